What follows belongs to an exercise in optimizing a design on an open flow for small area; a production flow would make more cautious choices. Where RTL was checked, it was by simulation tests only, not by an equivalence proof against the original. Order is by start time. A run may have started before the one above it ended, and the first run may already hold edits. The series may have gaps, and a smaller design here may also do less where the tests do not look. The RTL of runs 1 to 3 was laid out without a check of its function.

<file path="run.sh">
#!/bin/bash
# synth_recipe.tcl (not shown) runs the flow's synth.tcl, then flattens the netlist and writes it again
# the make line also repeats each setting of config.mk as NAME=value (left out here)
make -C /OpenROAD-flow-scripts/flow DESIGN_CONFIG=/design/flow/config.mk WORK_HOME=/design/flow/orfs CLKGATE_MAP_FILE= SYNTH_SCRIPT=/design/flow/synth_recipe.tcl finish
</file>
<file path="config.mk">
export PLATFORM = sky130hd
export DESIGN_NAME = gpp_param
export DESIGN_NICKNAME = gpp_param
export VERILOG_FILES = /design/flow/design.v
export SDC_FILE = /design/flow/constraint.sdc
export NUM_CORES = 4
export LEC_CHECK = 0
export CAP_MARGIN = 20
export CORE_AREA = 4 4 596 596
export DIE_AREA = 0 0 600 600
export SLEW_MARGIN = 20
</file>
<file path="constraint.sdc">
create_clock -name core_clock -period 10.0 [get_ports {clk}]
set_input_delay 2.0000 -clock core_clock [delete_from_list [all_inputs] [get_ports {clk}]]
set_output_delay 2.0000 -clock core_clock [all_outputs]
set_load 0.01 [all_outputs]
</file>
<file path="design.v">
package gpp_pkg;
   localparam int unsigned BEAT_W = 134;
   localparam int unsigned PAY_W  = 128;
   localparam int unsigned MD_W   = 256;
   localparam int unsigned CLS_W  = 384;
   localparam logic [1:0] TYPE_HEAD = 2'b01;
   localparam logic [1:0] TYPE_BODY = 2'b11;
   localparam logic [1:0] TYPE_TAIL = 2'b10;
   localparam logic [15:0] ETH_IPV4 = 16'h0800;
   localparam logic [15:0] ETH_IPV6 = 16'h86DD;
   localparam logic [15:0] ETH_ARP  = 16'h0806;
   localparam logic [15:0] ETH_VLAN = 16'h8100;
   localparam logic [7:0]  PROTO_TCP = 8'd6;
   localparam logic [7:0]  PROTO_UDP = 8'd17;
   localparam logic [7:0] PST_NONE     = 8'h00;
   localparam logic [7:0] PST_V4_TCP   = 8'h01;
   localparam logic [7:0] PST_V4       = 8'h02;
   localparam logic [7:0] PST_ARP      = 8'h03;
   localparam logic [7:0] PST_V4_UDP   = 8'h07;
   localparam logic [7:0] PST_V6_TCP   = 8'h81;
   localparam logic [7:0] PST_V6       = 8'h82;
   localparam logic [7:0] PST_V6_UDP   = 8'h83;
   localparam logic [7:0] PST_VLAN_BIT = 8'h40;
   typedef enum logic [1:0] {
      PS_IDLE    = 2'd0,
      PS_TRANS   = 2'd1,
      PS_DISCARD = 2'd2
   } parse_state_t;
   typedef enum logic [2:0] {
      CS_IDLE  = 3'd0,
      CS_WRITE = 3'd1,
      CS_READ  = 3'd2,
      CS_WAIT  = 3'd3,
      CS_ACK   = 3'd4
   } cfg_state_t;
   localparam logic [7:0] REG_STATUS = 8'h01;
   localparam logic [7:0] REG_IN_PKT = 8'h03;
   localparam logic [7:0] REG_MD     = 8'h05;
   localparam logic [7:0] REG_PHV    = 8'h07;
   localparam logic [7:0] REG_CACHE  = 8'h09;
   localparam logic [7:0] REG_DROP   = 8'h0B;
   localparam logic [7:0] REG_ERR    = 8'h0D;
   localparam logic [7:0] REG_BEATS  = 8'h0F;
   function automatic logic [7:0] pst_of(input logic [15:0] etype,
                                         input logic [7:0]  v4_proto,
                                         input logic [7:0]  v6_nh);
      logic [7:0] pst;
      pst = PST_NONE;
      if (etype == ETH_IPV6) begin
         if (v6_nh == PROTO_TCP)      pst = PST_V6_TCP;
         else if (v6_nh == PROTO_UDP) pst = PST_V6_UDP;
         else                         pst = PST_V6;
      end else if (etype == ETH_IPV4) begin
         if (v4_proto == PROTO_TCP)      pst = PST_V4_TCP;
         else if (v4_proto == PROTO_UDP) pst = PST_V4_UDP;
         else                            pst = PST_V4;
      end else if (etype == ETH_ARP) begin
         pst = PST_ARP;
      end
      pst_of = pst;
   endfunction
endpackage
import gpp_pkg::*;
module gpp_pst_cls (
   input  logic [CLS_W-1:0] i_hdr,
   output logic [7:0]       o_pst
);
   logic [15:0] w_etype;
   logic        w_unused;
   assign w_etype  = i_hdr[287:272];
   assign w_unused = ^i_hdr;
   assign o_pst = gpp_pkg::pst_of(w_etype, i_hdr[199:192], i_hdr[223:216]);
endmodule
import gpp_pkg::*;
module gpp_param #(
   parameter logic [7:0]  LMID      = 8'd1,
   parameter logic [7:0]  NMID      = 8'd2,
   parameter int unsigned PHV_BEATS = 8,
   parameter logic [7:0]  DROP_LO   = 8'd2,
   parameter logic [7:0]  DROP_HI   = 8'd4
) (
   input  logic                         clk,
   input  logic                         rst,
   input  logic                         pktin_data_wr,
   input  logic [BEAT_W-1:0]            pktin_data,
   input  logic                         pktin_valid_wr,
   input  logic                         pktin_data_valid,
   output logic                         pktin_ready,
   output logic [PAY_W*PHV_BEATS-1:0]   out_gpp_phv,
   output logic                         out_gpp_phv_wr,
   input  logic                         in_gpp_phv_alf,
   output logic [MD_W-1:0]              out_gpp_md,
   output logic                         out_gpp_md_wr,
   input  logic                         in_gpp_md_alf,
   output logic                         out_gpp_data_wr,
   output logic [BEAT_W-1:0]            out_gpp_data,
   output logic                         out_gpp_valid_wr,
   output logic                         out_gpp_valid,
   input  logic                         in_gpp_data_alf,
   input  logic                         cfg2gpp_cs_n,
   output logic                         gpp2cfg_ack_n,
   input  logic                         cfg2gpp_rw,
   input  logic [31:0]                  cfg2gpp_addr,
   input  logic [31:0]                  cfg2gpp_wdata,
   output logic [31:0]                  gpp2cfg_rdata
);
   localparam int unsigned PHV_W = PAY_W * PHV_BEATS;
   gpp_pkg::parse_state_t     r_state;
   gpp_pkg::cfg_state_t       r_cfg_state;
   logic [7:0]       r_step;
   logic [MD_W-1:0]  r_md;
   logic [PHV_W-1:0] r_phv;
   logic [31:0]      r_in_pkt_cnt, r_md_cnt, r_phv_cnt, r_cache_cnt, r_drop_cnt, r_err_cnt;
   logic             r_cs_s1, r_cs_s2;
   logic [1:0]       w_type;
   logic [PAY_W-1:0] w_pay;
   logic             w_drop;
   logic [MD_W-1:0]  w_md_nxt, w_md_out;
   logic [PHV_W-1:0] w_phv_nxt;
   logic [CLS_W-1:0] w_cls_in;
   logic [7:0]       w_pst;
   logic [31:0]      w_rd_mux;
   logic             w_unused;
   assign w_type      = pktin_data[133:132];
   assign w_pay       = pktin_data[PAY_W-1:0];
   assign w_drop      = (w_pay[87:80] >= DROP_LO) && (w_pay[87:80] <= DROP_HI);
   assign pktin_ready = ~(in_gpp_md_alf | in_gpp_phv_alf | in_gpp_data_alf);
   assign w_unused    = ^{cfg2gpp_wdata, cfg2gpp_addr[31:10], cfg2gpp_addr[1:0]};
   always_comb begin
      w_md_nxt  = r_md;
      w_phv_nxt = r_phv;
      if (r_step == 8'd1) w_md_nxt[MD_W-1:PAY_W] = w_pay;
      for (int unsigned k = 0; k < PHV_BEATS; k++) begin
         if (r_step == 8'(k + 2)) w_phv_nxt[PHV_W-1-PAY_W*k -: PAY_W] = w_pay;
      end
   end
   if (PHV_W >= CLS_W) begin : g_cls_full
      assign w_cls_in = w_phv_nxt[PHV_W-1 -: CLS_W];
   end else begin : g_cls_pad
      assign w_cls_in = {w_phv_nxt, {(CLS_W-PHV_W){1'b0}}};
   end
   gpp_pst_cls u_cls (
      .i_hdr (w_cls_in),
      .o_pst (w_pst)
   );
   always_comb begin
      w_md_out = w_md_nxt;
      if (w_md_nxt[87:80] == LMID) begin
         w_md_out[87:80] = NMID;
         w_md_out[79:72] = w_pst;
      end
   end
   always_ff @(posedge clk) begin
      if (rst) begin
         r_state          <= PS_IDLE;
         r_step           <= 8'd0;
         r_md             <= '0;
         r_phv            <= '0;
         r_in_pkt_cnt     <= 32'd0;
         r_md_cnt         <= 32'd0;
         r_phv_cnt        <= 32'd0;
         r_cache_cnt      <= 32'd0;
         r_drop_cnt       <= 32'd0;
         r_err_cnt        <= 32'd0;
         out_gpp_data     <= '0;
         out_gpp_data_wr  <= 1'b0;
         out_gpp_valid_wr <= 1'b0;
         out_gpp_valid    <= 1'b0;
         out_gpp_md       <= '0;
         out_gpp_md_wr    <= 1'b0;
         out_gpp_phv      <= '0;
         out_gpp_phv_wr   <= 1'b0;
      end else begin
         out_gpp_data_wr  <= 1'b0;
         out_gpp_valid_wr <= 1'b0;
         out_gpp_md_wr    <= 1'b0;
         out_gpp_phv_wr   <= 1'b0;
         if (pktin_valid_wr) r_in_pkt_cnt <= r_in_pkt_cnt + 32'd1;
         if (pktin_data_wr) begin
            if (r_state == PS_TRANS) begin
               if (w_type == TYPE_HEAD) begin
                  out_gpp_data     <= {TYPE_TAIL, pktin_data[BEAT_W-3:0]};
                  out_gpp_data_wr  <= 1'b1;
                  out_gpp_valid_wr <= 1'b1;
                  out_gpp_valid    <= 1'b0;
                  r_err_cnt        <= r_err_cnt + 32'd1;
                  r_cache_cnt      <= r_cache_cnt + 32'd1;
                  r_state          <= PS_DISCARD;
               end else begin
                  out_gpp_data    <= pktin_data;
                  out_gpp_data_wr <= 1'b1;
                  r_md            <= w_md_nxt;
                  r_phv           <= w_phv_nxt;
                  if (r_step != 8'hFF) r_step <= r_step + 8'd1;
                  if (w_type == TYPE_TAIL) begin
                     out_gpp_valid_wr <= 1'b1;
                     out_gpp_valid    <= pktin_data_valid;
                     r_cache_cnt      <= r_cache_cnt + 32'd1;
                     r_state          <= PS_IDLE;
                     if (pktin_data_valid) begin
                        out_gpp_md     <= w_md_out;
                        out_gpp_md_wr  <= 1'b1;
                        out_gpp_phv    <= w_phv_nxt;
                        out_gpp_phv_wr <= 1'b1;
                        r_md_cnt       <= r_md_cnt + 32'd1;
                        r_phv_cnt      <= r_phv_cnt + 32'd1;
                     end
                  end
               end
            end else if (w_type == TYPE_HEAD) begin
               if (w_drop) begin
                  r_drop_cnt <= r_drop_cnt + 32'd1;
                  r_state    <= PS_DISCARD;
               end else begin
                  out_gpp_data    <= pktin_data;
                  out_gpp_data_wr <= 1'b1;
                  r_md            <= {{(MD_W-PAY_W){1'b0}}, w_pay};
                  r_phv           <= '0;
                  r_step          <= 8'd1;
                  r_state         <= PS_TRANS;
               end
            end else if (r_state == PS_DISCARD && w_type == TYPE_TAIL) begin
               r_state <= PS_IDLE;
            end
         end
      end
   end
   always_comb begin
      w_rd_mux = 32'd0;
      case (cfg2gpp_addr[9:2])
         REG_STATUS: w_rd_mux = {r_state, 26'd0, pktin_ready, in_gpp_md_alf,
                                 in_gpp_phv_alf, in_gpp_data_alf};
         REG_IN_PKT: w_rd_mux = r_in_pkt_cnt;
         REG_MD:     w_rd_mux = r_md_cnt;
         REG_PHV:    w_rd_mux = r_phv_cnt;
         REG_CACHE:  w_rd_mux = r_cache_cnt;
         REG_DROP:   w_rd_mux = r_drop_cnt;
         REG_ERR:    w_rd_mux = r_err_cnt;
         REG_BEATS:  w_rd_mux = 32'(PHV_BEATS);
         default:    w_rd_mux = 32'd0;
      endcase
   end
   always_ff @(posedge clk) begin
      if (rst) begin
         r_cs_s1       <= 1'b1;
         r_cs_s2       <= 1'b1;
         r_cfg_state   <= CS_IDLE;
         gpp2cfg_ack_n <= 1'b1;
         gpp2cfg_rdata <= 32'd0;
      end else begin
         r_cs_s1 <= cfg2gpp_cs_n;
         r_cs_s2 <= r_cs_s1;
         case (r_cfg_state)
            CS_IDLE: if (!r_cs_s2) r_cfg_state <= cfg2gpp_rw ? CS_READ : CS_WRITE;
            CS_WRITE: begin
               gpp2cfg_ack_n <= 1'b0;
               r_cfg_state   <= CS_ACK;
            end
            CS_READ: begin
               gpp2cfg_rdata <= w_rd_mux;
               r_cfg_state   <= CS_WAIT;
            end
            CS_WAIT: begin
               gpp2cfg_ack_n <= 1'b0;
               r_cfg_state   <= CS_ACK;
            end
            CS_ACK: if (r_cs_s2) begin
               gpp2cfg_ack_n <= 1'b1;
               r_cfg_state   <= CS_IDLE;
            end
            default: r_cfg_state <= CS_IDLE;
         endcase
      end
   end
endmodule
</file>
==> metrics.md, run 1 <==
| Metric | Value |
|---|---|
| Root Buffer | `clkbuf_16` |
| Required time worst endpoint | `about 8 ns` |
| Clock sink count | `between 2000 and 3000` |
| Commonest cells post-synth | `dfxtp_1 (2938), nor2_1 (1473), a22o_1 (1161), nand2_1 (1058), mux2i_1 (962)` |
| Worst hold path class | `flop to flop` |
| Avg Cell Area, Syn | `a little under 10 um2` |
| Post-Syn Area | `about 110000 um2` |
| Largest net degree at the start of global routing | `between 200 and 250` |
| Post_cts resized | `0` |
| CORE AREA | `~350000 um2` |
| CTS tree | `done` |
| Final Skew | `between 0.05 and 0.06 ns` |
| Initial antenna violation count | `39` |
| Detail Route Antenna Nets | `0` |
| Syn Nets | `roughly 12000` |
| GPL Wtd Cong | `0.8551` |
| Initial DRC count | `8061` |
| Cell Chain, Critical Path | `clkdlybuf4s50_1 -> nor3_1 -> clkdlybuf4s50_1` |
| Nets | `12491` |
| CP arrival | `4.26 ns` |
| Final setup fails | `0` |
| Crit-path max FO | `2` |
| Critical setup path kind | `input pin to output pin` |
| Fin. max-slew vios | `0` |
| Area grow syn2layout | `27.69%` |
| Starting density of the core | `31.85%` |
| Critical path's slowest cell | `nor3_1` |
| Vias/cell | `5.424` |
| Total grt overflow | `0` |
| Fraction of layout cells with a size suffix above 1 | `7.468%` |
| Final min period | `6.259 ns` |
| Post-DP HPWL | `308.7 mm` |
| Startpoint Class | `input pin` |
| Post-synthesis async set-or-reset flop share | `0%` |
| Buffers on Ports | `between 1500 and 2000` |
| Yosys warns | `2` |
| Hold Vio Cnt, Final | `0` |
| Post-CTS Setup Bufs | `0` |
| CP most frequent cell | `clkdlybuf4s50_1` |
| Yosys top cell area share | `52.89%` |
| First-pass GRT wire length | `~660 mm` |
| Worst slew pin tran | `1.239 ns` |
| Total CTS buffers | `330` |
| Run status | `complete, no violations` |
| Largest cells by area after synthesis | `dfxtp_1 (53%), a22o_1 (9.1%), mux2i_1 (8.7%)` |
| Die area | `360000 um2` |
| Fmax | `159.8 MHz` |
| Avg WL per Cell | `~28 um` |
| Total track usage | `between 20% and 30%` |
| Vias post-DR | `93071` |
| Die H | `600 um` |
| Hold_ws | `between 0.4 and 0.5 ns` |
| Sequential share of the synthesized area | `52.89%` |
| FF+latch count, synth | `2938` |
| Critical Path End Type | `output pin` |
| CTS Buffer Depth | `4` |
| WL final | `478.2 mm` |
| H-tree depth | `5` |
| Number of max-cap violations | `0` |
| Syn Inst Count | `roughly 11000` |
| Setup TNS | `0 ns` |
| DR DRC count | `0` |
| Synth cell types | `87` |
| Cts-stage hold buffer count | `0` |
| Clk Latency, worst-skew pair | `just over 0.9 ns` |
| Synth Flop Type | `dfxtp_1` |
| RSZ-0062 raised after global routing | `no` |
| Yosys top cell by area | `dfxtp_1` |
| Number of synthesized flops with an enable pin | `0` |
| # rows | `217` |
| Largest stage delay on the critical path | `between 0.9 and 1 ns` |
| Most common cell in the synthesized netlist | `dfxtp_1` |
| Period utilisation layout | `62.59%` |
| TritonRoute pass-1 iters | `6` |
| Fillers | `roughly 34000` |
| Die span in x | `600 um` |
| Vias in the first global route | `85844` |
| Num ports | `approximately 1700` |
| Normalized max-slew margin | `between 10% and 20%` |
| CTS clock-pin slew for the worst setup and hold paths | `approximately 0.06 ns` |
## cells in the final DEF, fill, tap and decap left out, types with 65 or more instances in the layout
master,instances
dfxtp_1,2938
clkdlybuf4s50_1,1572
nor2_1,1464
a22o_1,1161
nand2_1,1056
mux2i_1,962
a211oi_1,941
a21oi_1,338
clkbuf_16,333
buf_4,223
a311oi_1,222
a22oi_1,160
xnor2_1,91
clkbuf_8,84
o21ai_0,78
nand3_1,65
## stage by stage
step,util (%),instances,setup WS (ns),instance area [um2]
2_1_floorplan,-,11346,5.654,111200
3_3_place_gp,37.32,16532,3.291,130300
3_5_place_dp,37.32,16533,3.288,130300
4_1_cts,40.65,17133,3.844,141900
5_1_grt,40.66,17146,3.857,142000
6_report,40.67,17160,3.741,142000
## sequential cells by signal, summed over array words and instances, names as in the netlist, 2 cells and up
register / count
r_cfg_state: 3
r_md: 256
r_phv: 1024
gpp2cfg_rdata: 32
r_md_cnt: 32
out_gpp_data: 134
r_cache_cnt: 32
r_drop_cnt: 32
r_phv_cnt: 32
r_state: 2
r_step: 8
r_in_pkt_cnt: 32
out_gpp_phv: 1024
out_gpp_md: 256
r_err_cnt: 32
## cell type report
| type | instances | area, um2 | share of cell area (%) |
|---|---|---|---|
| Sequential cell | 2938 | 58820 | 41.42 |
| Multi-Input combinational cell | 7090 | 47300 | 33.31 |
| Timing Repair Buffer | 1861 | 18270 | 12.87 |
| Clock buffer | 479 | 9722 | 6.847 |
| Tap cell | 4599 | 5754 | 4.053 |
| Clock inverter | 121 | 1892 | 1.332 |
| Inverter | 45 | 168.9 | 0.1190 |
| Antenna cell | 27 | 67.56 | 0.04758 |
## critical path: cells and delay by family
kind,cells,cell delay [ns]
buf+inv,2,1.26
simple gates,1,0.99
## logic make-up (layout without fill, tap and decap cells)
family	after synthesis	after routing	share of synthesized area [%]
buffers and inverters	1318	2506	4.842
XOR/XNOR	124	124	0.9767
other	0	27	0
AO/OA/AOI/OAI	2980	2980	20.83
AND/OR/NAND/NOR	2961	2961	11.10
multiplexers	1008	1008	9.169
adder cells (fa/ha/maj)	17	17	0.1913
flip-flops	2938	2938	52.89
## layer usage
layer  track usage, %  share of wire [%]
met1            30.46                 40
met2            40.66                 46
met3            6.094                7.5
met4            14.01                6.3
met5                0              0.026
## path summary, 6_finish.rpt
check                               from                      end  slack [ns]  depth (start not counted)
setup / recovery           in_gpp_md_alf              pktin_ready        3.74                          3
hold reg to reg       r_cs_s1$_SDFF_PP1_       r_cs_s2$_SDFF_PP1_        0.41                          1
setup reg to reg  r_step[3]$_SDFFE_PP0P_  r_phv[669]$_SDFFE_PP0P_        5.13                          7
hold / removal        r_cs_s1$_SDFF_PP1_       r_cs_s2$_SDFF_PP1_        0.41                          1
Power of run 1 is not shown: the default activity estimate is doubtful for this run.
==> inputs of run 2 (changes only) <==
--- a/design.v
+++ b/design.v
@@ -106,19 +106,22 @@
 );
-   localparam int unsigned PHV_W = PAY_W * PHV_BEATS;
-   gpp_pkg::parse_state_t     r_state;
-   gpp_pkg::cfg_state_t       r_cfg_state;
-   logic [7:0]       r_step;
-   logic [MD_W-1:0]  r_md;
-   logic [PHV_W-1:0] r_phv;
-   logic [31:0]      r_in_pkt_cnt, r_md_cnt, r_phv_cnt, r_cache_cnt, r_drop_cnt, r_err_cnt;
-   logic             r_cs_s1, r_cs_s2;
-   logic [1:0]       w_type;
-   logic [PAY_W-1:0] w_pay;
-   logic             w_drop;
-   logic [MD_W-1:0]  w_md_nxt, w_md_out;
-   logic [PHV_W-1:0] w_phv_nxt;
-   logic [CLS_W-1:0] w_cls_in;
-   logic [7:0]       w_pst;
-   logic [31:0]      w_rd_mux;
-   logic             w_unused;
+   localparam int unsigned PHV_W  = PAY_W * PHV_BEATS;
+   localparam int unsigned STEP_W = $clog2(PHV_BEATS + 3);
+   localparam logic [STEP_W-1:0] STEP_MAX = '1;
+   logic [1:0]        r_state;
+   logic [STEP_W-1:0] r_step;
+   logic [MD_W-1:0]   r_md;
+   logic [PHV_W-1:0]  r_phv;
+   logic [31:0]       r_in_pkt_cnt, r_md_cnt, r_cache_cnt, r_drop_cnt, r_err_cnt;
+   logic              r_emit;
+   logic              r_cs_s1, r_cs_s2;
+   logic [1:0]        r_cfg_sub;
+   logic [1:0]        w_type;
+   logic [PAY_W-1:0]  w_pay;
+   logic [PAY_W-1:0]  w_pay_trans;
+   logic              w_in_trans, w_is_head, w_is_tail, w_drop;
+   logic              w_head_ok, w_fwd, w_err, w_tail, w_good, w_drop_ev;
+   logic [CLS_W-1:0]  w_cls_in;
+   logic [7:0]        w_pst;
+   logic [31:0]       w_rd_mux;
+   logic              w_unused;
    assign w_type      = pktin_data[133:132];
@@ -128,14 +131,27 @@
    assign w_unused    = ^{cfg2gpp_wdata, cfg2gpp_addr[31:10], cfg2gpp_addr[1:0]};
-   always_comb begin
-      w_md_nxt  = r_md;
-      w_phv_nxt = r_phv;
-      if (r_step == 8'd1) w_md_nxt[MD_W-1:PAY_W] = w_pay;
-      for (int unsigned k = 0; k < PHV_BEATS; k++) begin
-         if (r_step == 8'(k + 2)) w_phv_nxt[PHV_W-1-PAY_W*k -: PAY_W] = w_pay;
-      end
-   end
+   assign w_in_trans = (r_state == PS_TRANS);
+   assign w_is_head  = (w_type == TYPE_HEAD);
+   assign w_is_tail  = (w_type == TYPE_TAIL);
+   assign w_head_ok  = pktin_data_wr & w_is_head & ~w_in_trans & ~w_drop;
+   assign w_drop_ev  = pktin_data_wr & w_is_head & ~w_in_trans & w_drop;
+   assign w_fwd      = pktin_data_wr & w_in_trans & ~w_is_head;
+   assign w_err      = pktin_data_wr & w_in_trans & w_is_head;
+   assign w_tail     = w_fwd & w_is_tail;
+   assign w_good     = w_tail & pktin_data_valid;
+   assign w_pay_trans = w_pay & {PAY_W{w_in_trans}};
+   always_ff @(posedge clk) begin
+      if (!w_in_trans) r_md[PAY_W-1:0] <= w_pay;
+      if (r_step == STEP_W'(1)) r_md[MD_W-1:PAY_W] <= w_pay;
+   end
+   for (genvar k = 0; k < PHV_BEATS; k++) begin : g_slot
+      always_ff @(posedge clk) begin
+         if (!w_in_trans || r_step == STEP_W'(k + 2))
+            r_phv[PHV_W-1-PAY_W*k -: PAY_W] <= w_pay_trans;
+      end
+   end
+   assign out_gpp_phv = r_phv;
    if (PHV_W >= CLS_W) begin : g_cls_full
-      assign w_cls_in = w_phv_nxt[PHV_W-1 -: CLS_W];
+      assign w_cls_in = r_phv[PHV_W-1 -: CLS_W];
    end else begin : g_cls_pad
-      assign w_cls_in = {w_phv_nxt, {(CLS_W-PHV_W){1'b0}}};
+      assign w_cls_in = {r_phv, {(CLS_W-PHV_W){1'b0}}};
    end
@@ -146,7 +162,11 @@
    always_comb begin
-      w_md_out = w_md_nxt;
-      if (w_md_nxt[87:80] == LMID) begin
-         w_md_out[87:80] = NMID;
-         w_md_out[79:72] = w_pst;
-      end
+      out_gpp_md = r_md;
+      if (r_md[87:80] == LMID) begin
+         out_gpp_md[87:80] = NMID;
+         out_gpp_md[79:72] = w_pst;
+      end
+   end
+   always_ff @(posedge clk) begin
+      out_gpp_data  <= {(w_in_trans & w_is_head) ? TYPE_TAIL : w_type, pktin_data[BEAT_W-3:0]};
+      out_gpp_valid <= pktin_data_valid & ~w_is_head;
    end
@@ -155,72 +175,41 @@
          r_state          <= PS_IDLE;
-         r_step           <= 8'd0;
-         r_md             <= '0;
-         r_phv            <= '0;
-         r_in_pkt_cnt     <= 32'd0;
-         r_md_cnt         <= 32'd0;
-         r_phv_cnt        <= 32'd0;
-         r_cache_cnt      <= 32'd0;
-         r_drop_cnt       <= 32'd0;
-         r_err_cnt        <= 32'd0;
-         out_gpp_data     <= '0;
          out_gpp_data_wr  <= 1'b0;
          out_gpp_valid_wr <= 1'b0;
-         out_gpp_valid    <= 1'b0;
-         out_gpp_md       <= '0;
-         out_gpp_md_wr    <= 1'b0;
-         out_gpp_phv      <= '0;
-         out_gpp_phv_wr   <= 1'b0;
+         r_emit           <= 1'b0;
       end else begin
-         out_gpp_data_wr  <= 1'b0;
-         out_gpp_valid_wr <= 1'b0;
-         out_gpp_md_wr    <= 1'b0;
-         out_gpp_phv_wr   <= 1'b0;
-         if (pktin_valid_wr) r_in_pkt_cnt <= r_in_pkt_cnt + 32'd1;
-         if (pktin_data_wr) begin
-            if (r_state == PS_TRANS) begin
-               if (w_type == TYPE_HEAD) begin
-                  out_gpp_data     <= {TYPE_TAIL, pktin_data[BEAT_W-3:0]};
-                  out_gpp_data_wr  <= 1'b1;
-                  out_gpp_valid_wr <= 1'b1;
-                  out_gpp_valid    <= 1'b0;
-                  r_err_cnt        <= r_err_cnt + 32'd1;
-                  r_cache_cnt      <= r_cache_cnt + 32'd1;
-                  r_state          <= PS_DISCARD;
-               end else begin
-                  out_gpp_data    <= pktin_data;
-                  out_gpp_data_wr <= 1'b1;
-                  r_md            <= w_md_nxt;
-                  r_phv           <= w_phv_nxt;
-                  if (r_step != 8'hFF) r_step <= r_step + 8'd1;
-                  if (w_type == TYPE_TAIL) begin
-                     out_gpp_valid_wr <= 1'b1;
-                     out_gpp_valid    <= pktin_data_valid;
-                     r_cache_cnt      <= r_cache_cnt + 32'd1;
-                     r_state          <= PS_IDLE;
-                     if (pktin_data_valid) begin
-                        out_gpp_md     <= w_md_out;
-                        out_gpp_md_wr  <= 1'b1;
-                        out_gpp_phv    <= w_phv_nxt;
-                        out_gpp_phv_wr <= 1'b1;
-                        r_md_cnt       <= r_md_cnt + 32'd1;
-                        r_phv_cnt      <= r_phv_cnt + 32'd1;
-                     end
-                  end
-               end
-            end else if (w_type == TYPE_HEAD) begin
-               if (w_drop) begin
-                  r_drop_cnt <= r_drop_cnt + 32'd1;
-                  r_state    <= PS_DISCARD;
-               end else begin
-                  out_gpp_data    <= pktin_data;
-                  out_gpp_data_wr <= 1'b1;
-                  r_md            <= {{(MD_W-PAY_W){1'b0}}, w_pay};
-                  r_phv           <= '0;
-                  r_step          <= 8'd1;
-                  r_state         <= PS_TRANS;
-               end
-            end else if (r_state == PS_DISCARD && w_type == TYPE_TAIL) begin
-               r_state <= PS_IDLE;
-            end
-         end
+         out_gpp_data_wr  <= w_head_ok | w_fwd | w_err;
+         out_gpp_valid_wr <= w_tail | w_err;
+         r_emit           <= w_good;
+         if (w_err || w_drop_ev)                         r_state <= PS_DISCARD;
+         else if (w_head_ok)                             r_state <= PS_TRANS;
+         else if (pktin_data_wr && w_is_tail)            r_state <= PS_IDLE;
+      end
+   end
+   assign out_gpp_md_wr  = r_emit;
+   assign out_gpp_phv_wr = r_emit;
+   always_ff @(posedge clk) begin
+      if (w_head_ok)                          r_step <= STEP_W'(1);
+      else if (w_fwd && r_step != STEP_MAX)   r_step <= r_step + STEP_W'(1);
+   end
+   function automatic logic [31:0] inc32(input logic [31:0] v);
+      logic c;
+      c = 1'b1;
+      for (int i = 0; i < 32; i++) begin
+         inc32[i] = v[i] ^ c;
+         c        = c & v[i];
+      end
+   endfunction
+   always_ff @(posedge clk) begin
+      if (rst) begin
+         r_in_pkt_cnt <= 32'd0;
+         r_md_cnt     <= 32'd0;
+         r_cache_cnt  <= 32'd0;
+         r_drop_cnt   <= 32'd0;
+         r_err_cnt    <= 32'd0;
+      end else begin
+         if (pktin_valid_wr)  r_in_pkt_cnt <= inc32(r_in_pkt_cnt);
+         if (w_good)          r_md_cnt     <= inc32(r_md_cnt);
+         if (w_tail | w_err)  r_cache_cnt  <= inc32(r_cache_cnt);
+         if (w_drop_ev)       r_drop_cnt   <= inc32(r_drop_cnt);
+         if (w_err)           r_err_cnt    <= inc32(r_err_cnt);
       end
@@ -234,3 +223,3 @@
          REG_MD:     w_rd_mux = r_md_cnt;
-         REG_PHV:    w_rd_mux = r_phv_cnt;
+         REG_PHV:    w_rd_mux = r_md_cnt;
          REG_CACHE:  w_rd_mux = r_cache_cnt;
@@ -246,5 +235,4 @@
          r_cs_s2       <= 1'b1;
-         r_cfg_state   <= CS_IDLE;
+         r_cfg_sub     <= 2'd0;
          gpp2cfg_ack_n <= 1'b1;
-         gpp2cfg_rdata <= 32'd0;
       end else begin
@@ -252,23 +240,18 @@
          r_cs_s2 <= r_cs_s1;
-         case (r_cfg_state)
-            CS_IDLE: if (!r_cs_s2) r_cfg_state <= cfg2gpp_rw ? CS_READ : CS_WRITE;
-            CS_WRITE: begin
-               gpp2cfg_ack_n <= 1'b0;
-               r_cfg_state   <= CS_ACK;
-            end
-            CS_READ: begin
-               gpp2cfg_rdata <= w_rd_mux;
-               r_cfg_state   <= CS_WAIT;
-            end
-            CS_WAIT: begin
-               gpp2cfg_ack_n <= 1'b0;
-               r_cfg_state   <= CS_ACK;
-            end
-            CS_ACK: if (r_cs_s2) begin
-               gpp2cfg_ack_n <= 1'b1;
-               r_cfg_state   <= CS_IDLE;
-            end
-            default: r_cfg_state <= CS_IDLE;
-         endcase
-      end
+         if (gpp2cfg_ack_n) begin
+            case (r_cfg_sub)
+               2'd0: if (!r_cs_s2) r_cfg_sub <= cfg2gpp_rw ? 2'd2 : 2'd1;
+               2'd2: r_cfg_sub <= 2'd3;
+               default: begin
+                  r_cfg_sub     <= 2'd0;
+                  gpp2cfg_ack_n <= 1'b0;
+               end
+            endcase
+         end else if (r_cs_s2) begin
+            gpp2cfg_ack_n <= 1'b1;
+         end
+      end
+   end
+   always_ff @(posedge clk) begin
+      if (r_cfg_sub == 2'd2) gpp2cfg_rdata <= w_rd_mux;
    end
--- a/config.mk
+++ b/config.mk
@@ -8,4 +8,4 @@
 export CAP_MARGIN = 20
-export CORE_AREA = 4 4 596 596
-export DIE_AREA = 0 0 600 600
+export CORE_AREA = 4 4 336 336
+export DIE_AREA = 0 0 340 340
 export SLEW_MARGIN = 20
==> metrics.md, run 2 <==
| Metric | Value |
|---|---|
| Run status | `aborted with a tool error` |
| Exit stage | `3_2_place_iop` |
| Err | `[ERROR PPL-0024] Number of IO pins (1661) exceeds maximum number of available positions (1228). Increase the die perimeter from 1360.00um to 2258.96um.` |
| FF+latch count, synth | `1621 (-45%)` |
| Commonest cells post-synth | `edfxtp_1 (1312), dfxtp_1 (309), buf_4 (244), nand2_1 (218), ha_1 (154)` |
| Post-Syn Area | `54610 um2 (-51%)` |
| Die span in x | `340 um (-43%)` |
| Synth Flop Type | `edfxtp_1` |
| Syn Inst Count | `2984 (-74%)` |
| Synth cell types | `53 (-39%)` |
| Sequential share of the synthesized area | `83.47% (+31 points)` |
| # rows | `121 (-44%)` |
| Number of synthesized flops with an enable pin | `1312 (+1312)` |
| Yosys warns | `2 (unchanged)` |
| Die H | `340 um (-43%)` |
| Post-synthesis simple-gate area fraction | `4.607% (-6.5 points)` |
| Fraction of the mapped netlist area in adder cells | `3.528% (+3.3 points)` |
| Largest cells by area after synthesis | `edfxtp_1 (72%), dfxtp_1 (11%), ha_1 (3.5%)` |
| Post-synthesis async set-or-reset flop share | `0% (unchanged)` |
| Starting density of the core | `50.03% (+18 points)` |
| Avg Cell Area, Syn | `18.30 um2 (+87%)` |
| XOR/XNOR share of the synthesized area | `0.1764% (-0.80 points)` |
| Most common cell in the synthesized netlist | `edfxtp_1` |
| Syn Nets | `3346 (-71%)` |
| Largest family of logic cells by synthesized area | `simple AND/OR/NAND/NOR gates` |
| Post-synthesis mux area share | `0.7332% (-8.4 points)` |
| Yosys top cell by area | `edfxtp_1` |
| Post-synthesis compound-gate area fraction | `3.329% (-18 points)` |
| Yosys top cell area share | `72.14% (+19 points)` |
## run 2: cell types whose count changed after synthesis, sizes merged, moves of 835 or more
cell,change
dfxtp,-2629
nand2,-840
nor2,-1419
a22o,-1133
edfxtp,+1312
a211oi,-941
clkbuf,-835
mux2i,-931
## run 2: kinds of logic after synthesis
logic type,Yosys count
DFF,1621
and+or+nand+nor,506
buffers and inverters,353
AOI/OAI and AO/OA,300
adders and majority gates,154
muxes,39
xor gates and xnor gates,11
==> inputs of run 3 (changes only) <==
--- a/config.mk
+++ b/config.mk
@@ -8,4 +8,4 @@
 export CAP_MARGIN = 20
-export CORE_AREA = 4 4 336 336
-export DIE_AREA = 0 0 340 340
+export CORE_AREA = 4 4 576 576
+export DIE_AREA = 0 0 580 580
 export SLEW_MARGIN = 20
==> metrics.md, run 3 <==
| Metric | Value |
|---|---|
| Run status | `complete, no violations` |
| Required time worst endpoint | `~11 ns` |
| Total track usage | `14.88%` |
| CTS tree | `done` |
| Worst slew pin tran | `1.218 ns` |
| Post-synthesis mux area share | `0.7332% (unchanged)` |
| Biggest register | `r_phv` |
| Setup TNS | `0 ns` |
| # rows | `209 (+73%)` |
| FF+latch count, synth | `1621 (unchanged)` |
| Post-synthesis async set-or-reset flop share | `0% (unchanged)` |
| Worst hold path class | `flop to flop` |
| Buffers on Ports | `roughly 1600` |
| Clk Latency, worst-skew pair | `0.85 ns` |
| Vias in the first global route | `32883` |
| Critical path's slowest cell | `dfxtp_1` |
| WL final | `around 260 mm` |
| Root Buffer | `clkbuf_16` |
| RSZ-0062 raised after global routing | `no` |
| Post-synthesis simple-gate area fraction | `4.607% (unchanged)` |
| CP arrival | `7.20 ns` |
| Detail Route Antenna Nets | `0` |
| Post-Syn Area | `54610 um2 (unchanged)` |
| CORE AREA | `~330000 um2` |
| Most common cell in the synthesized netlist | `edfxtp_1` |
| Hold Vio Cnt, Final | `0` |
| CTS Buffer Depth | `4` |
| Number of synthesized flops with an enable pin | `1312 (unchanged)` |
| Syn Nets | `3346 (unchanged)` |
| Final setup fails | `0` |
| Critical setup path kind | `flop to flop` |
| Number of max-cap violations | `0` |
| Post-layout util | `approximately a quarter` |
| Avg WL per Cell | `29.21 um` |
| Total CTS buffers | `182` |
| Post-CTS Setup Bufs | `0` |
| Final min period | `6.491 ns` |
| Largest cells by area after synthesis | `edfxtp_1 (72%), dfxtp_1 (11%), ha_1 (3.5%)` |
| DR DRC count | `0` |
| Post-synthesis compound-gate area fraction | `3.329% (unchanged)` |
| Largest family of logic cells by synthesized area | `simple AND/OR/NAND/NOR gates` |
| Die span in x | `580 um (+71%)` |
| Crit-path max FO | `3` |
| Num ports | `~1700` |
| Normalized max-slew margin | `18.82%` |
| Sequential share of the synthesized area | `83.47% (unchanged)` |
| Most frequent cells in the layout | `clkdlybuf4s50_1 (1601), edfxtp_1 (1312), dfxtp_1 (309)` |
| Post_cts resized | `0` |
| Initial DRC count | `around 3400` |
| Fillers | `33166` |
| Design area | `80620 um2` |
| XOR/XNOR share of the synthesized area | `0.1764% (unchanged)` |
| H-tree depth | `4` |
| Nets | `between 4000 and 5000` |
| Commonest cells post-synth | `edfxtp_1 (1312), dfxtp_1 (309), buf_4 (244), nand2_1 (218), ha_1 (154)` |
| Period utilisation layout | `64.91%` |
| Syn Inst Count | `2984 (unchanged)` |
| Largest stage delay on the critical path | `about 0.34 ns` |
| CTS clock-pin slew for the worst setup and hold paths | `0.06 ns` |
| Fin. max-slew vios | `0` |
| Fraction of the mapped netlist area in adder cells | `3.528% (unchanged)` |
| Clock sink count | `1621` |
| Post-DP HPWL | `between 200 and 250 mm` |
| Biggest regs | `r_phv (1024), r_md (256), out_gpp_data (134)` |
| Placed cell areas | `74360 um2` |
| Yosys top cell area share | `72.14% (unchanged)` |
| Die H | `580 um (+71%)` |
| Met3 GRT Util | `5.981%` |
| GRT busiest layer | `met2` |
| Cts-stage hold buffer count | `0` |
| First-pass GRT wire length | `334.7 mm` |
| CP most frequent cell | `ha_1` |
| Avg Cell Area, Syn | `18.30 um2 (unchanged)` |
| GR met2 Demand/Resource | `~25%` |
| Met1 Use GR | `16.86%` |
| Most common cell after layout, fill and taps aside | `clkdlybuf4s50_1` |
| Largest net degree at the start of global routing | `111` |
| TritonRoute pass-1 iters | `6` |
| Synth cell types | `53 (unchanged)` |
| Area grow syn2layout | `47.62%` |
| Vias/cell | `approximately 3.7` |
| Starting density of the core | `16.80% (-33 points)` |
| Fmax | `about 150 MHz` |
| Die area | `approximately 340000 um2` |
| Yosys top cell by area | `edfxtp_1` |
| Final Skew | `0.08592 ns` |
| Synth Flop Type | `edfxtp_1` |
| Total grt overflow | `0` |
| Critical Path End Type | `flop` |
| Startpoint Class | `flop` |
| Fraction of layout cells with a size suffix above 1 | `8.427%` |
| Vias post-DR | `33413` |
| Initial antenna violation count | `142` |
| GPL Wtd Cong | `0.8224` |
| Yosys warns | `2 (unchanged)` |
| Flip-flop count of the largest register after layout | `1024` |
## run 3: cell counts after synthesis
Identical to the previous run, type by type.
## run 3: logic make-up after synthesis
| family | after synthesis |
|---|---|
| AO/OA/AOI/OAI | 300 |
| XOR/XNOR | 11 |
| adder cells (fa/ha/maj) | 154 |
| buffers and inverters | 353 |
| flip-flops | 1621 |
| multiplexers | 39 |
| AND/OR/NAND/NOR | 506 |
## run 3: per-stage QoR
| step | cells | hold WS (ns) | worst slack [ns] |
|---|---|---|---|
| 6_report | 9004 | 0.4106 | 3.509 |
| 5_1_grt | 8982 | 0.4338 | 3.260 |
| 4_1_cts | 8965 | 0.4119 | 3.535 |
| 3_5_place_dp | 8626 | 0.3992 | 3.579 |
| 3_3_place_gp | 8626 | 0.4042 | 3.578 |
| 2_1_floorplan | 2984 | 0.3895 | 4.043 |
## run 3: worst paths after layout
check / startpoint / end / slack [ns] / cells after the start
hold reg to reg: r_cs_s1$_SDFF_PP1_ / r_cs_s2$_SDFF_PP1_ / 0.41 / 1
setup reg to reg: r_err_cnt[0]$_SDFFE_PP0P_ / r_err_cnt[31]$_SDFFE_PP0P_ / 3.51 / 33
hold / removal: r_cs_s1$_SDFF_PP1_ / r_cs_s2$_SDFF_PP1_ / 0.41 / 1
setup / recovery: r_err_cnt[0]$_SDFFE_PP0P_ / r_err_cnt[31]$_SDFFE_PP0P_ / 3.51 / 33
## run 3: per-layer routing
metal	vias to the layer above	wire length [um]
met3	426	30620
met4	58	10970
li1	13944	-
met1	16975	95310
met5	-	382
met2	2010	125700
## run 3: final cells by class
class / count / area (um2) / share of cell area, %
repair buffers: 1663 / 16490 / 20.45
well taps: 4325 / 5411 / 6.713
multi-input cells: 1010 / 6849 / 8.496
flip-flops and latches: 1621 / 45580 / 56.54
clock inverters: 88 / 952.2 / 1.181
inverters: 7 / 33.78 / 0.04190
diodes: 39 / 97.59 / 0.1211
clock buffers: 251 / 5200 / 6.450
## run 3: critical path, delay by kind of cell, from the launching register on
kind                     cells  cell delay, ns
XOR/XNOR                     1            0.16
AND/OR/NAND/NOR              2            0.14
flip-flops                   1            0.34
adder cells (fa/ha/maj)     30            5.68
Power of run 3 is not shown: the default activity estimate is doubtful for this run.
==> inputs of run 4 (changes only) <==
--- a/design.v
+++ b/design.v
@@ -107,3 +107,3 @@
    localparam int unsigned PHV_W  = PAY_W * PHV_BEATS;
-   localparam int unsigned STEP_W = $clog2(PHV_BEATS + 3);
+   localparam int unsigned STEP_W = 4;    
    localparam logic [STEP_W-1:0] STEP_MAX = '1;
==> metrics.md, run 4 <==
| Metric | Value |
|---|---|
| Run status | `complete, no violations` |
| Fin cells | `9004 (unchanged)` |
| Number of synthesized flops with an enable pin | `1312 (unchanged)` |
| CTS tree | `done` |
| Initial antenna violation count | `142 (unchanged)` |
| Vias/cell | `3.711 (unchanged)` |
| Die area | `336400 um2 (unchanged)` |
| Total track usage | `14.88% (unchanged)` |
| Final setup fails | `0 (unchanged)` |
| Most common cell in the synthesized netlist | `edfxtp_1` |
| Die H | `580 um (unchanged)` |
| Critical path's slowest cell | `dfxtp_1` |
| Setup TNS | `0 ns (unchanged)` |
| TritonRoute pass-1 iters | `6 (unchanged)` |
| Die span in x | `580 um (unchanged)` |
| Post-Syn Area | `54610 um2 (unchanged)` |
| Number of max-cap violations | `0 (unchanged)` |
| Initial DRC count | `3367 (unchanged)` |
| Buffers on Ports | `1604 (unchanged)` |
| CORE AREA | `325000 um2 (unchanged)` |
| Largest stage delay on the critical path | `0.34 ns (about the same)` |
| Fraction of layout cells with a size suffix above 1 | `8.427% (unchanged)` |
| Starting density of the core | `16.80% (unchanged)` |
| Yosys top cell by area | `edfxtp_1` |
| Design area | `80620 um2 (unchanged)` |
| Critical Path End Type | `flop` |
| Syn Nets | `3346 (unchanged)` |
| Startpoint Class | `flop` |
| Worst slew pin tran | `1.218 ns (unchanged)` |
| Root Buffer | `clkbuf_16` |
| Yosys warns | `2 (unchanged)` |
| CP most frequent cell | `ha_1` |
| Syn Inst Count | `2984 (unchanged)` |
| Post-CTS Setup Bufs | `0 (unchanged)` |
| First-pass GRT wire length | `334.7 mm (unchanged)` |
| CTS clock-pin slew for the worst setup and hold paths | `0.06 ns (about the same)` |
| Cts-stage hold buffer count | `0 (unchanged)` |
| # rows | `209 (unchanged)` |
| WL final | `263.0 mm (unchanged)` |
| Total CTS buffers | `182 (unchanged)` |
| H-tree depth | `4 (unchanged)` |
| Fillers | `33166 (unchanged)` |
| Total grt overflow | `0 (unchanged)` |
| Flip-flop count of the largest register after layout | `1024 (unchanged)` |
| Final Skew | `0.08592 ns (unchanged)` |
| Vias post-DR | `33413 (unchanged)` |
| Num ports | `1661 (unchanged)` |
| Clock sink count | `1621 (unchanged)` |
| Synth cell types | `53 (unchanged)` |
| Crit-path max FO | `3 (unchanged)` |
| Final min period | `6.491 ns (unchanged)` |
| Normalized max-slew margin | `18.82% (unchanged)` |
| Post-synthesis async set-or-reset flop share | `0% (unchanged)` |
| Fmax | `154.1 MHz (unchanged)` |
| Worst hold path class | `flop to flop` |
| Required time worst endpoint | `10.71 ns (about the same)` |
| Period utilisation layout | `64.91% (unchanged)` |
| Synth Flop Type | `edfxtp_1` |
| Placed cell areas | `74360 um2 (unchanged)` |
| Nets | `4847 (unchanged)` |
| Most frequent cells in the layout | `clkdlybuf4s50_1 (1601), edfxtp_1 (1312), dfxtp_1 (309)` |
| GPL Wtd Cong | `0.8224 (unchanged)` |
| Post_cts resized | `0 (unchanged)` |
| Yosys top cell area share | `72.14% (unchanged)` |
| Inst Count DP | `8626 (unchanged)` |
| CTS Buffer Depth | `4 (unchanged)` |
| Avg WL per Cell | `29.21 um (unchanged)` |
| Vias in the first global route | `32883 (unchanged)` |
| Hold Vio Cnt, Final | `0 (unchanged)` |
| Sequential share of the synthesized area | `83.47% (unchanged)` |
| Area grow syn2layout | `47.62% (unchanged)` |
| Largest net degree at the start of global routing | `111 (unchanged)` |
| Post-DP HPWL | `204.5 mm (unchanged)` |
| Fin. max-slew vios | `0 (unchanged)` |
| Critical setup path kind | `flop to flop` |
| RSZ-0062 raised after global routing | `no` |
| Detail Route Antenna Nets | `0 (unchanged)` |
| Clk Latency, worst-skew pair | `0.85 ns (about the same)` |
| Commonest cells post-synth | `edfxtp_1 (1312), dfxtp_1 (309), buf_4 (244), nand2_1 (218), ha_1 (154)` |
| Largest cells by area after synthesis | `edfxtp_1 (72%), dfxtp_1 (11%), ha_1 (3.5%)` |
| Avg Cell Area, Syn | `18.30 um2 (unchanged)` |
| FF+latch count, synth | `1621 (unchanged)` |
| CP arrival | `7.20 ns (about the same)` |
| Biggest regs | `r_phv (1024), r_md (256), out_gpp_data (134)` |
| Biggest register | `r_phv` |
| DR DRC count | `0 (unchanged)` |
| Most common cell after layout, fill and taps aside | `clkdlybuf4s50_1` |
-- run 4: cell counts in the layout (fill, tap and decap cells not counted) --
No cell type changed its count.
-- run 4: path summary, 6_finish.rpt --
check                            startpoint                         end  slack, ns  cells past startpoint
hold / removal           r_cs_s1$_SDFF_PP1_          r_cs_s2$_SDFF_PP1_       0.41                      1
hold reg to reg          r_cs_s1$_SDFF_PP1_          r_cs_s2$_SDFF_PP1_       0.41                      1
setup / recovery  r_err_cnt[0]$_SDFFE_PP0P_  r_err_cnt[31]$_SDFFE_PP0P_       3.51                     33
setup reg to reg  r_err_cnt[0]$_SDFFE_PP0P_  r_err_cnt[31]$_SDFFE_PP0P_       3.51                     33
-- run 4: kinds of logic after synthesis --
family,Yosys count,share of synthesized area [%]
xor+xnor,11,0.1764
simple gates,506,4.607
fa+ha+maj,154,3.528
flops,1621,83.47
compound gates,300,3.329
buf+inv,353,4.156
mux,39,0.7332
-- run 4: critical path, delay by kind of cell, from the launching register on --
kind                       cells  cell delay (ns)
adders and majority gates     30             5.68
and+or+nand+nor                2             0.14
DFF                            1             0.34
xor gates and xnor gates       1             0.16
-- run 4: stage by stage --
step                util (%)  setup slack [ns]  hold WS [ns]
floorplan                  -             4.043        0.3895
global placement       22.88             3.578        0.4042
detailed placement     22.88             3.579        0.3992
CTS                    24.77             3.535        0.4119
global route           24.78             3.260        0.4338
finish                 24.80             3.509        0.4106
-- run 4: metal layers --
metal  vias up  track usage [%]  share of wire, %
li1      13944                -                 -
met4        58            5.544               4.2
met3       426            5.981                12
met2      2010            25.13                48
met5         -                0              0.15
met1     16975            16.86                36
-- run 4: final cells by class --
cell class / instances / area, um2 / area share, %
diodes: 39 / 97.59 / 0.1211
inverters: 7 / 33.78 / 0.04190
well taps: 4325 / 5411 / 6.713
clock inverters: 88 / 952.2 / 1.181
flip-flops and latches: 1621 / 45580 / 56.54
repair buffers: 1663 / 16490 / 20.45
clock buffers: 251 / 5200 / 6.450
multi-input cells: 1010 / 6849 / 8.496
Power of run 4 is not shown: the default activity estimate is doubtful for this run.
==> inputs of run 5 (changes only) <==
==> flow/run.sh (new file) <==
#!/bin/bash
# Own layout flow: the standard flow (standard.sh, unchanged synthesis) with
# the smallest buffer on the ports and a clock tree of clkbuf_8 without dummy loads.
set -o pipefail
export BUFFER_PORTS_ARGS="-buffer_cell sky130_fd_sc_hd__buf_1"
export CTS_ARGS="-sink_clustering_enable -repair_clock_nets -dont_use_dummy_load -buf_list sky130_fd_sc_hd__clkbuf_8 -sink_clustering_size 20 -sink_clustering_max_diameter 60"
bash standard.sh > standard.log 2>&1
==> standard.sh (new file) <==
#!/bin/bash
# synth_recipe.tcl (not shown) runs the flow's synth.tcl, then flattens the netlist and writes it again
# the make line also repeats each setting of config.mk as NAME=value (left out here)
make -C /OpenROAD-flow-scripts/flow DESIGN_CONFIG=/design/flow/config.mk WORK_HOME=/design/flow/orfs CLKGATE_MAP_FILE= SYNTH_SCRIPT=/design/flow/synth_recipe.tcl "${@:-finish}"
--- a/config.mk
+++ b/config.mk
@@ -10,2 +10,3 @@
 export DIE_AREA = 0 0 580 580
+export PLACE_DENSITY = 0.85
 export SLEW_MARGIN = 20
removed: run.sh
==> metrics.md, run 5 <==
| Metric | Value |
|---|---|
| Critical Path End Type | `flop` |
| CP arrival | `7.18 ns (-0.02 ns)` |
| CP Buf/Inv Count | `0 (unchanged)` |
| Fmax | `156.2 MHz (+1.4%)` |
| Yosys top cell area share | `72.14% (unchanged)` |
| Post-synthesis simple-gate area fraction | `4.607% (unchanged)` |
| R2r setup slk | `3.60 ns (+0.09 ns)` |
| Placed cell areas | `64390 um2 (-13%)` |
| Fraction of layout cells with a size suffix above 1 | `4.908% (-3.5 points)` |
| Post-synthesis compound-gate area fraction | `3.329% (unchanged)` |
| Critical setup path kind | `flop to flop` |
| WL final | `252.2 mm (-4.1%)` |
| Setup crit end | `r_cache_cnt[31]$_SDFFE_PP0P_` |
| # rows | `209 (unchanged)` |
| Avg Cell Area, Syn | `18.30 um2 (unchanged)` |
| Largest cells by area after synthesis | `edfxtp_1 (72%), dfxtp_1 (11%), ha_1 (3.5%)` |
| Num ports | `1661 (unchanged)` |
| PnR worst setup slack | `3.598 ns (+0.08882 ns)` |
| Worst slew pin tran | `1.243 ns (+0.02501 ns)` |
| Final min period | `6.402 ns (-0.08882 ns)` |
| Post-synthesis mux area share | `0.7332% (unchanged)` |
| Critical path depth in cells | `33 (unchanged)` |
| WHS Path Cells | `1 (unchanged)` |
| Run status | `complete, no violations` |
| Syn Inst Count | `2984 (unchanged)` |
| RSZ-0062 raised after global routing | `no` |
| Period utilisation layout | `64.02% (-0.89 points)` |
| DR DRC count | `0 (unchanged)` |
| Setup TNS | `0 ns (unchanged)` |
| Area grow syn2layout | `21.38%` |
| Inst Count DP | `8626 (unchanged)` |
| Flip-flop count of the largest register after layout | `1024 (unchanged)` |
| Yosys top cell by area | `edfxtp_1` |
| Most common cell in the synthesized netlist | `edfxtp_1` |
| Final Skew | `0.1654 ns (+0.07944 ns)` |
| Initial antenna violation count | `141 (-0.70%)` |
| Final setup fails | `0 (unchanged)` |
| Largest stage delay on the critical path | `0.36 ns (+0.02 ns)` |
| Syn Nets | `3346 (unchanged)` |
| Most frequent cells in the layout | `buf_1 (1601), edfxtp_1 (1312), dfxtp_1 (309)` |
| Buffers on Ports | `1604 (unchanged)` |
| Commonest cells post-synth | `edfxtp_1 (1312), dfxtp_1 (309), buf_4 (244), nand2_1 (218), ha_1 (154)` |
| Hold Vio Cnt, Final | `0 (unchanged)` |
| Design area | `66290 um2 (-18%)` |
| Starting density of the core | `16.80% (unchanged)` |
| Vias/cell | `3.716 (+0.13%)` |
| CP most frequent cell | `ha_1` |
| Clk Latency, worst-skew pair | `1.03 ns (+0.18 ns)` |
| Biggest register | `r_phv` |
| Most common cell after layout, fill and taps aside | `buf_1` |
| Critical path's slowest cell | `dfxtp_1` |
| Detail Route Antenna Nets | `0 (unchanged)` |
| Avg WL per Cell | `28.53 um (-2.3%)` |
| Synth cell types | `53 (unchanged)` |
| FF+latch count, synth | `1621 (unchanged)` |
| Die span in x | `580 um (unchanged)` |
| H-tree depth | `3 (-1)` |
| Total grt overflow | `0 (unchanged)` |
| Fin. max-slew vios | `0 (unchanged)` |
| Total CTS buffers | `118 (-35%)` |
| Number of synthesized flops with an enable pin | `1312 (unchanged)` |
| Fin cells | `8840 (-1.8%)` |
| Fillers | `34247 (+3.3%)` |
| Post-Syn Area | `54610 um2 (unchanged)` |
| Die H | `580 um (unchanged)` |
| R2r startpoint | `r_cache_cnt[0]$_SDFFE_PP0P_` |
| Nets | `4785 (-1.3%)` |
| Post-CTS Setup Bufs | `0 (unchanged)` |
| Clock sink count | `1621 (unchanged)` |
| Post_cts resized | `0 (unchanged)` |
| Total track usage | `14.24% (-0.65 points)` |
| Required time worst endpoint | `10.78 ns (+0.07 ns)` |
| GPL Wtd Cong | `0.8510 (+3.5%)` |
| Largest family of logic cells by synthesized area | `simple AND/OR/NAND/NOR gates` |
| Register area | `45580 um2 (unchanged)` |
| Normalized max-slew margin | `17.15% (-1.7 points)` |
| CTS clock-pin slew for the worst setup and hold paths | `0.11 ns (+0.05 ns)` |
| Worst hold path class | `flop to flop` |
| Critical path launch point | `r_cache_cnt[0]$_SDFFE_PP0P_` |
| Synth Flop Type | `edfxtp_1` |
| Crit-path max FO | `3 (unchanged)` |
| Post-synthesis async set-or-reset flop share | `0% (unchanged)` |
| Die area | `336400 um2 (unchanged)` |
| Yosys warns | `2 (unchanged)` |
| Worst R2R Path Depth | `33 (unchanged)` |
| XOR/XNOR share of the synthesized area | `0.1764% (unchanged)` |
| Setup Slack @ Placement | `3.654 ns (+0.07542 ns)` |
| Number of max-cap violations | `0 (unchanged)` |
| Root Buffer | `clkbuf_8` |
| Vias post-DR | `32846 (-1.7%)` |
| Initial DRC count | `3544 (+5.3%)` |
| Area of the multi-input gates | `6863 um2 (+0.20%)` |
| Startpoint Class | `flop` |
| Sequential share of the synthesized area | `83.47% (unchanged)` |
| Largest net degree at the start of global routing | `133 (+20%)` |
| Vias in the first global route | `31374 (-4.6%)` |
| First-pass GRT wire length | `317.0 mm (-5.3%)` |
| CP top delay family | `adder cells` |
| Fraction of the mapped netlist area in adder cells | `3.528% (unchanged)` |
| CORE AREA | `325000 um2 (unchanged)` |
| Biggest regs | `r_phv (1024), r_md (256), out_gpp_data (134)` |
| Post-DP HPWL | `201.0 mm (-1.8%)` |
| R2r endpoint | `r_cache_cnt[31]$_SDFFE_PP0P_` |
| CTS Buffer Depth | `4 (unchanged)` |
| TritonRoute pass-1 iters | `6 (unchanged)` |
| Cts-stage hold buffer count | `0 (unchanged)` |
| CTS tree | `done` |
## run 5: cell type report
type / count / share of cell area [%]
antenna: 94 / 0.3549
sequential: 1621 / 68.77
inverter: 7 / 0.05096
tap: 4325 / 8.163
timing repair buffer: 1665 / 9.862
clock buffer: 118 / 2.450
multi-input combinational: 1010 / 10.35
## run 5: through the flow
stage	hold slack, ns	utilization (%)
floorplan	0.3895	-
global placement	0.3983	19.81
detailed placement	0.3991	19.81
CTS	0.4207	20.31
global route	0.4516	20.34
finish	0.4183	20.39
## run 5: logic make-up after synthesis
logic type / after synthesis
and+or+nand+nor: 506
DFF: 1621
muxes: 39
AOI/OAI and AO/OA: 300
adders and majority gates: 154
xor gates and xnor gates: 11
buffers and inverters: 353
## run 5: how the worst min path moves through the flow
stage,from,endpoint,slack [ns]
2_1_floorplan,r_cs_s1$_SDFF_PP1_,r_cs_s2$_SDFF_PP1_,0.39
3_3_place_gp,r_cs_s1$_SDFF_PP1_,r_cs_s2$_SDFF_PP1_,0.40
3_5_place_dp,r_cs_s1$_SDFF_PP1_,r_cs_s2$_SDFF_PP1_,0.40
4_1_cts,r_cs_s1$_SDFF_PP1_,r_cs_s2$_SDFF_PP1_,0.42
5_1_grt,r_cs_s1$_SDFF_PP1_,r_cs_s2$_SDFF_PP1_,0.45
6_report,r_cs_s1$_SDFF_PP1_,r_cs_s2$_SDFF_PP1_,0.42
## run 5: worst register-to-register path: cells and delay by family (launching register included)
| kind | cells | cell delay (ns) |
|---|---|---|
| adders and majority gates | 30 | 5.61 |
| xor gates and xnor gates | 1 | 0.16 |
| and+or+nand+nor | 2 | 0.14 |
| DFF | 1 | 0.36 |
## run 5: metal layers
metal / track usage [%] / up-vias / routed length (um)
met5: 0 / - / 488
met4: 6.540 / 76 / 13960
met3: 7.274 / 520 / 37670
met2: 22.62 / 2504 / 112900
met1: 15.84 / 16087 / 87230
li1: - / 13659 / -
Power of run 5 is not shown: the default activity estimate is doubtful for this run.
==> inputs of run 6 (changes only) <==
--- a/config.mk
+++ b/config.mk
@@ -10,3 +10,2 @@
 export DIE_AREA = 0 0 580 580
-export PLACE_DENSITY = 0.85
 export SLEW_MARGIN = 20
==> metrics.md, run 6 <==
| Metric | Value |
|---|---|
| Run status | `complete, no violations` |
| CP top delay family | `adder cells` |
| Total track usage | `14.18% (-0.056 points)` |
| Number of max-cap violations | `0 (unchanged)` |
| Final min period | `6.495 ns (+0.09278 ns)` |
| GPL Wtd Cong | `0.8370 (-1.6%)` |
| WL final | `251.9 mm (-0.11%)` |
| Required time worst endpoint | `10.74 ns (-0.04 ns)` |
| Fraction of layout cells with a size suffix above 1 | `5.399% (+0.49 points)` |
| DR DRC count | `0 (unchanged)` |
| Most frequent cells in the layout | `buf_1 (1601), edfxtp_1 (1312), dfxtp_1 (309)` |
| CTS Buffer Depth | `4 (unchanged)` |
| Most common cell in the synthesized netlist | `edfxtp_1` |
| Die H | `580 um (unchanged)` |
| H-tree depth | `4 (+1)` |
| Vias/cell | `3.735 (+0.52%)` |
| Vias in the first global route | `32289 (+2.9%)` |
| Detail Route Antenna Nets | `0 (unchanged)` |
| Yosys top cell area share | `72.14% (unchanged)` |
| Largest net degree at the start of global routing | `107 (-20%)` |
| Nets | `4809 (+0.50%)` |
| CTS clock-pin slew for the worst setup and hold paths | `0.09 ns (-0.02 ns)` |
| Initial DRC count | `3051 (-14%)` |
| RSZ-0062 raised after global routing | `no` |
| Num ports | `1661 (unchanged)` |
| Critical Path End Type | `flop` |
| Root Buffer | `clkbuf_8` |
| Fin. max-slew vios | `0 (unchanged)` |
| Clk Latency, worst-skew pair | `0.92 ns (-0.11 ns)` |
| Syn Inst Count | `2984 (unchanged)` |
| Final setup fails | `0 (unchanged)` |
| CP Buf/Inv Count | `0 (unchanged)` |
| Final Skew | `0.1127 ns (-0.05270 ns)` |
| CP most frequent cell | `ha_1` |
| Syn Nets | `3346 (unchanged)` |
| Biggest register | `r_phv` |
| FF+latch count, synth | `1621 (unchanged)` |
| Post-CTS Setup Bufs | `0 (unchanged)` |
| Total grt overflow | `0 (unchanged)` |
| Starting density of the core | `16.80% (unchanged)` |
| First-pass GRT wire length | `319.2 mm (+0.72%)` |
| Avg Cell Area, Syn | `18.30 um2 (unchanged)` |
| Hold Vio Cnt, Final | `0 (unchanged)` |
| CP arrival | `7.24 ns (+0.06 ns)` |
| Initial antenna violation count | `133 (-5.7%)` |
| Total CTS buffers | `136 (+15%)` |
| Worst slew pin tran | `1.198 ns (-0.04510 ns)` |
| Critical path's slowest cell | `dfxtp_1` |
| Normalized max-slew margin | `20.16% (+3.0 points)` |
| Most common cell after layout, fill and taps aside | `buf_1` |
| Synth cell types | `53 (unchanged)` |
| Post-synthesis async set-or-reset flop share | `0% (unchanged)` |
| Register area | `45580 um2 (unchanged)` |
| Setup TNS | `0 ns (unchanged)` |
| Avg WL per Cell | `28.54 um (about the same)` |
| # rows | `209 (unchanged)` |
| Buffers on Ports | `1604 (unchanged)` |
| Largest cells by area after synthesis | `edfxtp_1 (72%), dfxtp_1 (11%), ha_1 (3.5%)` |
| Vias post-DR | `32968 (+0.37%)` |
| Yosys top cell by area | `edfxtp_1` |
| Post-Syn Area | `54610 um2 (unchanged)` |
| CORE AREA | `325000 um2 (unchanged)` |
| Fillers | `34695 (+1.3%)` |
| Flip-flop count of the largest register after layout | `1024 (unchanged)` |
| Commonest cells post-synth | `edfxtp_1 (1312), dfxtp_1 (309), buf_4 (244), nand2_1 (218), ha_1 (154)` |
| TritonRoute pass-1 iters | `6 (unchanged)` |
| Clock sink count | `1621 (unchanged)` |
| Area grow syn2layout | `21.63%` |
| Number of synthesized flops with an enable pin | `1312 (unchanged)` |
| Biggest regs | `r_phv (1024), r_md (256), out_gpp_data (134)` |
| Crit-path max FO | `4 (+1)` |
| Yosys warns | `2 (unchanged)` |
| Cts-stage hold buffer count | `0 (unchanged)` |
| Period utilisation layout | `64.95% (+0.93 points)` |
| Sequential share of the synthesized area | `83.47% (unchanged)` |
| CTS tree | `done` |
| Critical setup path kind | `flop to flop` |
| Startpoint Class | `flop` |
| Hold_ws | `0.4048 ns (-0.01344 ns)` |
| Synth Flop Type | `edfxtp_1` |
| Largest stage delay on the critical path | `0.34 ns (-0.02 ns)` |
| Area of the multi-input gates | `6845 um2 (-0.26%)` |
| Post-DP HPWL | `197.9 mm (-1.5%)` |
| Die area | `336400 um2 (unchanged)` |
| Fmax | `154.0 MHz (-1.4%)` |
| Post_cts resized | `0 (unchanged)` |
| Worst hold path class | `flop to flop` |
| Die span in x | `580 um (unchanged)` |
## run 6: cell families (layout without fill, tap and decap cells)
kind of cell | Yosys count | count (layout) | synth area share (%)
adder cells (fa/ha/maj) | 154 | 154 | 3.528
multiplexers | 39 | 39 | 0.7332
AND/OR/NAND/NOR | 506 | 506 | 4.607
AO/OA/AOI/OAI | 300 | 300 | 3.329
buffers and inverters | 353 | 1814 | 4.156
XOR/XNOR | 11 | 11 | 0.1764
flip-flops | 1621 | 1621 | 83.47
other | 0 | 57 | 0
## run 6: layer usage
metal / routed length [um] / GRT usage (%) / vias to the layer above
met1: 92640 / 16.11 / 16712
met2: 119500 / 23.65 / 2084
met4: 9822 / 5.198 / 66
met3: 29520 / 6.058 / 442
met5: 426 / 0 / -
li1: - / - / 13664
## run 6: cell type report
class                           count  share of cell area (%)
Antenna cell                       57                  0.2147
Tap cell                         4325                   8.147
Inverter                            7                 0.05086
Timing Repair Buffer             1671                   9.837
Sequential cell                  1621                   68.63
Clock buffer                      136                   2.818
Multi-Input combinational cell   1010                   10.31
## run 6: per-stage QoR
stage          utilization, %  std cells  area [um2]  worst slack, ns
2_1_floorplan               -       2984       54610            4.043
3_3_place_gp            19.81       8634       64400            3.598
3_5_place_dp            19.81       8634       64400            3.516
4_1_cts                 20.39       8770       66280            3.473
5_1_grt                 20.41       8791       66330            3.258
6_report                20.43       8827       66420            3.505
## run 6: worst paths after layout
kind,slack [ns],cells past startpoint,startpoint,end
min,0.40,1,r_cs_s1$_SDFF_PP1_,r_cs_s2$_SDFF_PP1_
max reg2reg,3.51,32,r_drop_cnt[0]$_SDFFE_PP0P_,r_drop_cnt[31]$_SDFFE_PP0P_
min reg2reg,0.40,1,r_cs_s1$_SDFF_PP1_,r_cs_s2$_SDFF_PP1_
max,3.51,32,r_drop_cnt[0]$_SDFFE_PP0P_,r_drop_cnt[31]$_SDFFE_PP0P_
Power of run 6 is not shown: the default activity estimate is doubtful for this run.
==> inputs of run 7 (changes only) <==
--- a/design.v
+++ b/design.v
@@ -193,5 +193,5 @@
    end
-   function automatic logic [31:0] inc32(input logic [31:0] v);
+   function automatic logic [31:0] inc32(input logic [31:0] v, input logic cin);
       logic c;
-      c = 1'b1;
+      c = cin;
       for (int i = 0; i < 32; i++) begin
@@ -209,7 +209,7 @@
       end else begin
-         if (pktin_valid_wr)  r_in_pkt_cnt <= inc32(r_in_pkt_cnt);
-         if (w_good)          r_md_cnt     <= inc32(r_md_cnt);
-         if (w_tail | w_err)  r_cache_cnt  <= inc32(r_cache_cnt);
-         if (w_drop_ev)       r_drop_cnt   <= inc32(r_drop_cnt);
-         if (w_err)           r_err_cnt    <= inc32(r_err_cnt);
+         r_in_pkt_cnt <= inc32(r_in_pkt_cnt, pktin_valid_wr);
+         r_md_cnt     <= inc32(r_md_cnt,     w_good);
+         r_cache_cnt  <= inc32(r_cache_cnt,  w_tail | w_err);
+         r_drop_cnt   <= inc32(r_drop_cnt,   w_drop_ev);
+         r_err_cnt    <= inc32(r_err_cnt,    w_err);
       end
==> flow/run.sh (replaced) <==
#!/bin/bash
# Own layout flow: the standard flow (standard.sh, unchanged synthesis) with
# the smallest buffer on the ports and a clock tree of clkbuf_4 without dummy loads.
set -o pipefail
export BUFFER_PORTS_ARGS="-buffer_cell sky130_fd_sc_hd__buf_1"
export CTS_ARGS="-sink_clustering_enable -repair_clock_nets -dont_use_dummy_load -buf_list sky130_fd_sc_hd__clkbuf_4 -sink_clustering_size 8 -sink_clustering_max_diameter 40"
bash standard.sh > standard.log 2>&1
--- a/config.mk
+++ b/config.mk
@@ -10,2 +10,3 @@
 export DIE_AREA = 0 0 580 580
+export PLACE_DENSITY = 0.85
 export SLEW_MARGIN = 20
==> metrics.md, run 7 <==
| Metric | Value |
|---|---|
| Vias in the first global route | `30499 (-5.5%)` |
| Total CTS buffers | `241 (+77%)` |
| Cts-stage hold buffer count | `0 (unchanged)` |
| Critical path launch point | `pktin_data[87]` |
| Normalized max-slew margin | `19.22% (-0.94 points)` |
| R2r endpoint | `r_drop_cnt[31]$_SDFF_PP0_` |
| DR DRC count | `0 (unchanged)` |
| Flip-flop count of the largest register after layout | `1024 (unchanged)` |
| Largest stage delay on the critical path | `0.25 ns (-0.09 ns)` |
| CTS clock-pin slew for the worst setup and hold paths | `0.08 ns (about the same)` |
| Synth Flop Type | `edfxtp_1` |
| Area grow syn2layout | `22.12%` |
| R2r startpoint | `r_state[0]$_SDFFE_PP0P_` |
| Most frequent cells in the layout | `buf_1 (1602), edfxtp_1 (1312), dfxtp_1 (309)` |
| Most common cell in the synthesized netlist | `edfxtp_1` |
| Post_cts resized | `0 (unchanged)` |
| Worst R2R Path Depth | `35 (+9.4%)` |
| Die span in x | `580 um (unchanged)` |
| Setup TNS | `0 ns (unchanged)` |
| Final min period | `8.019 ns (+1.525 ns)` |
| CP arrival | `9.11 ns (+1.87 ns)` |
| CTS tree | `done` |
| Clk Latency, worst-skew pair | `1.31 ns (+0.39 ns)` |
| Post-DP HPWL | `184.3 mm (-6.9%)` |
| Sequential share of the synthesized area | `85.22% (+1.8 points)` |
| Total track usage | `13.12% (-1.1 points)` |
| GPL Wtd Cong | `0.8526 (+1.9%)` |
| Post-synthesis async set-or-reset flop share | `0% (unchanged)` |
| R2r setup slk | `2.70 ns (-0.81 ns)` |
| Run status | `complete, no violations` |
| CP most frequent cell | `ha_1` |
| Critical path's slowest cell | `buf_4` |
| # rows | `209 (unchanged)` |
| Final Skew | `0.1101 ns (-0.002538 ns)` |
| Synth cell types | `53 (unchanged)` |
| Setup crit end | `r_drop_cnt[31]$_SDFF_PP0_` |
| Worst slew pin tran | `1.212 ns (+0.01416 ns)` |
| Detail Route Antenna Nets | `0 (unchanged)` |
| Largest net degree at the start of global routing | `129 (+21%)` |
| Fraction of layout cells with a size suffix above 1 | `7.909% (+2.5 points)` |
| Root Buffer | `clkbuf_4` |
| Initial antenna violation count | `125 (-6.0%)` |
| Nets | `4630 (-3.7%)` |
| Avg Cell Area, Syn | `20.11 um2 (+9.9%)` |
| Period utilisation layout | `80.19% (+15 points)` |
| Startpoint Class | `input pin` |
| CTS Buffer Depth | `4 (unchanged)` |
| Avg WL per Cell | `26.90 um (-5.8%)` |
| Yosys warns | `2 (unchanged)` |
| RSZ-0062 raised after global routing | `no` |
| Number of max-cap violations | `0 (unchanged)` |
| Syn Nets | `3027 (-9.5%)` |
| Critical Path End Type | `flop` |
| Vias/cell | `3.646 (-2.4%)` |
| Die area | `336400 um2 (unchanged)` |
| TritonRoute pass-1 iters | `6 (unchanged)` |
| WL final | `232.2 mm (-7.8%)` |
| Hold Vio Cnt, Final | `0 (unchanged)` |
| Yosys top cell by area | `edfxtp_1` |
| Post-Syn Area | `53490 um2 (-2.1%)` |
| Final setup fails | `0 (unchanged)` |
| Register area | `45580 um2 (unchanged)` |
| Die H | `580 um (unchanged)` |
| Fin. max-slew vios | `0 (unchanged)` |
| Starting density of the core | `16.46% (-0.35 points)` |
| FF+latch count, synth | `1621 (unchanged)` |
| H-tree depth | `4 (unchanged)` |
| Crit-path max FO | `5 (+1)` |
| Required time worst endpoint | `11.09 ns (+0.35 ns)` |
| Largest cells by area after synthesis | `edfxtp_1 (74%), dfxtp_1 (12%), ha_1 (3.7%)` |
| Commonest cells post-synth | `edfxtp_1 (1312), dfxtp_1 (309), buf_4 (243), nor2b_1 (165), ha_1 (159)` |
| Clock sink count | `1621 (unchanged)` |
| Area of the multi-input gates | `5851 um2 (-15%)` |
| Num ports | `1661 (unchanged)` |
| Yosys top cell area share | `73.66% (+1.5 points)` |
| Critical setup path kind | `input pin to flop` |
| Buffers on Ports | `1604 (unchanged)` |
| Post-CTS Setup Bufs | `0 (unchanged)` |
| CORE AREA | `325000 um2 (unchanged)` |
| Fillers | `34270 (-1.2%)` |
| Biggest register | `r_phv` |
| Initial DRC count | `3342 (+9.5%)` |
| Syn Inst Count | `2660 (-11%)` |
| Fmax | `124.7 MHz (-19%)` |
| Total grt overflow | `0 (unchanged)` |
| Vias post-DR | `31477 (-4.5%)` |
| First-pass GRT wire length | `295.3 mm (-7.5%)` |
| Number of synthesized flops with an enable pin | `1312 (unchanged)` |
| Worst hold path class | `flop to flop` |
| Most common cell after layout, fill and taps aside | `buf_1` |
| Biggest regs | `r_phv (1024), r_md (256), out_gpp_data (134)` |
[run 7: cell type report]
| class | instances | share of cell area (%) |
|---|---|---|
| repair buffers | 1666 | 9.976 |
| diodes | 47 | 0.1801 |
| well taps | 4325 | 8.285 |
| clock buffers | 241 | 2.770 |
| inverters | 6 | 0.04597 |
| flip-flops and latches | 1621 | 69.79 |
| multi-input cells | 727 | 8.957 |
[run 7: cells by family after synthesis]
logic type | synth area share [%]
xor+xnor | 0.1146
simple gates | 4.779
flops | 85.22
buf+inv | 4.035
fa+ha+maj | 3.719
compound gates | 1.539
mux | 0.5895
[run 7: how the worst min path moves through the flow]
stage	start	end	slack, ns	cells after the start
2_1_floorplan	r_cs_s1$_SDFF_PP1_	r_cs_s2$_SDFF_PP1_	0.39	1
3_3_place_gp	r_cs_s1$_SDFF_PP1_	r_cs_s2$_SDFF_PP1_	0.40	1
3_5_place_dp	r_cs_s1$_SDFF_PP1_	r_cs_s2$_SDFF_PP1_	0.40	1
4_1_cts	r_cs_s1$_SDFF_PP1_	r_cs_s2$_SDFF_PP1_	0.42	1
5_1_grt	r_cs_s1$_SDFF_PP1_	r_cs_s2$_SDFF_PP1_	0.44	1
6_report	r_cs_s1$_SDFF_PP1_	r_cs_s2$_SDFF_PP1_	0.42	1
[run 7: stage by stage]
step | setup WS, ns | hold slack, ns | area [um2] | util [%] | cells
after floorplan | 0.7168 | 0.3895 | 53490 | - | 2660
after global placement | 0.4662 | 0.3965 | 63390 | 19.50 | 8345
after detailed placement | 0.5571 | 0.3990 | 63390 | 19.50 | 8345
after CTS | 2.162 | 0.4198 | 65200 | 20.06 | 8586
after global routing | 1.868 | 0.4407 | 65250 | 20.07 | 8604
final | 1.981 | 0.4178 | 65320 | 20.10 | 8633
[run 7: per-layer routing]
metal	wire length, um	up-vias	track usage (%)
li1	-	12871	-
met1	84750	15465	15.06
met2	109900	2558	21.77
met3	26650	519	5.049
met4	10500	64	5.569
met5	434	-	0
[run 7: critical path: cells and delay by family]
kind / cells / cell delay, ns
buf+inv: 4 / 0.74
xor+xnor: 1 / 0.15
simple gates: 3 / 0.27
fa+ha+maj: 31 / 5.80
compound gates: 1 / 0.12
Power of run 7 is not shown: the default activity estimate is doubtful for this run.
==> inputs of run 8 (changes only) <==
--- a/flow/run.sh
+++ b/flow/run.sh
@@ -5,2 +5,3 @@
 export BUFFER_PORTS_ARGS="-buffer_cell sky130_fd_sc_hd__buf_1"
+export PLACE_PINS_ARGS="-min_distance 1 -min_distance_in_tracks"
 export CTS_ARGS="-sink_clustering_enable -repair_clock_nets -dont_use_dummy_load -buf_list sky130_fd_sc_hd__clkbuf_4 -sink_clustering_size 8 -sink_clustering_max_diameter 40"
--- a/config.mk
+++ b/config.mk
@@ -8,4 +8,4 @@
 export CAP_MARGIN = 20
-export CORE_AREA = 4 4 576 576
-export DIE_AREA = 0 0 580 580
+export CORE_AREA = 4 4 396 396
+export DIE_AREA = 0 0 400 400
 export PLACE_DENSITY = 0.85
==> metrics.md, run 8 <==
| Metric | Value |
|---|---|
| Run status | `aborted with a tool error` |
| Exit stage | `5_1_grt` |
| Err | `[ERROR GRT-0116] Global routing finished with congestion. Check the congestion regions in the DRC Viewer.` |
| Total CTS buffers | `238 (-1.2%)` |
| Avg Cell Area, Syn | `20.11 um2 (unchanged)` |
| Die H | `400 um (-31%)` |
| Synth cell types | `53 (unchanged)` |
| Total grt overflow | `69` |
| CTS Buffer Depth | `3 (-1)` |
| Synth Flop Type | `edfxtp_1` |
| Root Buffer | `clkbuf_4` |
| GPL Wtd Cong | `0.9891 (+16%)` |
| Post_cts resized | `0 (unchanged)` |
| Clock sink count | `1621 (unchanged)` |
| Starting density of the core | `35.13% (+19 points)` |
| # rows | `143 (-32%)` |
| Syn Nets | `3027 (unchanged)` |
| Yosys top cell area share | `73.66% (unchanged)` |
| H-tree depth | `4 (unchanged)` |
| Yosys warns | `2 (unchanged)` |
| Number of synthesized flops with an enable pin | `1312 (unchanged)` |
| Num ports | `1661 (unchanged)` |
| Post-synthesis async set-or-reset flop share | `0% (unchanged)` |
| Cts-stage hold buffer count | `0 (unchanged)` |
| Vias in the first global route | `33333` |
| Total track usage | `23.97%` |
| Placed cell areas | `60250 um2 (-4.9%)` |
| Buffers on Ports | `1604 (unchanged)` |
| Largest net degree at the start of global routing | `108` |
| Setup Slack @ Placement | `1.091 ns (+0.5344 ns)` |
| Sequential share of the synthesized area | `85.22% (unchanged)` |
| Die span in x | `400 um (-31%)` |
| Commonest cells post-synth | `edfxtp_1 (1312), dfxtp_1 (309), buf_4 (243), nor2b_1 (165), ha_1 (159)` |
| Largest cells by area after synthesis | `edfxtp_1 (74%), dfxtp_1 (12%), ha_1 (3.7%)` |
| Most common cell in the synthesized netlist | `edfxtp_1` |
| Post-DP HPWL | `136.8 mm (-26%)` |
| Syn Inst Count | `2660 (unchanged)` |
| Post-CTS Setup Bufs | `0 (unchanged)` |
| Post-Syn Area | `53490 um2 (unchanged)` |
| FF+latch count, synth | `1621 (unchanged)` |
| First-pass GRT wire length | `263.2 mm` |
| Yosys top cell by area | `edfxtp_1` |
-- run 8: cell counts after synthesis --
No cell type changed its count.
-- run 8: how the worst min path moves through the flow --
stage | startpoint | to | slack, ns | cells past startpoint
CTS | r_cs_s1$_SDFF_PP1_ | r_cs_s2$_SDFF_PP1_ | 0.43 | 1
detailed placement | r_cs_s1$_SDFF_PP1_ | r_cs_s2$_SDFF_PP1_ | 0.40 | 1
global placement | r_cs_s1$_SDFF_PP1_ | r_cs_s2$_SDFF_PP1_ | 0.40 | 1
floorplan | r_cs_s1$_SDFF_PP1_ | r_cs_s2$_SDFF_PP1_ | 0.39 | 1
-- run 8: cells by family after synthesis --
kind of cell / Yosys count / share of synthesized area (%)
xor+xnor: 7 / 0.1146
buf+inv: 312 / 4.035
fa+ha+maj: 159 / 3.719
simple gates: 429 / 4.779
mux: 31 / 0.5895
compound gates: 101 / 1.539
flops: 1621 / 85.22
-- run 8: metrics by stage --
stage	cells	hold slack [ns]
after floorplan	2660	0.3895
after global placement	6017	0.3992
after detailed placement	6017	0.4045
after CTS	6255	0.4301
-- run 8: metal layers --
metal | overflow | track usage [%]
met5 | 0 | 1.940
met4 | 13 | 17.18
met3 | 1 | 11.85
met2 | 55 | 34.72
met1 | 0 | 27.38
==> inputs of run 9 (changes only) <==
--- a/flow/run.sh
+++ b/flow/run.sh
@@ -5,3 +5,2 @@
 export BUFFER_PORTS_ARGS="-buffer_cell sky130_fd_sc_hd__buf_1"
-export PLACE_PINS_ARGS="-min_distance 1 -min_distance_in_tracks"
 export CTS_ARGS="-sink_clustering_enable -repair_clock_nets -dont_use_dummy_load -buf_list sky130_fd_sc_hd__clkbuf_4 -sink_clustering_size 8 -sink_clustering_max_diameter 40"
--- a/config.mk
+++ b/config.mk
@@ -8,5 +8,5 @@
 export CAP_MARGIN = 20
-export CORE_AREA = 4 4 396 396
-export DIE_AREA = 0 0 400 400
-export PLACE_DENSITY = 0.85
+export CORE_AREA = 4 4 576 576
+export DIE_AREA = 0 0 580 580
+export PLACE_DENSITY = 0.95
 export SLEW_MARGIN = 20
==> metrics.md, run 9 <==
| Metric | Value |
|---|---|
| Yosys top cell area share | `73.66% (unchanged)` |
| Final Skew | `roughly 0.19 ns` |
| Crit-path max FO | `3` |
| Worst slew pin tran | `1.191 ns` |
| Critical setup path kind | `input pin to flop` |
| Setup TNS | `0 ns` |
| Startpoint Class | `input pin` |
| Largest cells by area after synthesis | `edfxtp_1 (74%), dfxtp_1 (12%), ha_1 (3.7%)` |
| Worst hold path class | `flop to flop` |
| Vias in the first global route | `31200` |
| Die span in x | `580 um (+45%)` |
| Clock sink count | `1621 (unchanged)` |
| Post-CTS Setup Bufs | `0 (unchanged)` |
| CORE AREA | `325000 um2` |
| Post-Syn Area | `53490 um2 (unchanged)` |
| Final setup fails | `0` |
| Final min period | `8.164 ns` |
| CTS tree | `done` |
| Commonest cells post-synth | `edfxtp_1 (1312), dfxtp_1 (309), buf_4 (243), nor2b_1 (165), ha_1 (159)` |
| Largest net degree at the start of global routing | `137` |
| Yosys warns | `2 (unchanged)` |
| Required time worst endpoint | `11.03 ns` |
| Initial antenna violation count | `roughly 130` |
| Period utilisation layout | `81.64%` |
| Syn Nets | `3027 (unchanged)` |
| Starting density of the core | `16.46% (-19 points)` |
| TritonRoute pass-1 iters | `6` |
| Fin. max-slew vios | `0` |
| Largest stage delay on the critical path | `between 0.4 and 0.5 ns` |
| Post_cts resized | `0 (unchanged)` |
| Yosys top cell by area | `edfxtp_1` |
| Fmax | `122.5 MHz` |
| Fillers | `34007` |
| Most common cell after layout, fill and taps aside | `buf_1` |
| DR DRC count | `0` |
| Area of the multi-input gates | `roughly 6000 um2` |
| Num ports | `1661 (unchanged)` |
| Vias post-DR | `31596` |
| Synth Flop Type | `edfxtp_1` |
| WL final | `230.6 mm` |
| Area grow syn2layout | `22.02%` |
| Die area | `336400 um2` |
| Post-synthesis mux area share | `0.5895% (unchanged)` |
| CP most frequent cell | `ha_1` |
| Total CTS buffers | `245 (+2.9%)` |
| Avg Cell Area, Syn | `20.11 um2 (unchanged)` |
| CTS Buffer Depth | `4 (+1)` |
| # rows | `209 (+46%)` |
| CTS clock-pin slew for the worst setup and hold paths | `0.10 ns` |
| WHS Path Cells | `2` |
| Clk Latency, worst-skew pair | `between 1 and 1.5 ns` |
| RSZ-0062 raised after global routing | `no` |
| Cts-stage hold buffer count | `0 (unchanged)` |
| Run status | `complete, no violations` |
| Biggest regs | `r_phv (1024), r_md (256), out_gpp_data (134)` |
| Post-synthesis async set-or-reset flop share | `0% (unchanged)` |
| CP arrival | `9.19 ns` |
| First-pass GRT wire length | `293.5 mm` |
| Vias/cell | `3.664` |
| Flip-flop count of the largest register after layout | `1024` |
| Detail Route Antenna Nets | `0` |
| Number of max-cap violations | `0` |
| Fraction of layout cells with a size suffix above 1 | `7.824%` |
| Fraction of the mapped netlist area in adder cells | `3.719% (unchanged)` |
| GPL Wtd Cong | `0.8401 (-15%)` |
| H-tree depth | `4 (unchanged)` |
| Nets | `4625` |
| Biggest register | `r_phv` |
| Syn Inst Count | `2660 (unchanged)` |
| Avg WL per Cell | `26.74 um` |
| FF+latch count, synth | `1621 (unchanged)` |
| Buffers on Ports | `1604 (unchanged)` |
| Die H | `580 um (+45%)` |
| Total grt overflow | `0` |
| Initial DRC count | `3318` |
| Critical Path End Type | `flop` |
| Number of synthesized flops with an enable pin | `1312 (unchanged)` |
| Register area | `45580 um2` |
| Hold Vio Cnt, Final | `0` |
| Normalized max-slew margin | `20.59%` |
| Critical path's slowest cell | `buf_1` |
| Post-DP HPWL | `183.5 mm (+34%)` |
| Largest family of logic cells by synthesized area | `simple AND/OR/NAND/NOR gates` |
| Post-synthesis compound-gate area fraction | `1.539% (unchanged)` |
| Worst R2R Path Depth | `36` |
| XOR/XNOR share of the synthesized area | `0.1146% (unchanged)` |
| Synth cell types | `53 (unchanged)` |
| Most common cell in the synthesized netlist | `edfxtp_1` |
| Total track usage | `12.96%` |
| Sequential share of the synthesized area | `85.22% (unchanged)` |
| Post-synthesis simple-gate area fraction | `4.779% (unchanged)` |
| Root Buffer | `clkbuf_4` |
| Most frequent cells in the layout | `buf_1 (1602), edfxtp_1 (1312), dfxtp_1 (309)` |
run 9: cell counts after synthesis:
No cell type changed its count.
run 9: per-layer routing:
metal | part of all wire [%] | wire length [um] | vias to the layer above | GRT usage, %
met5 | 0.16 | 367 | - | 0
met4 | 6.6 | 15200 | 56 | 7.524
met3 | 12 | 27840 | 611 | 4.933
met2 | 46 | 105700 | 2718 | 20.91
met1 | 35 | 81460 | 15363 | 14.63
li1 | - | - | 12848 | -
run 9: final cells by class:
| cell class | count | area share [%] |
|---|---|---|
| Antenna cell | 43 | 0.1649 |
| Multi-Input combinational cell | 727 | 8.955 |
| Timing Repair Buffer | 1657 | 9.881 |
| Sequential cell | 1621 | 69.84 |
| Inverter | 6 | 0.04601 |
| Clock buffer | 245 | 2.818 |
| Tap cell | 4325 | 8.291 |
run 9: path summary, 6_finish.rpt:
path                                start                        end  slack, ns
setup / recovery           pktin_data[87]  r_drop_cnt[31]$_SDFF_PP0_       1.84
hold / removal    r_state[0]$_SDFFE_PP0P_    r_state[0]$_SDFFE_PP0P_       0.51
setup reg to reg  r_state[1]$_SDFFE_PP0P_    r_md_cnt[31]$_SDFF_PP0_       2.53
hold reg to reg   r_state[0]$_SDFFE_PP0P_    r_state[0]$_SDFFE_PP0P_       0.51
run 9: cell families after synthesis:
logic type      Yosys count
simple gates            429
compound gates          101
xor+xnor                  7
mux                      31
buf+inv                 312
flops                  1621
fa+ha+maj               159
run 9: critical path, delay by kind of cell:
kind / cells / cell delay, ns
XOR/XNOR: 1 / 0.15
adder cells (fa/ha/maj): 31 / 5.76
AND/OR/NAND/NOR: 3 / 0.27
AO/OA/AOI/OAI: 1 / 0.15
buffers and inverters: 3 / 0.80
run 9: stage by stage:
stage                     hold slack (ns)  util (%)  std cells  worst slack, ns  cell area, um2
final                              0.5112     20.08       8624            1.836           65270
after floorplan                    0.3895         -       2660           0.7168           53490
after global placement             0.4836     19.48       8336           0.6433           63310
after global routing               0.5321     20.06       8602            1.756           65210
after detailed placement           0.4924     19.48       8336           0.6275           63310
after CTS                          0.5064     20.04       8581            2.015           65150
Power of run 9 is not shown: the default activity estimate is doubtful for this run.
==> inputs of run 10 (changes only) <==
--- a/config.mk
+++ b/config.mk
@@ -7,6 +7,6 @@
 export LEC_CHECK = 0
-export CAP_MARGIN = 20
+export CAP_MARGIN = 0
 export CORE_AREA = 4 4 576 576
 export DIE_AREA = 0 0 580 580
-export PLACE_DENSITY = 0.95
-export SLEW_MARGIN = 20
+export PLACE_DENSITY = 0.85
+export SLEW_MARGIN = 0
==> metrics.md, run 10 <==
| Metric | Value |
|---|---|
| FF+latch count, synth | `1621 (unchanged)` |
| Die span in x | `580 um (unchanged)` |
| Avg Cell Area, Syn | `20.11 um2 (unchanged)` |
| Most common cell in the synthesized netlist | `edfxtp_1` |
| DR DRC count | `0 (unchanged)` |
| Post-CTS Setup Bufs | `0 (unchanged)` |
| Yosys top cell by area | `edfxtp_1` |
| First-pass GRT wire length | `295.4 mm (+0.63%)` |
| Vias post-DR | `31431 (-0.52%)` |
| Critical Path End Type | `flop` |
| Setup TNS | `0 ns (unchanged)` |
| Syn Inst Count | `2660 (unchanged)` |
| H-tree depth | `4 (unchanged)` |
| # rows | `209 (unchanged)` |
| Biggest regs | `r_phv (1024), r_md (256), out_gpp_data (134)` |
| Largest cells by area after synthesis | `edfxtp_1 (74%), dfxtp_1 (12%), ha_1 (3.7%)` |
| CTS Buffer Depth | `4 (unchanged)` |
| Post-Syn Area | `53490 um2 (unchanged)` |
| Yosys warns | `2 (unchanged)` |
| Die H | `580 um (unchanged)` |
| CTS clock-pin slew for the worst setup and hold paths | `0.09 ns (about the same)` |
| Setup Slack @ Placement | `0.4357 ns (-0.1917 ns)` |
| Worst min-delay path startpoint | `r_cs_s1$_SDFF_PP1_` |
| Startpoint Class | `input pin` |
| Final Skew | `0.1150 ns (-0.07222 ns)` |
| Area grow syn2layout | `22.17%` |
| Final min period | `8.121 ns (-0.04351 ns)` |
| Starting density of the core | `16.46% (unchanged)` |
| R2r startpoint | `r_state[1]$_SDFFE_PP0P_` |
| Vias in the first global route | `30516 (-2.2%)` |
| WHS Endpoint | `r_cs_s2$_SDFF_PP1_` |
| Required time worst endpoint | `11.09 ns (+0.06 ns)` |
| GPL Wtd Cong | `0.8526 (+1.5%)` |
| Critical setup path kind | `input pin to flop` |
| Run status | `complete, no violations` |
| Worst slew pin tran | `1.242 ns (+0.05139 ns)` |
| Post-DP HPWL | `184.3 mm (+0.46%)` |
| Yosys top cell area share | `73.66% (unchanged)` |
| Crit-path max FO | `5 (+2)` |
| R2r setup slk | `2.71 ns (+0.18 ns)` |
| TritonRoute pass-1 iters | `5 (-1)` |
| Biggest register | `r_phv` |
| Total grt overflow | `0 (unchanged)` |
| Fmax | `123.1 MHz (+0.54%)` |
| Avg WL per Cell | `26.85 um (+0.41%)` |
| WHS Path Cells | `1 (-1)` |
| Synth cell types | `53 (unchanged)` |
| Clock sink count | `1621 (unchanged)` |
| Initial DRC count | `3239 (-2.4%)` |
| Number of synthesized flops with an enable pin | `1312 (unchanged)` |
| Root Buffer | `clkbuf_4` |
| Clk Latency, worst-skew pair | `1.30 ns (+0.04 ns)` |
| Worst R2R Path Depth | `35 (-2.8%)` |
| CP arrival | `9.21 ns (+0.02 ns)` |
| WL final | `232.1 mm (+0.67%)` |
| Post_cts resized | `0 (unchanged)` |
| Syn Nets | `3027 (unchanged)` |
| Buffers on Ports | `1604 (unchanged)` |
| Initial antenna violation count | `126 (-3.8%)` |
| Vias/cell | `3.635 (-0.78%)` |
| Commonest cells post-synth | `edfxtp_1 (1312), dfxtp_1 (309), buf_4 (243), nor2b_1 (165), ha_1 (159)` |
| Critical path's slowest cell | `ha_1` |
| Flip-flop count of the largest register after layout | `1024 (unchanged)` |
| Final setup fails | `0 (unchanged)` |
| Synth Flop Type | `edfxtp_1` |
| Cts-stage hold buffer count | `0 (unchanged)` |
| Largest net degree at the start of global routing | `129 (-5.8%)` |
| Most frequent cells in the layout | `buf_1 (1602), edfxtp_1 (1312), dfxtp_1 (309)` |
| Number of max-cap violations | `0 (unchanged)` |
| Total CTS buffers | `241 (-1.6%)` |
| R2r endpoint | `r_md_cnt[30]$_SDFF_PP0_` |
| Worst hold path class | `flop to flop` |
| CTS tree | `done` |
| CP most frequent cell | `ha_1` |
| Fraction of layout cells with a size suffix above 1 | `7.862% (+0.038 points)` |
| PnR worst setup slack | `1.879 ns (+0.04351 ns)` |
| Nets | `4630 (+0.11%)` |
| Hold Vio Cnt, Final | `0 (unchanged)` |
| Post-synthesis async set-or-reset flop share | `0% (unchanged)` |
| Period utilisation layout | `81.21% (-0.44 points)` |
| Fin. max-slew vios | `0 (unchanged)` |
| Num ports | `1661 (unchanged)` |
| Detail Route Antenna Nets | `0 (unchanged)` |
| CORE AREA | `325000 um2 (unchanged)` |
| Total track usage | `13.12% (+0.15 points)` |
| Sequential share of the synthesized area | `85.22% (unchanged)` |
| Die area | `336400 um2 (unchanged)` |
| Largest stage delay on the critical path | `0.28 ns (-0.15 ns)` |
| RSZ-0062 raised after global routing | `no` |
| Most common cell after layout, fill and taps aside | `buf_1` |
| Normalized max-slew margin | `17.17% (-3.4 points)` |
## run 10: cell counts after synthesis
No cell type changed its count.
## run 10: cells by family (layout without fill, tap and decap cells)
family	after synthesis	in the layout	synth area share (%)
muxes	31	31	0.5895
DFF	1621	1621	85.22
buffers and inverters	312	1913	4.035
and+or+nand+nor	429	429	4.779
xor gates and xnor gates	7	7	0.1146
AOI/OAI and AO/OA	101	101	1.539
other	0	60	0
adders and majority gates	159	159	3.719
## run 10: worst max path at each step
stage	to	slack, ns	start	cells after the start
global route	r_drop_cnt[31]$_SDFF_PP0_	1.77	pktin_data[87]	40
floorplan	r_md_cnt[30]$_SDFF_PP0_	0.72	r_state[0]$_SDFFE_PP0P_	37
CTS	r_drop_cnt[30]$_SDFF_PP0_	2.04	pktin_data[87]	39
global placement	r_drop_cnt[31]$_SDFF_PP0_	0.47	pktin_data[87]	40
finish	r_drop_cnt[30]$_SDFF_PP0_	1.88	pktin_data[87]	39
detailed placement	r_drop_cnt[30]$_SDFF_PP0_	0.44	pktin_data[87]	39
## run 10: critical path, delay by kind of cell
| family | cells | cell delay, ns |
|---|---|---|
| AOI/OAI and AO/OA | 1 | 0.12 |
| adders and majority gates | 31 | 5.87 |
| buffers and inverters | 4 | 0.78 |
| and+or+nand+nor | 3 | 0.41 |
## run 10: routing by layer
| layer | track usage, % | vias up | wire length, um |
|---|---|---|---|
| met1 | 15.04 | 15421 | 84900 |
| met2 | 21.88 | 2550 | 109700 |
| li1 | - | 12879 | - |
| met5 | 0 | - | 387 |
| met4 | 5.371 | 58 | 10780 |
| met3 | 5.035 | 523 | 26370 |
## run 10: area by class of cell
class / count / area [um2]
fill: 34264 / 259700
sequential: 1621 / 45580
timing repair buffer: 1666 / 6516
multi-input combinational: 727 / 5844
tap: 4325 / 5411
clock buffer: 241 / 1809
antenna: 60 / 150.1
inverter: 6 / 30.03
## run 10: per-stage QoR
stage / area [um2] / cells / hold WS [ns] / util, %
floorplan: 53490 / 2660 / 0.3895 / -
detailed placement: 63390 / 8345 / 0.3990 / 19.50
CTS: 65200 / 8586 / 0.4198 / 20.06
finish: 65350 / 8646 / 0.4161 / 20.10
global placement: 63390 / 8345 / 0.3965 / 19.50
global route: 65240 / 8602 / 0.4407 / 20.07
Power of run 10 is not shown: the default activity estimate is doubtful for this run.

port drivers added, routing unchanged:
Ports are ideal in the flow. The routed layouts listed here were re-timed in OpenROAD. Step 1, drivers: a clkbuf_16 drives clk and a buf_2 each remaining input, both assumed. Step 2 also shifts input and output timing later by t, the mid clock arrival at the registers, as if the neighbouring blocks saw the same clock. a / b / c = ideal / step 1 / step 2; a / b = the first two.
run	t (ns)	slack for setup (ns)	slew at the worst register clock pin (ns)	worst slew at a driven data input, ns
run 1	0.998	3.741 / 3.656 / 3.332	0.07 / 0.07	0.21
run 3	0.918	3.509 / 3.509 / 3.509	0.07 / 0.07	0.70
run 4	0.918	3.509 / 3.509 / 3.509	0.07 / 0.07	0.70
run 5	1.018	3.598 / 3.598 / 3.598	0.12 / 0.12	0.53
run 6	0.944	3.505 / 3.505 / 3.505	0.12 / 0.12	0.51
run 7	1.281	1.981 / 1.983 / 0.702	0.10 / 0.10	0.48
run 9	1.237	1.836 / 1.878 / 0.641	0.10 / 0.10	0.45
run 10	1.276	1.879 / 1.879 / 0.603	0.10 / 0.10	0.51
After both steps setup and hold are still met in every run listed. For run 7, which loses most, drivers alone change the setup slack by +0.002 ns; drivers and shift together by -1.279 ns.
